This is an optimization exercise on Yosys and OpenROAD, whose aim is small area and a short achievable clock period, not a production implementation.
In this exercise RTL edits were held to simulation tests only and were not proved equivalent to the original.
The runs stand in the order in which they began. Some may have run side by side, so a run need not build on the results above it, and the first need not be the original design.
The series may have gaps, and a smaller design here may also do less where the tests do not look.
Power figures rest on the tool's default switching activity, not on a simulated workload.

--- config.mk ---
export PLATFORM = sky130hd
export DESIGN_NAME = automaton_top
export DESIGN_NICKNAME = automaton_top
export VERILOG_FILES = /design/flow/design.v
export SDC_FILE = /design/flow/constraint.sdc
export NUM_CORES = 4
export LEC_CHECK = 0
export CAP_MARGIN = 20
export CORE_MARGIN = 2
export CORE_UTILIZATION = 40
export SLEW_MARGIN = 20
--- constraint.sdc ---
create_clock -name core_clock -period 5.0 [get_ports {clk}]
set_input_delay 1.0000 -clock core_clock [delete_from_list [all_inputs] [get_ports {clk}]]
set_output_delay 1.0000 -clock core_clock [all_outputs]
set_load 0.01 [all_outputs]
--- design.v ---
`default_nettype none
package automaton_pkg;
  typedef logic [8-1:0]        ste_vec_t;        
  typedef logic [8-1:0]     symbol_t;
  typedef logic [10-1:0]     wb_adr_t;
  typedef logic [32-1:0]    wb_data_t;        
  typedef logic [$clog2(8)-1:0] ste_idx_t;
  typedef logic [16-1:0] report_count_t;
  typedef enum logic {
    BUS_IDLE,
    BUS_ACK
  } bus_state_t;
endpackage
`default_nettype wire
`default_nettype none
module wb_config_port (
  input  logic                          clk,
  input  logic                          rst,
  input  logic                          cyc,
  input  logic                          stb,
  input  logic                          we,
  input  automaton_pkg::wb_adr_t        adr,
  input  automaton_pkg::wb_data_t       dat_w,
  output automaton_pkg::wb_data_t       dat_r,
  output logic                          ack,
  output logic                          cfg_we,
  output automaton_pkg::ste_idx_t       cfg_ste,
  output logic [3:0]                    cfg_ofs,
  output automaton_pkg::wb_data_t       cfg_data,
  output automaton_pkg::symbol_t        symbol,
  output logic                          step,
  output logic                          clear,
  input  automaton_pkg::ste_vec_t       active,
  input  automaton_pkg::report_count_t  report_count
);
  localparam int OFS_BITS = $clog2(16);
  localparam automaton_pkg::wb_adr_t STE_REGION_END = automaton_pkg::wb_adr_t'(8 * 16);
  automaton_pkg::bus_state_t state;
  logic       wr_stb;
  logic       rd_stb;
  logic       in_ste_region;
  always_ff @(posedge clk) begin
    if (rst) begin
      state <= automaton_pkg::BUS_IDLE;
    end else begin
      case (state)
        automaton_pkg::BUS_IDLE: begin
          if (cyc && stb) begin
            state <= automaton_pkg::BUS_ACK;
          end
        end
        automaton_pkg::BUS_ACK: begin
          state <= automaton_pkg::BUS_IDLE;
        end
        default: begin
          state <= automaton_pkg::BUS_IDLE;
        end
      endcase
    end
  end
  assign ack = (state == automaton_pkg::BUS_ACK);
  assign wr_stb        = ack && we;
  assign rd_stb        = ack && !we;
  assign in_ste_region = (adr < STE_REGION_END);
  assign cfg_we   = wr_stb && in_ste_region;
  assign cfg_ste  = adr[OFS_BITS +: $clog2(8)];
  assign cfg_ofs  = adr[OFS_BITS-1:0];
  assign cfg_data = dat_w;
  assign symbol = dat_w[8-1:0];
  assign step   = wr_stb && (adr == 10'h200);
  assign clear  = wr_stb && (adr == 10'h203);
  always_comb begin
    dat_r = '0;
    if (rd_stb) begin
      case (adr)
        10'h201: dat_r = automaton_pkg::wb_data_t'(active);
        10'h202:  dat_r = automaton_pkg::wb_data_t'(report_count);
        default:     dat_r = '0;
      endcase
    end
  end
endmodule
`default_nettype wire
`default_nettype none
module ste_cell #(
  parameter int STE_ID = 0
) (
  input  logic                     clk,
  input  logic                     rst,
  input  logic                     cfg_we,
  input  automaton_pkg::ste_idx_t  cfg_ste,
  input  logic [3:0]               cfg_ofs,
  input  automaton_pkg::wb_data_t  cfg_data,
  input  automaton_pkg::symbol_t   symbol,
  input  logic                     active,
  output automaton_pkg::ste_vec_t  contrib,
  output logic                     hit
);
  localparam int WORD_BITS = $clog2(8);
  localparam int BIT_BITS  = $clog2(32);
  automaton_pkg::wb_data_t class_q [8];   
  automaton_pkg::ste_vec_t succ_q;
  logic     start_q;
  logic     report_q;
  logic     sel;
  logic     class_bit;
  logic     match;
  assign sel = cfg_we && (cfg_ste == automaton_pkg::ste_idx_t'(STE_ID));
  always_ff @(posedge clk) begin
    if (rst) begin
      for (int k = 0; k < 8; k++) begin
        class_q[k] <= '0;
      end
      succ_q   <= '0;
      start_q  <= 1'b0;
      report_q <= 1'b0;
    end else if (sel) begin
      if (cfg_ofs < 8) begin
        class_q[cfg_ofs[WORD_BITS-1:0]] <= cfg_data;
      end else if (cfg_ofs == 4'd8) begin
        succ_q <= cfg_data[8-1:0];
      end else if (cfg_ofs == 4'd9) begin
        start_q  <= cfg_data[0];
        report_q <= cfg_data[1];
      end
    end
  end
  assign class_bit = class_q[symbol[8-1 -: WORD_BITS]][symbol[BIT_BITS-1:0]];
  assign match   = (active || start_q) && class_bit;
  assign contrib = match ? succ_q : '0;
  assign hit     = match && report_q;
endmodule
`default_nettype wire
`default_nettype none
module activation_router (
  input  logic                          clk,
  input  logic                          rst,
  input  logic                          step,
  input  logic                          clear,
  input  logic [8*8-1:0]      contrib,   
  input  automaton_pkg::ste_vec_t       hit,
  output automaton_pkg::ste_vec_t       active,
  output logic                          report,
  output automaton_pkg::report_count_t  report_count
);
  automaton_pkg::ste_vec_t next_active;
  logic     any_hit;
  always_comb begin
    next_active = '0;
    for (int i = 0; i < 8; i++) begin
      next_active = next_active | contrib[i*8 +: 8];
    end
  end
  assign any_hit = |hit;
  always_ff @(posedge clk) begin
    if (rst || clear) begin
      active       <= '0;
      report       <= 1'b0;
      report_count <= '0;
    end else if (step) begin
      active <= next_active;
      report <= any_hit;
      if (any_hit) begin
        report_count <= report_count + 1'b1;   
      end
    end else begin
      report <= 1'b0;   
    end
  end
endmodule
`default_nettype wire
`default_nettype none
module automaton_top (
  input  logic                     clk,
  input  logic                     rst,
  input  logic                     cyc,
  input  logic                     stb,
  input  logic                     we,
  input  automaton_pkg::wb_adr_t   adr,
  input  automaton_pkg::wb_data_t  dat_w,
  output automaton_pkg::wb_data_t  dat_r,
  output logic                     ack,
  output logic                     report
);
  logic          cfg_we;
  automaton_pkg::ste_idx_t      cfg_ste;
  logic [3:0]    cfg_ofs;
  automaton_pkg::wb_data_t      cfg_data;
  automaton_pkg::symbol_t       symbol;
  logic          step;
  logic          clear;
  automaton_pkg::ste_vec_t      active;
  automaton_pkg::report_count_t report_count;
  logic [8*8-1:0]    contrib;          
  automaton_pkg::ste_vec_t      hit;
  wb_config_port port_i (
    .clk          (clk),
    .rst          (rst),
    .cyc          (cyc),
    .stb          (stb),
    .we           (we),
    .adr          (adr),
    .dat_w        (dat_w),
    .dat_r        (dat_r),
    .ack          (ack),
    .cfg_we       (cfg_we),
    .cfg_ste      (cfg_ste),
    .cfg_ofs      (cfg_ofs),
    .cfg_data     (cfg_data),
    .symbol       (symbol),
    .step         (step),
    .clear        (clear),
    .active       (active),
    .report_count (report_count)
  );
  for (genvar g = 0; g < 8; g++) begin : g_ste
    ste_cell #(
      .STE_ID (g)
    ) cell_i (
      .clk      (clk),
      .rst      (rst),
      .cfg_we   (cfg_we),
      .cfg_ste  (cfg_ste),
      .cfg_ofs  (cfg_ofs),
      .cfg_data (cfg_data),
      .symbol   (symbol),
      .active   (active[g]),
      .contrib  (contrib[g*8 +: 8]),
      .hit      (hit[g])
    );
  end
  activation_router router_i (
    .clk          (clk),
    .rst          (rst),
    .step         (step),
    .clear        (clear),
    .contrib      (contrib),
    .hit          (hit),
    .active       (active),
    .report       (report),
    .report_count (report_count)
  );
endmodule
`default_nettype wire
--- run.sh ---
#!/bin/bash
# synth_recipe.tcl (not shown) runs the flow's synth.tcl, then flattens the netlist and writes it again
# the make line also repeats each setting of config.mk as NAME=value (left out here)
make -C /OpenROAD-flow-scripts/flow DESIGN_CONFIG=/design/flow/config.mk WORK_HOME=/design/flow/orfs CLKGATE_MAP_FILE= SYNTH_SCRIPT=/design/flow/synth_recipe.tcl finish
==> flow_metrics.env, run 1 <==
export IMPL_gp_congestion=0.887
export IMPL_vias=59800
export IMPL_slew_headroom_pct=20.7
export IMPL_synthTopCellsByCount="edfxtp_1, and2_1, clkbuf_1, nor3_1, mux4_2"
export IMPL_postLayoutCellArea_mm2=0.112
export IMPL_syn_to_final_growth_pct=13.4
export IMPL_track_usage_pct=24.5
export IMPL_reg2reg_slack_ps=1130
export IMPL_synth_cell_types=87
export IMPL_skew_ps=50.4
export IMPL_yosys_cell_count_top_type="edfxtp_1"
export IMPL_fin_nets=6856
export IMPL_r2r_start="g_ste[6].cell_i.class_q[6][30]"
export IMPL_cts_htree_levels=4
export IMPL_synth_seq_cells=2154
export IMPL_cp_endpoint="dat_r[8]"
export IMPL_synth_ff_type="edfxtp_1"
export IMPL_placed_cells=9801
export IMPL_numCtsBuffers=225
export IMPL_ys_seq_area_share_pct=64.7
export IMPL_yosys_top_cells_area="edfxtp_1, and2_1, mux4_2"
export IMPL_status="finished clean"
export IMPL_die_area_mm2=0.250
export IMPL_timing_final_ws_setup_ps=529
export IMPL_synthCells=6694
export IMPL_maxSlewViolCount=0
export IMPL_critPathCaptureType="output port"
export IMPL_cts_buffer_depth=3
export IMPL_yosysWarnings=10
export IMPL_reg2regPathDepth=13
export IMPL_antenna_found_initial=25
export IMPL_cts_setup_buffers=0
export IMPL_startpoint_type="primary input"
export IMPL_drive_above_1_share_pct=19.0
export IMPL_hold_buffers=0
export IMPL_postPlaceCellArea_mm2=0.105
export IMPL_fin_setup_tns_ps=0
export IMPL_leakagePower_nw=40.6
export IMPL_pin_count=81
export IMPL_routed_wirelength_um=309000
export IMPL_worstMarginPinSlew_ps=1190
export IMPL_async_flop_share_pct=0
export IMPL_rsz0062_at_grt="no"
export IMPL_finalHoldViolCount=0
export IMPL_crit_fanout=8
export IMPL_route_detailed_drc=0
export IMPL_initial_utilization_pct=40.1
export IMPL_cp_startpoint="adr[1]"
export IMPL_clock_fmax_mhz=224
export IMPL_routed_via_density=5.84
export IMPL_grt_ovfl_total=0
export IMPL_drt_iter0_markers=7800
export IMPL_yosys_area_top_type_share_pct=62.5
export IMPL_die_x_um=500
export IMPL_crit_type="in -> out"
export IMPL_grt_first_pass_wirelength_um=441000
export IMPL_dp_slack_ps=-148
export IMPL_cts_tree="done"
export IMPL_die_h_um=500
export IMPL_syn_avg_cell_area_um2=14.7
export IMPL_portBuffers=64
export IMPL_maxCapViolCount=0
export IMPL_rows=182
export IMPL_finalNonFillerCells=10200
export IMPL_critPathRequiredTime_ps=4000
export IMPL_powerDensity_mw_per_mm2=354
export IMPL_r2r_end="router_i.report_count[1]"
export IMPL_finalCritPeriodShare_pct=89.4
export IMPL_clk_latency_ps=890
export IMPL_synth_top_area_cell="edfxtp_1"
export IMPL_drtAntennaViolNets=0
export IMPL_peakVddDrop_v=0.000321
export IMPL_drt_pass1_iter_count=6
export IMPL_cts_sinks=2154
export IMPL_grt_pass1_vias=59100
export IMPL_place_hpwl_um=193000
export IMPL_core_area_mm2=0.245
export IMPL_path_clk_slew_ps=60
export IMPL_ctsResizeCount=0
export IMPL_final_util_pct=45.5
export IMPL_setup_violations=0
export IMPL_grt_max_degree=115
export IMPL_critPathArrivalTime_ps=3470
export IMPL_min_period_ps=4470
export IMPL_hold_depth=2
export IMPL_ctsRootBufferMaster="clkbuf_16"
export IMPL_wl_per_cell_um=30.2
export IMPL_netlist_area_mm2=0.0984
export IMPL_holdWs_ps=469
export IMPL_hp_class="reg -> reg"
export IMPL_synth_edff_count=2048
export IMPL_power_mw=39.5
routing by layer:
| metal | global-route usage [%] | wire length (um) | vias up |
|---|---|---|---|
| met5 | 0 | 34 | - |
| met4 | 7.06 | 9030 | 6 |
| met3 | 4.39 | 28700 | 504 |
| met2 | 38.4 | 144000 | 2980 |
| met1 | 34.8 | 128000 | 31200 |
| li1 | - | - | 25100 |
power breakdown:
part	switching [mW]	internal, mW
clock	7.18	9.06
combinational	1.94	0.967
sequential	0.138	20.2
total	9.26	30.2
registers in the layout, indices dropped and copies added, names as in the netlist:
signal,count
router_i.report,1
router_i.active,8
g_ste.cell_i.start_q,8
g_ste.cell_i.report_q,8
g_ste.cell_i.succ_q,64
g_ste.cell_i.class_q,2048
router_i.report_count,16
port_i.state,1
worst min path at each step:
stage	from	to	slack (ps)
after floorplan	g_ste[3].cell_i.report_q	g_ste[3].cell_i.report_q	440
after global placement	g_ste[1].cell_i.start_q	g_ste[1].cell_i.start_q	450
after detailed placement	g_ste[3].cell_i.start_q	g_ste[3].cell_i.start_q	450
after CTS	g_ste[1].cell_i.start_q	g_ste[1].cell_i.start_q	460
after global routing	g_ste[0].cell_i.start_q	g_ste[0].cell_i.start_q	490
final	g_ste[0].cell_i.start_q	g_ste[0].cell_i.start_q	470
cell type report:
cell class | count | area (um^2)
timing repair buffer | 568 | 5420
inverter | 18 | 83.8
tap | 3220 | 4030
antenna | 8 | 20.0
fill | 21200 | 134000
multi-input combinational | 3841 | 31400
clock buffer | 299 | 6010
sequential | 2154 | 63600
clock inverter | 123 | 1060
worst max-delay path, stage by stage:
cell	delay, ps
clkdlybuf4s50_1	740
or3b_4	460
nor2_1	220
inv_1	100
nor2_1	230
and2_1	170
clkdlybuf4s50_1	540
placed cells by master (no fill, tap or decap), types with 66 or more instances in the layout:
cell type / synthesis / layout
nand2_1: 99 / 92
dfxtp_1: 106 / 106
clkbuf_16: 0 / 227
and2_1: 1682 / 1679
edfxtp_1: 2048 / 2048
buf_12: 10 / 90
mux2i_1: 264 / 264
nor2_1: 245 / 238
mux4_2: 346 / 346
a22oi_1: 156 / 156
mux4_1: 76 / 76
buf_4: 52 / 418
or2_2: 69 / 69
a21oi_1: 113 / 113
clkbuf_1: 456 / 66
nor3_1: 392 / 392
cells by family (layout without fill, tap and decap cells):
group           count (synthesis)  after routing  synth area share, %
buf+inv                       714           1008                 3.64
other cells                     1             24              0.00381
mux                           701            701                 12.8
simple gates                 2628           2628                 15.3
xor+xnor                        2              2               0.0178
fa+ha+maj                       1              1               0.0127
compound gates                493            493                 3.52
flops                        2154           2154                 64.7
==> inputs of run 2 (changes only) <==
==> design.v (replaced) <==
`default_nettype none
package automaton_pkg;
  typedef logic [8-1:0]        ste_vec_t;        
  typedef logic [8-1:0]     symbol_t;
  typedef logic [10-1:0]     wb_adr_t;
  typedef logic [32-1:0]    wb_data_t;        
  typedef logic [$clog2(8)-1:0] ste_idx_t;
  typedef logic [16-1:0] report_count_t;
  typedef enum logic {
    BUS_IDLE,
    BUS_ACK
  } bus_state_t;
endpackage
`default_nettype wire
`default_nettype none
module wb_config_port (
  input  logic [8-1:0]     symbol,
  input  logic [2:0]               rot,
  output logic [31:0]              bsel,
  output logic [8-1:0]  ssel
);
  logic [2:0] slot;
  assign slot = symbol[7:5] + rot;
  always_comb begin
    for (int b = 0; b < 32; b++) bsel[b] = symbol[4:0] == 5'(b);
    for (int p = 0; p < 8; p++) ssel[p] = slot == 3'(p);
  end
endmodule
`default_nettype wire
`default_nettype none
module ste_aoi3 (
  input  logic [2:0] sel,
  input  logic [2:0] data,
  output logic       y_n
);
  assign y_n = ~|(sel & data);
endmodule
module ste_cell #(
  parameter logic [8-1:0] POL = '0    
) (
  input  logic [8*32-1:0] words,      
  input  logic [31:0]                bsel,
  output logic [8-1:0]    word_bit
);
  localparam int G = 11;   
  logic [33:0] bsel_x;
  assign bsel_x = {2'b00, bsel};
  for (genvar p = 0; p < 8; p++) begin : g_slot
    logic [33:0]  word_x;
    logic [G-1:0] grp_n;
    assign word_x = {2'b00, words[32*p +: 32]};
    for (genvar g = 0; g < G; g++) begin : g_grp
      ste_aoi3 aoi_i (
        .sel  (bsel_x[3*g +: 3]),
        .data (word_x[3*g +: 3]),
        .y_n  (grp_n[g])
      );
    end
    assign word_bit[p] = POL[p] ^ ~&grp_n;
  end
endmodule
`default_nettype wire
`default_nettype none
module activation_router (
  input  logic        load,
  input  logic        load_n,
  input  logic [31:0] data,
  input  logic [31:0] prev,
  output logic [31:0] next_n
);
  assign next_n = ~((data & {32{load}}) | (prev & {32{load_n}}));
endmodule
`default_nettype wire
`default_nettype none
module automaton_top (
  input  logic                     clk,
  input  logic                     rst,
  input  logic                     cyc,
  input  logic                     stb,
  input  logic                     we,
  input  automaton_pkg::wb_adr_t   adr,
  input  automaton_pkg::wb_data_t  dat_w,
  output automaton_pkg::wb_data_t  dat_r,
  output logic                     ack,
  output logic                     report
);
  localparam int N = 8;
  localparam int W = 8;
  localparam logic [W-1:0] POL = 8'b0011_0011;
  logic [2:0]   rot;         
  logic [31:0]  ring  [N][W];
  logic [W-1:0] valid [N];
  automaton_pkg::ste_vec_t succ_q [N];
  automaton_pkg::ste_vec_t start_q;
  automaton_pkg::ste_vec_t rep_q;
  automaton_pkg::ste_vec_t class_q;  
  automaton_pkg::ste_vec_t active;
  logic [15:0]  rdata_q;     
  automaton_pkg::report_count_t count_q;
  automaton_pkg::report_count_t count;
  assign count = count_q + 16'(report);
  always_ff @(posedge clk) begin
    rot <= rot + 3'd1;
    case (adr)
      10'h201: rdata_q <= 16'(active);
      10'h202:  rdata_q <= count;
      default:     rdata_q <= '0;
    endcase
  end
  assign dat_r = 32'(rdata_q);
  logic ack_q;
  always_ff @(posedge clk) begin
    if (rst) begin
      ack_q <= 1'b0;
      ack   <= 1'b0;
    end else begin
      ack_q <= !ack_q && cyc && stb;
      ack   <= !ack && cyc && stb;
    end
  end
  logic       held;
  logic       ste_wr;
  logic       cls_wr;
  logic [2:0] port_word [W/2];   
  assign held   = cyc && stb && we;
  assign ste_wr = adr[9:7] == 3'd0;
  assign cls_wr = held && ste_wr && !adr[3];
  always_ff @(posedge clk) begin
    for (int q = 0; q < W / 2; q++) port_word[q] <= 3'(2 * q) - rot - 3'd2;
  end
  for (genvar i = 0; i < N; i++) begin : g_ste
    logic ste_sel;
    logic wr_ack;
    assign ste_sel = ste_wr && adr[6:4] == 3'(i);
    assign wr_ack  = ack_q && we && ste_sel;
    for (genvar p = 0; p < W; p++) begin : g_slot
      if (p % 2 == 0) begin : g_port
        logic load;
        assign load = cls_wr && adr[6:4] == 3'(i) && adr[2:0] == port_word[p / 2];
        logic [31:0] next_n;
        activation_router port_i (
          .load   (load),
          .load_n (!load),
          .data   (POL[p] ? dat_w : ~dat_w),
          .prev   (ring[i][(p + W - 1) % W]),
          .next_n (next_n)
        );
        always_ff @(posedge clk) begin
          ring[i][p] <= next_n;
        end
      end else begin : g_pass
        always_ff @(posedge clk) begin
          ring[i][p] <= ring[i][p - 1];
        end
      end
    end
    always_ff @(posedge clk) begin
      for (int w = 0; w < W; w++) begin
        if (rst) valid[i][w] <= 1'b0;
        else if (wr_ack && adr[3:0] == 4'(w)) valid[i][w] <= 1'b1;
      end
    end
    always_ff @(posedge clk) begin
      if (rst) begin
        succ_q[i]  <= '0;
        start_q[i] <= 1'b0;
        rep_q[i]   <= 1'b0;
      end else if (wr_ack) begin
        if (adr[3:0] == 4'd8) begin
          succ_q[i] <= dat_w[8-1:0];
        end
        if (adr[3:0] == 4'd9) begin
          start_q[i] <= dat_w[0];
          rep_q[i]   <= dat_w[1];
        end
      end
    end
  end
  logic [31:0]  bsel;
  logic [W-1:0] ssel;
  logic [W-1:0] word_bit [N];
  logic [W-1:0] word_q   [N];
  logic [W-1:0] ssel_q;
  automaton_pkg::ste_vec_t valid_q;
  wb_config_port dec_i (
    .symbol (dat_w[7:0]),
    .rot    (rot),
    .bsel   (bsel),
    .ssel   (ssel)
  );
  for (genvar i = 0; i < N; i++) begin : g_look
    logic [W*32-1:0] words;
    for (genvar p = 0; p < W; p++) begin : g_w
      assign words[32*p +: 32] = ring[i][p];
    end
    ste_cell #(
      .POL (POL)
    ) look_i (
      .words    (words),
      .bsel     (bsel),
      .word_bit (word_bit[i])
    );
  end
  always_ff @(posedge clk) begin
    ssel_q <= ssel;
    for (int i = 0; i < N; i++) begin
      word_q[i]  <= word_bit[i];
      valid_q[i] <= valid[i][dat_w[7:5]];
    end
  end
  always_comb begin
    for (int i = 0; i < N; i++) begin
      class_q[i] = |(word_q[i] & ssel_q) && valid_q[i];
    end
  end
  automaton_pkg::ste_vec_t match;
  automaton_pkg::ste_vec_t next_active;
  logic step;
  logic clear;
  logic any_hit;
  always_comb begin
    next_active = '0;
    for (int i = 0; i < N; i++) begin
      match[i] = (active[i] || start_q[i]) && class_q[i];
      if (match[i]) next_active = next_active | succ_q[i];
    end
  end
  assign any_hit = |(match & rep_q);
  assign step    = ack_q && we && adr == 10'h200;
  assign clear   = ack_q && we && adr == 10'h203;
  always_ff @(posedge clk) begin
    if (rst || clear) begin
      active  <= '0;
      report  <= 1'b0;
      count_q <= '0;
    end else begin
      if (step) active <= next_active;
      report  <= step && any_hit;
      count_q <= count;
    end
  end
endmodule
`default_nettype wire
--- a/config.mk
+++ b/config.mk
@@ -7,5 +7,7 @@
 export LEC_CHECK = 0
 export CAP_MARGIN = 20
 export CORE_MARGIN = 2
-export CORE_UTILIZATION = 40
+export CORE_UTILIZATION = 45
+export SETUP_SLACK_MARGIN = 2.55
 export SLEW_MARGIN = 20
+export SYNTH_HIERARCHICAL = 1
==> run 2 against run 1 <==
Against the previous run: critical endpoint is now ring[12][24]; design area decreased by 26%; die area decreased by 37%; maximum frequency is 74% higher; hold slack got worse by 140 ps; highest routed layer unchanged; setup slack gained 1900 ps.
==> flow_metrics.env, run 2 <==
export IMPL_status="finished clean"
export IMPL_fin_setup_tns_ps=0
export IMPL_power_mw=37.1
export IMPL_core_area_mm2=0.154
export IMPL_vias=54600
export IMPL_seq_power_share_pct=50.4
export IMPL_synth_cell_types=55
export IMPL_route_detailed_drc=0
export IMPL_cts_htree_levels=4
export IMPL_cts_tree="done"
export IMPL_drtAntennaViolNets=0
export IMPL_path_clk_slew_ps=60
export IMPL_reg2reg_slack_ps=2580
export IMPL_synth_edff_count=0
export IMPL_grt_first_pass_wirelength_um=375000
export IMPL_critPathRequiredTime_ps=5720
export IMPL_largest_reg_flops=2048
export IMPL_clk_latency_ps=860
export IMPL_initial_utilization_pct=45.3
export IMPL_worstMarginPinSlew_ps=1220
export IMPL_syn_to_final_growth_pct=18.6
export IMPL_critPathArrivalTime_ps=3290
export IMPL_skew_ps=31.0
export IMPL_layout_commonest_cell="dfxtp_1"
export IMPL_die_x_um=397
export IMPL_peakVddDrop_v=0.000309
export IMPL_fin_nets=5943
export IMPL_intPower_mw=28.7
export IMPL_grt_max_degree=102
export IMPL_min_period_ps=2560
export IMPL_synth_seq_cells=2323
export IMPL_power_frac_clock_pct=45.4
export IMPL_synth_top_area_cell="dfxtp_1"
export IMPL_rsz0062_at_grt="yes"
export IMPL_final_cell_mix="dfxtp_1, a22oi_1, a222oi_1"
export IMPL_reg2regPathDepth=7
export IMPL_netlist_area_mm2=0.0696
export IMPL_clock_fmax_mhz=390
export IMPL_finalCritPeriodShare_pct=51.2
export IMPL_grt_ovfl_total=0
export IMPL_holdWs_ps=329
export IMPL_r2r_start="ssel_q[2]"
export IMPL_finalNonFillerCells=8125
export IMPL_setup_violations=0
export IMPL_fillers=13000
export IMPL_slew_headroom_pct=18.6
export IMPL_crit_fanout=32
export IMPL_startpoint_type="primary input"
export IMPL_leakagePower_nw=37.3
export IMPL_drt_pass1_iter_count=13
export IMPL_yosys_area_top_type_share_pct=66.9
export IMPL_hold_path_startpoint="ring[38][8]"
export IMPL_synthTopCellsByCount="dfxtp_1, a22oi_1, a222oi_1, nand2_1, nor2_1"
export IMPL_cts_sinks=2323
export IMPL_yosys_top_cells_area="dfxtp_1, a22oi_1, a222oi_1"
export IMPL_gp_congestion=0.909
export IMPL_hp_class="reg -> reg"
export IMPL_async_flop_share_pct=0
export IMPL_cp_startpoint="adr[2]"
export IMPL_die_h_um=397
export IMPL_switching_share_pct=22.7
export IMPL_drt_iter0_markers=10600
export IMPL_die_area_mm2=0.158
export IMPL_combPwrFrac_pct=4.2
export IMPL_syn_avg_cell_area_um2=12.7
export IMPL_antenna_found_initial=12
export IMPL_place_hpwl_um=162000
export IMPL_pin_count=81
export IMPL_portBuffers=64
export IMPL_powerDensity_mw_per_mm2=450
export IMPL_maxCapViolCount=0
export IMPL_rows=144
export IMPL_hold_depth=0
export IMPL_placed_cells=7629
export IMPL_top_register="ring"
export IMPL_routed_via_density=6.72
export IMPL_wl_per_cell_um=33.0
export IMPL_crit_type="in -> reg"
export IMPL_yosys_cell_count_top_type="dfxtp_1"
export IMPL_drive_above_1_share_pct=13.9
export IMPL_p_sw_mw=8.43
export IMPL_maxSlewViolCount=0
export IMPL_track_usage_pct=32.8
export IMPL_r2r_end="active[2]"
export IMPL_finalHoldViolCount=0
export IMPL_ys_seq_area_share_pct=66.9
export IMPL_ctsRootBufferMaster="clkbuf_16"
export IMPL_grt_pass1_vias=51900
export IMPL_routed_wirelength_um=268000
export IMPL_yosysWarnings=19
export IMPL_synth_ff_type="dfxtp_1"
export IMPL_numCtsBuffers=218
export IMPL_hold_buffers=0
export IMPL_synthCells=5479
export IMPL_critPathCaptureType="flip-flop"
export IMPL_worst_hold_path_endpoint="ring[39][8]"
export IMPL_cts_buffer_depth=3
-- run 2: area by class of cell --
type | count | area, um^2 | area share [%]
clock buffer | 330 | 6460 | 7.84
multi-input combinational | 2971 | 22500 | 27.3
clock inverter | 75 | 891 | 1.08
tap | 2044 | 2560 | 3.10
antenna | 6 | 15.0 | 0.0182
inverter | 40 | 150 | 0.182
timing repair buffer | 336 | 3350 | 4.07
sequential | 2323 | 46500 | 56.4
-- run 2: metal layers --
metal	track usage (%)	vias up	routed length, um
met1	44.0	27100	106000
met2	48.6	3771	115000
met5	0	-	74
met4	17.1	10	15200
li1	-	23000	-
met3	8.31	668	32000
-- run 2: worst max-delay path by stage --
stage                              end  slack, ps  depth (start not counted)
after detailed placement  ring[22][28]        870                          7
after global placement    word_q[2][2]        880                          7
after CTS                     dat_r[2]       2550                          1
final                     ring[12][24]       2440                          6
after global routing       ring[52][4]       2480                          6
after floorplan           word_q[2][5]       2320                          5
-- run 2: logic make-up (layout without fill, tap and decap cells) --
kind of cell	after synthesis	in the layout	synth area share, %
multiplexers	16	16	0.518
other	9	150	0.0486
AO/OA/AOI/OAI	1971	1971	23.3
XOR/XNOR	25	25	0.356
buffers and inverters	335	781	3.17
AND/OR/NAND/NOR	794	809	5.67
flip-flops	2323	2323	66.9
adder cells (fa/ha/maj)	6	6	0.119
-- run 2: timing repair --
action,4_1_cts,5_1_grt
cloned,13,4
setup buffers,64,4
setup endpoints to repair,1172,1049
gates resized for setup,135,92
endpoints found under the hold margin,0,0
pin swaps,38,25
-- run 2: power groups by stage --
stage	clock, mW	sequential (mW)	combinational (mW)
final	16.9	18.7	1.55
after global routing	17.7	18.7	1.56
after CTS	16.9	18.7	1.48
after detailed placement	0	19.1	1.44
after global placement	0	19.1	1.44
after floorplan	0	19.1	0.641
-- run 2: per-stage QoR --
stage / setup slack (ps) / utilization, % / cell area [um^2]
floorplan: 2320 / - / 70700
global placement: 882 / 47.8 / 73400
detailed placement: 872 / 47.8 / 73400
CTS: 2550 / 53.3 / 82000
global route: 2480 / 53.6 / 82500
finish: 2440 / 53.7 / 82500
-- run 2: per-module statistics from Yosys, one instance, submodules excluded, excerpt --
module	copies in the design	flip-flops and latches	cells inside	area [um^2]
automaton_top	1	2323	3233	51400
wb_config_port	1	0	62	354
activation_router	32	0	38	289
ste_aoi3	704	0	1	10.0
-- run 2: worst max-delay path: stages --
cell	delay (ps)
dlygate4sd2_1	460
xnor2_1	530
and3_2	520
nand2_1	90
buf_4	270
a22oi_1	390
==> inputs of run 3 (changes only) <==
==> flow/run.sh (new file) <==
#!/bin/bash
# The standard layout, with the port buffers made of buf_4 cells instead of
# the slow delay buffers that buffer_ports picks by default.
set -euo pipefail
bash standard.sh synth > synth.log 2>&1
bash standard.sh "BUFFER_PORTS_ARGS=-buffer_cell sky130_fd_sc_hd__buf_4" finish > layout.log 2>&1
==> standard.sh (new file) <==
#!/bin/bash
# synth_recipe.tcl (not shown) runs the flow's synth.tcl, then flattens the netlist and writes it again
# the make line also repeats each setting of config.mk as NAME=value (left out here)
make -C /OpenROAD-flow-scripts/flow DESIGN_CONFIG=/design/flow/config.mk WORK_HOME=/design/flow/orfs CLKGATE_MAP_FILE= SYNTH_SCRIPT=/design/flow/synth_recipe.tcl "${@:-finish}"
--- a/config.mk
+++ b/config.mk
@@ -8,6 +8,8 @@
 export CAP_MARGIN = 20
 export CORE_MARGIN = 2
 export CORE_UTILIZATION = 45
-export SETUP_SLACK_MARGIN = 2.55
+export CTS_CLUSTER_DIAMETER = 80
+export CTS_CLUSTER_SIZE = 24
+export SETUP_SLACK_MARGIN = 2.6
 export SLEW_MARGIN = 20
 export SYNTH_HIERARCHICAL = 1
removed: run.sh
==> run 3 against run 2 <==
Against the previous run: synthesized cell count is the same; clock power decreased by about 40%; clock-buffer cell count decreased by 212; flip-flop and latch count did not move; sequential power hardly changed; first-iteration DRC count grew 9.5%; sequential share of layout area rose by 1.9 points; highest routed layer unchanged.
==> flow_metrics.env, run 3 <==
export IMPL_postPlaceCellArea_mm2=0.0732
export IMPL_hold_buffers=0
export IMPL_hold_path_startpoint="ring[54][18]"
export IMPL_rsz0062_at_grt="yes"
export IMPL_drt_pass1_iter_count=11
export IMPL_syn_to_final_growth_pct=14.7
export IMPL_clk_latency_ps=790
export IMPL_cp_endpoint="word_q[5][7]"
export IMPL_synthCells=5479
export IMPL_top_register="ring"
export IMPL_place_hpwl_um=167000
export IMPL_postLayoutCellArea_mm2=0.0798
export IMPL_layout_commonest_cell="dfxtp_1"
export IMPL_gp_congestion=0.920
export IMPL_ys_seq_area_share_pct=66.9
export IMPL_drt_iter0_markers=11600
export IMPL_leakagePower_nw=36.0
export IMPL_fin_nets=5985
export IMPL_syn_avg_cell_area_um2=12.7
export IMPL_startpoint_type="primary input"
export IMPL_portBuffers=64
export IMPL_largest_reg_flops=2048
export IMPL_slew_headroom_pct=17.4
export IMPL_core_area_mm2=0.154
export IMPL_cts_buffer_depth=3
export IMPL_wl_per_cell_um=35.1
export IMPL_drtAntennaViolNets=0
export IMPL_critPathRequiredTime_ps=5650
export IMPL_clock_fmax_mhz=399
export IMPL_critPathArrivalTime_ps=3150
export IMPL_crit_type="in -> reg"
export IMPL_setup_violations=0
export IMPL_power_mw=30.4
export IMPL_yosys_cell_count_top_type="dfxtp_1"
export IMPL_yosys_area_top_type_share_pct=66.9
export IMPL_vias=55700
export IMPL_synthTopCellsByCount="dfxtp_1, a22oi_1, a222oi_1, nand2_1, nor2_1"
export IMPL_maxCapViolCount=0
export IMPL_grt_ovfl_total=0
export IMPL_crit_fanout=32
export IMPL_finalHoldViolCount=0
export IMPL_skew_ps=40.4
export IMPL_track_usage_pct=34.1
export IMPL_die_x_um=397
export IMPL_synth_ff_type="dfxtp_1"
export IMPL_routed_wirelength_um=281000
export IMPL_antenna_found_initial=13
export IMPL_cts_tree="done"
export IMPL_r2r_start="ssel_q[3]"
export IMPL_cts_htree_levels=3
export IMPL_reg2regPathDepth=6
export IMPL_synth_seq_cells=2323
export IMPL_final_util_pct=51.9
export IMPL_path_clk_slew_ps=90
export IMPL_synth_edff_count=0
export IMPL_yosys_top_cells_area="dfxtp_1, a22oi_1, a222oi_1"
export IMPL_min_period_ps=2500
export IMPL_die_area_mm2=0.158
export IMPL_rows=144
export IMPL_reg2reg_slack_ps=2600
export IMPL_drive_above_1_share_pct=13.3
export IMPL_peakVddDrop_v=0.000351
export IMPL_final_cell_mix="dfxtp_1, a22oi_1, a222oi_1"
export IMPL_status="finished clean"
export IMPL_grt_first_pass_wirelength_um=388000
export IMPL_synth_top_area_cell="dfxtp_1"
export IMPL_ctsRootBufferMaster="clkbuf_16"
export IMPL_grt_pass1_vias=52100
export IMPL_pin_count=81
export IMPL_critPathCaptureType="flip-flop"
export IMPL_worstMarginPinSlew_ps=1240
export IMPL_r2r_end="report"
export IMPL_die_h_um=397
export IMPL_async_flop_share_pct=0
export IMPL_route_detailed_drc=0
export IMPL_fin_setup_tns_ps=0
export IMPL_netlist_area_mm2=0.0696
export IMPL_grt_max_degree=84
export IMPL_numCtsBuffers=110
export IMPL_yosysWarnings=19
export IMPL_finalCritPeriodShare_pct=50.1
export IMPL_initial_utilization_pct=45.3
export IMPL_cts_sinks=2323
export IMPL_cp_startpoint="dat_w[4]"
export IMPL_routed_via_density=6.95
export IMPL_synth_cell_types=55
export IMPL_hp_class="reg -> reg"
export IMPL_powerDensity_mw_per_mm2=381
export IMPL_maxSlewViolCount=0
[run 3: area by class of cell]
cell class                      instances  area [um^2]
Tap cell                             2044         2560
Sequential cell                      2323        46500
Clock inverter                         19          220
Clock buffer                          118         2850
Multi-Input combinational cell       3000        22700
Antenna cell                            6         15.0
Fill cell                           13100        73900
Timing Repair Buffer                  457         4710
Inverter                               40          150
[run 3: critical path: stages]
cell and delay, ps:
buf_16 130, nand3b_1 180, buf_12 120, buf_12 100, buf_12 100, nor2_4 50, buf_12 170, a222oi_1 530
nand4_1 350, or3_1 390
[run 3: modules after synthesis (local to each module, per instance), excerpt]
| module | cells | copies in the design | flip-flops and latches |
|---|---|---|---|
| wb_config_port | 62 | 1 | 0 |
| activation_router | 38 | 32 | 0 |
| automaton_top | 3233 | 1 | 2323 |
| ste_aoi3 | 1 | 704 | 0 |
[run 3: timing repair]
item / 4_1_cts / 5_1_grt
setup endpoints to repair: 1124 / 654
setup buffers: 170 / 47
resized for setup: 106 / 49
pin swaps: 115 / 48
cloned: 50 / 3
[run 3: worst min-delay path by stage]
stage	depth (start not counted)	endpoint	slack (ps)
after CTS	0	ring[33][24]	330
after global placement	0	ring[5][3]	330
final	0	ring[55][18]	320
after detailed placement	0	ring[7][16]	330
after global routing	0	ring[55][20]	340
after floorplan	0	ring[11][15]	330
[run 3: report_power, final]
group | leakage, nW | switching, mW | internal (mW)
clock | 1.49 | 5.88 | 4.20
sequential | 19.2 | 0.0669 | 18.6
combinational | 15.3 | 1.20 | 0.459
[run 3: cell families (layout without fill, tap and decap cells)]
family | Yosys count | in the layout | share of synthesized area, %
simple gates | 794 | 838 | 5.67
flops | 2323 | 2323 | 66.9
compound gates | 1971 | 1971 | 23.3
mux | 16 | 16 | 0.518
xor+xnor | 25 | 25 | 0.356
other cells | 9 | 150 | 0.0486
buf+inv | 335 | 634 | 3.17
fa+ha+maj | 6 | 6 | 0.119
[run 3: per-stage QoR]
| step | std cells | hold slack (ps) | setup WS, ps |
|---|---|---|---|
| floorplan | 5614 | 330 | 2320 |
| global placement | 7594 | 331 | 951 |
| detailed placement | 7594 | 335 | 982 |
| CTS | 7951 | 332 | 2460 |
| global route | 8001 | 336 | 2540 |
| finish | 8007 | 324 | 2500 |
[run 3: per-layer routing]
layer	share of wire [%]	track usage, %	wire, um	up-vias
met4	6.5	19.2	18300	10
met1	39	45.9	108000	27700
met3	13	9.39	36700	771
met5	0.041	0	115	-
met2	42	49.3	117000	4206
li1	-	-	-	23000
==> inputs of run 4 (changes only) <==
--- a/design.v
+++ b/design.v
@@ -35,6 +35,13 @@
 );
   assign y_n = ~|(sel & data);
 endmodule
+module ste_aoi2 (
+  input  logic [1:0] sel,
+  input  logic [1:0] data,
+  output logic       y_n
+);
+  assign y_n = ~|(sel & data);
+endmodule
 module ste_cell #(
   parameter logic [8-1:0] POL = '0    
 ) (
@@ -42,20 +49,21 @@
   input  logic [31:0]                bsel,
   output logic [8-1:0]    word_bit
 );
-  localparam int G = 11;   
-  logic [33:0] bsel_x;
-  assign bsel_x = {2'b00, bsel};
+  localparam int G = 10;   
   for (genvar p = 0; p < 8; p++) begin : g_slot
-    logic [33:0]  word_x;
-    logic [G-1:0] grp_n;
-    assign word_x = {2'b00, words[32*p +: 32]};
+    logic [G:0] grp_n;
     for (genvar g = 0; g < G; g++) begin : g_grp
       ste_aoi3 aoi_i (
-        .sel  (bsel_x[3*g +: 3]),
-        .data (word_x[3*g +: 3]),
+        .sel  (bsel[3*g +: 3]),
+        .data (words[32*p + 3*g +: 3]),
         .y_n  (grp_n[g])
       );
     end
+    ste_aoi2 aoi_last_i (
+      .sel  (bsel[31:30]),
+      .data (words[32*p + 30 +: 2]),
+      .y_n  (grp_n[G])
+    );
     assign word_bit[p] = POL[p] ^ ~&grp_n;
   end
 endmodule
@@ -69,6 +77,15 @@
   output logic [31:0] next_n
 );
   assign next_n = ~((data & {32{load}}) | (prev & {32{load_n}}));
+endmodule
+module activation_router_or (
+  input  logic        load,
+  input  logic        load_n,
+  input  logic [31:0] data,
+  input  logic [31:0] prev,
+  output logic [31:0] next_n
+);
+  assign next_n = ~((data | {32{load_n}}) & (prev | {32{load}}));
 endmodule
 `default_nettype wire
 `default_nettype none
@@ -89,7 +106,6 @@
   localparam logic [W-1:0] POL = 8'b0011_0011;
   logic [2:0]   rot;         
   logic [31:0]  ring  [N][W];
-  logic [W-1:0] valid [N];
   automaton_pkg::ste_vec_t succ_q [N];
   automaton_pkg::ste_vec_t start_q;
   automaton_pkg::ste_vec_t rep_q;
@@ -122,11 +138,13 @@
   logic       ste_wr;
   logic       cls_wr;
   logic [2:0] port_word [W/2];   
+  logic       rst_q;             
   assign held   = cyc && stb && we;
   assign ste_wr = adr[9:7] == 3'd0;
   assign cls_wr = held && ste_wr && !adr[3];
   always_ff @(posedge clk) begin
     for (int q = 0; q < W / 2; q++) port_word[q] <= 3'(2 * q) - rot - 3'd2;
+    rst_q <= rst;
   end
   for (genvar i = 0; i < N; i++) begin : g_ste
     logic ste_sel;
@@ -135,16 +153,26 @@
     assign wr_ack  = ack_q && we && ste_sel;
     for (genvar p = 0; p < W; p++) begin : g_slot
       if (p % 2 == 0) begin : g_port
-        logic load;
-        assign load = cls_wr && adr[6:4] == 3'(i) && adr[2:0] == port_word[p / 2];
+        logic wr;
         logic [31:0] next_n;
-        activation_router port_i (
-          .load   (load),
-          .load_n (!load),
-          .data   (POL[p] ? dat_w : ~dat_w),
-          .prev   (ring[i][(p + W - 1) % W]),
-          .next_n (next_n)
-        );
+        assign wr = cls_wr && adr[6:4] == 3'(i) && adr[2:0] == port_word[p / 2];
+        if (POL[p]) begin : g_inv
+          activation_router port_i (
+            .load   (wr && !rst),
+            .load_n (!(wr || rst || rst_q)),
+            .data   (dat_w),
+            .prev   (ring[i][(p + W - 1) % W]),
+            .next_n (next_n)
+          );
+        end else begin : g_true
+          activation_router_or port_i (
+            .load   (wr || rst || rst_q),
+            .load_n (!wr || rst),
+            .data   (~dat_w),
+            .prev   (ring[i][(p + W - 1) % W]),
+            .next_n (next_n)
+          );
+        end
         always_ff @(posedge clk) begin
           ring[i][p] <= next_n;
         end
@@ -152,12 +180,6 @@
         always_ff @(posedge clk) begin
           ring[i][p] <= ring[i][p - 1];
         end
-      end
-    end
-    always_ff @(posedge clk) begin
-      for (int w = 0; w < W; w++) begin
-        if (rst) valid[i][w] <= 1'b0;
-        else if (wr_ack && adr[3:0] == 4'(w)) valid[i][w] <= 1'b1;
       end
     end
     always_ff @(posedge clk) begin
@@ -181,7 +203,6 @@
   logic [W-1:0] word_bit [N];
   logic [W-1:0] word_q   [N];
   logic [W-1:0] ssel_q;
-  automaton_pkg::ste_vec_t valid_q;
   wb_config_port dec_i (
     .symbol (dat_w[7:0]),
     .rot    (rot),
@@ -202,15 +223,12 @@
     );
   end
   always_ff @(posedge clk) begin
-    ssel_q <= ssel;
-    for (int i = 0; i < N; i++) begin
-      word_q[i]  <= word_bit[i];
-      valid_q[i] <= valid[i][dat_w[7:5]];
-    end
+    for (int p = 0; p < W; p++) ssel_q[p] <= ssel[p] && !(rst_q && p % 2 == 1);
+    for (int i = 0; i < N; i++) word_q[i] <= word_bit[i];
   end
   always_comb begin
     for (int i = 0; i < N; i++) begin
-      class_q[i] = |(word_q[i] & ssel_q) && valid_q[i];
+      class_q[i] = |(word_q[i] & ssel_q);
     end
   end
   automaton_pkg::ste_vec_t match;
==> run 4 against run 3 <==
Against the previous run: core utilization shrank 0.52 points; largest power group unchanged; flip-flop and latch count shrank 71; register-to-register slack worse by 120 ps.
==> flow_metrics.env, run 4 <==
export IMPL_routed_wirelength_um=275000
export IMPL_syn_avg_cell_area_um2=12.9
export IMPL_slew_headroom_pct=22.8
export IMPL_cts_buffer_depth=3
export IMPL_top_regs="ring (2048), succ_q (64), word_q (64)"
export IMPL_track_usage_pct=34.2
export IMPL_cts_tree="done"
export IMPL_powerDensity_mw_per_mm2=387
export IMPL_synth_ff_type="dfxtp_1"
export IMPL_syn_to_final_growth_pct=13.6
export IMPL_grt_ovfl_total=0
export IMPL_vias=52600
export IMPL_final_cell_mix="dfxtp_1, a222oi_1, a22oi_1"
export IMPL_routed_via_density=7.08
export IMPL_pin_count=81
export IMPL_die_area_mm2=0.151
export IMPL_cts_sinks=2252
export IMPL_synthTopCellsByCount="dfxtp_1, a222oi_1, a22oi_1, o22ai_1, nor2_1"
export IMPL_core_area_mm2=0.147
export IMPL_yosysWarnings=17
export IMPL_drtAntennaViolNets=0
export IMPL_portBuffers=64
export IMPL_cts_htree_levels=3
export IMPL_largest_reg_flops=2048
export IMPL_crit_type="in -> reg"
export IMPL_path_clk_slew_ps=90
export IMPL_synth_comb_area_leader="compound AO/OA/AOI/OAI gates"
export IMPL_ys_seq_area_share_pct=67.7
export IMPL_wl_per_cell_um=37.1
export IMPL_startpoint_type="primary input"
export IMPL_netlist_area_mm2=0.0666
export IMPL_clk_latency_ps=780
export IMPL_top_register="ring"
export IMPL_synth_compound_area_share_pct=23.3
export IMPL_grt_max_degree=86
export IMPL_yosys_top_cells_area="dfxtp_1, a222oi_1, a22oi_1"
export IMPL_status="finished clean"
export IMPL_drive_above_1_share_pct=14.4
export IMPL_route_detailed_drc=0
export IMPL_die_x_um=389
export IMPL_setup_violations=0
export IMPL_hold_buffers=0
export IMPL_dp_slack_ps=1120
export IMPL_maxCapViolCount=0
export IMPL_die_h_um=389
export IMPL_drt_iter0_markers=10800
export IMPL_timing_final_ws_setup_ps=2410
export IMPL_yosys_mux_area_fraction_pct=0.496
export IMPL_synth_edff_count=0
export IMPL_rows=141
export IMPL_fin_nets=5527
export IMPL_critPathRequiredTime_ps=5580
export IMPL_gp_congestion=0.936
export IMPL_hp_class="reg -> reg"
export IMPL_maxSlewViolCount=0
export IMPL_finalHoldViolCount=0
export IMPL_worstMarginPinSlew_ps=1160
export IMPL_synth_seq_cells=2252
export IMPL_yosys_cell_count_top_type="dfxtp_1"
export IMPL_min_period_ps=2590
export IMPL_clock_fmax_mhz=386
export IMPL_fin_setup_tns_ps=0
export IMPL_synth_simple_gate_area_share_pct=4.77
export IMPL_drt_pass1_iter_count=11
export IMPL_synth_xor_area_share_pct=0.372
export IMPL_leakagePower_nw=26.4
export IMPL_synth_cell_types=56
export IMPL_critPathArrivalTime_ps=3170
export IMPL_skew_ps=33.6
export IMPL_numCtsBuffers=107
export IMPL_layout_commonest_cell="dfxtp_1"
export IMPL_async_flop_share_pct=0
export IMPL_crit_fanout=32
export IMPL_place_hpwl_um=165000
export IMPL_critPathCaptureType="flip-flop"
export IMPL_finalCritPeriodShare_pct=51.8
export IMPL_grt_pass1_vias=48900
export IMPL_synthCells=5159
export IMPL_ctsRootBufferMaster="clkbuf_16"
export IMPL_initial_utilization_pct=45.2
export IMPL_antenna_found_initial=13
export IMPL_synthAdderAreaFrac_pct=0.124
export IMPL_yosys_area_top_type_share_pct=67.7
export IMPL_grt_first_pass_wirelength_um=372000
export IMPL_peakVddDrop_v=0.000318
export IMPL_synth_top_area_cell="dfxtp_1"
export IMPL_rsz0062_at_grt="yes"
run 4: cell count changes in the layout (fill, tap and decap cells not counted), moves of 38 or more:
cell / before / now
buf_4: 351 / 301
dfxtp_1: 2317 / 2245
a22oi_1: 1052 / 557
a21oi_1: 151 / 55
conb_1: 144 / 16
nand2_1: 164 / 102
o22ai_1: 0 / 512
a22oi_2: 0 / 68
nand3_1: 151 / 113
a222oi_1: 713 / 642
run 4: layout make-up:
cell class / instances / area (um^2)
Sequential cell: 2252 / 45100
Timing Repair Buffer: 425 / 4540
Antenna cell: 4 / 10.0
Clock buffer: 115 / 2800
Inverter: 48 / 180
Tap cell: 1930 / 2410
Clock inverter: 12 / 161
Multi-Input combinational cell: 2640 / 20500
Fill cell: 12600 / 71600
run 4: routing by layer:
layer  routed length, um  track usage, %  part of all wire (%)
met1              104000            45.7                    38
met4               20500            21.5                   7.4
met5                  53               0                 0.019
met2              114000            49.6                    42
met3               36400            8.55                    13
run 4: final timing paths:
check | startpoint | endpoint | slack [ps] | cells past startpoint
setup reg to reg | rst_q | ring[36][0] | 2480 | 3
hold / removal | ring[56][8] | ring[57][8] | 330 | 0
setup / recovery | rst | ring[36][0] | 2410 | 4
hold reg to reg | ring[56][8] | ring[57][8] | 330 | 0
run 4: report_power, final:
group	total [mW]	internal, mW	switching, mW
Clock	9.79	4.08	5.71
Sequential	18.0	18.0	0.0399
Combinational	1.48	0.341	1.14
run 4: critical path, stage by stage:
cell and delay, ps:
buf_4 190, or2_2 690, a21oi_4 970, a22oi_1 250
run 4: cells by family after synthesis:
group | count (synthesis)
compound gates | 1915
xor+xnor | 25
fa+ha+maj | 6
buf+inv | 309
flops | 2252
mux | 33
other cells | 1
simple gates | 618
run 4: per-module statistics from Yosys (local to each module, per instance), a selection:
| module | flops+latches | cells inside | area [um^2] | copies in the design |
|---|---|---|---|---|
| wb_config_port | 0 | 62 | 354 | 1 |
| activation_router_or | 0 | 38 | 251 | 16 |
| activation_router | 0 | 38 | 289 | 16 |
| automaton_top | 2252 | 2921 | 48900 | 1 |
| ste_aoi2 | 0 | 1 | 12.5 | 64 |
| ste_aoi3 | 0 | 1 | 10.0 | 640 |
run 4: what timing repair did:
action                                  in CTS  in global routing
setup buffers                               73                 91
endpoints found under the setup margin    1097                757
gates resized for setup                     68                 71
cloned                                      25                 13
pin swaps                                   66                108
run 4: stage by stage:
step | total power [mW] | cells | hold slack, ps | utilization, % | cell area [um^2]
global route | 29.9 | 7423 | 341 | 51.4 | 75700
floorplan | 19.0 | 5174 | 330 | - | 67300
CTS | 29.2 | 7318 | 333 | 50.2 | 74000
global placement | 19.7 | 7091 | 332 | 47.3 | 69700
detailed placement | 19.7 | 7093 | 335 | 47.3 | 69700
finish | 29.3 | 7426 | 330 | 51.4 | 75700
==> inputs of run 5 (changes only) <==
--- a/design.v
+++ b/design.v
@@ -139,12 +139,16 @@
   logic       cls_wr;
   logic [2:0] port_word [W/2];   
   logic       rst_q;             
+  logic       rst_qq;            
+  logic       clr;               
   assign held   = cyc && stb && we;
   assign ste_wr = adr[9:7] == 3'd0;
   assign cls_wr = held && ste_wr && !adr[3];
+  assign clr    = rst_q || rst_qq;
   always_ff @(posedge clk) begin
     for (int q = 0; q < W / 2; q++) port_word[q] <= 3'(2 * q) - rot - 3'd2;
-    rst_q <= rst;
+    rst_q  <= rst;
+    rst_qq <= rst_q;
   end
   for (genvar i = 0; i < N; i++) begin : g_ste
     logic ste_sel;
@@ -158,16 +162,16 @@
         assign wr = cls_wr && adr[6:4] == 3'(i) && adr[2:0] == port_word[p / 2];
         if (POL[p]) begin : g_inv
           activation_router port_i (
-            .load   (wr && !rst),
-            .load_n (!(wr || rst || rst_q)),
+            .load   (wr),
+            .load_n (!(wr || clr)),
             .data   (dat_w),
             .prev   (ring[i][(p + W - 1) % W]),
             .next_n (next_n)
           );
         end else begin : g_true
           activation_router_or port_i (
-            .load   (wr || rst || rst_q),
-            .load_n (!wr || rst),
+            .load   (wr || clr),
+            .load_n (!wr),
             .data   (~dat_w),
             .prev   (ring[i][(p + W - 1) % W]),
             .next_n (next_n)
@@ -223,7 +227,7 @@
     );
   end
   always_ff @(posedge clk) begin
-    for (int p = 0; p < W; p++) ssel_q[p] <= ssel[p] && !(rst_q && p % 2 == 1);
+    for (int p = 0; p < W; p++) ssel_q[p] <= ssel[p] && !rst_q && !(rst_qq && p % 2 == 1);
     for (int i = 0; i < N; i++) word_q[i] <= word_bit[i];
   end
   always_comb begin
==> run 5 against run 4 <==
Against the previous run: clock power up 2%; total power up 0.23%; non-clock buffer count down 117; core utilization down 0.90 points; flip-flop and latch count up 1; clock skew up 7.4 ps; register-to-register slack better by 40 ps; via count down 3.3%; first-iteration DRC count down 7.1%; critical endpoint is now word_q[3][5]; largest cell class unchanged; largest power group unchanged.
==> flow_metrics.env, run 5 <==
export IMPL_status="finished clean"
export IMPL_setup_violations=0
export IMPL_yosys_top_cells_area="dfxtp_1, a222oi_1, a22oi_1"
export IMPL_grt_max_degree=86
export IMPL_initial_utilization_pct=45.2
export IMPL_leakagePower_nw=25.9
export IMPL_ys_seq_area_share_pct=67.9
export IMPL_rsz0062_at_grt="yes"
export IMPL_fin_nets=5406
export IMPL_rows=141
export IMPL_path_clk_slew_ps=90
export IMPL_grt_ovfl_total=0
export IMPL_finalCritPeriodShare_pct=49.9
export IMPL_peakVddDrop_v=0.000328
export IMPL_cts_tree="done"
export IMPL_syn_to_final_growth_pct=11.8
export IMPL_track_usage_pct=31.4
export IMPL_reg2regPathDepth=7
export IMPL_synthCells=5167
export IMPL_critPathArrivalTime_ps=3170
export IMPL_cts_buffer_depth=3
export IMPL_die_x_um=388
export IMPL_syn_avg_cell_area_um2=12.9
export IMPL_synth_cell_types=52
export IMPL_top_regs="ring (2048), succ_q (64), word_q (64)"
export IMPL_routed_wirelength_um=253000
export IMPL_worstMarginPinSlew_ps=1090
export IMPL_place_hpwl_um=156000
export IMPL_top_register="ring"
export IMPL_core_area_mm2=0.147
export IMPL_grt_pass1_vias=47400
export IMPL_drive_above_1_share_pct=12.4
export IMPL_dp_slack_ps=1060
export IMPL_hold_depth=0
export IMPL_async_flop_share_pct=0
export IMPL_synth_top_area_cell="dfxtp_1"
export IMPL_seq_area_mm2=0.0451
export IMPL_crit_type="in -> reg"
export IMPL_crit_fanout=12
export IMPL_hold_buffers=0
export IMPL_gp_congestion=0.905
export IMPL_drt_iter0_markers=10000
export IMPL_layout_commonest_cell="dfxtp_1"
export IMPL_yosysWarnings=17
export IMPL_synth_ff_type="dfxtp_1"
export IMPL_die_h_um=388
export IMPL_drt_pass1_iter_count=10
export IMPL_die_area_mm2=0.151
export IMPL_largest_reg_flops=2048
export IMPL_maxSlewViolCount=0
export IMPL_route_detailed_drc=0
export IMPL_min_period_ps=2490
export IMPL_routed_via_density=6.95
export IMPL_clk_latency_ps=790
export IMPL_fin_setup_tns_ps=0
export IMPL_critPathRequiredTime_ps=5670
export IMPL_yosys_cell_count_top_type="dfxtp_1"
export IMPL_timing_final_ws_setup_ps=2510
export IMPL_grt_first_pass_wirelength_um=347000
export IMPL_ctsRootBufferMaster="clkbuf_16"
export IMPL_startpoint_type="primary input"
export IMPL_slew_headroom_pct=27.0
export IMPL_cts_sinks=2253
export IMPL_netlist_area_mm2=0.0665
export IMPL_maxCapViolCount=0
export IMPL_antenna_found_initial=8
export IMPL_multi_input_comb_area_mm2=0.0202
export IMPL_final_cell_mix="dfxtp_1, a222oi_1, a22oi_1"
export IMPL_synth_seq_cells=2253
export IMPL_pin_count=81
export IMPL_numCtsBuffers=109
export IMPL_finalHoldViolCount=0
export IMPL_cts_htree_levels=3
export IMPL_drtAntennaViolNets=0
export IMPL_yosys_area_top_type_share_pct=67.9
export IMPL_portBuffers=64
export IMPL_skew_ps=41.0
export IMPL_vias=50800
export IMPL_synth_edff_count=0
export IMPL_powerDensity_mw_per_mm2=395
export IMPL_synthTopCellsByCount="dfxtp_1, a222oi_1, a22oi_1, o22ai_1, nor2_1"
export IMPL_fillers=12800
export IMPL_critPathCaptureType="flip-flop"
export IMPL_wl_per_cell_um=34.5
export IMPL_clock_fmax_mhz=401
export IMPL_hp_class="reg -> reg"
run 5: worst paths after layout:
| check | start | to | slack (ps) |
|---|---|---|---|
| max reg2reg | ssel_q[2] | report | 2520 |
| min | ring[58][19] | ring[59][19] | 330 |
| min reg2reg | ring[58][19] | ring[59][19] | 330 |
| max | dat_w[2] | word_q[3][5] | 2510 |
run 5: through the flow:
step,power [mW],hold slack (ps),std cells,cell area [um^2],utilization (%)
after detailed placement,19.6,335,7079,69500,47.3
after global routing,30.0,338,7315,74300,50.5
after global placement,19.6,333,7077,69500,47.2
after CTS,29.3,330,7275,73400,49.9
after floorplan,19.0,330,5182,67200,-
final,29.4,332,7317,74300,50.5
run 5: what timing repair did:
action	in CTS	in global routing
resized for setup	66	57
cloned	10	9
pin swaps	33	33
endpoints found under the setup margin	892	741
setup buffers	43	31
run 5: cell families after synthesis:
family / share of synthesized area, %
AO/OA/AOI/OAI: 23.1
adder cells (fa/ha/maj): 0.124
buffers and inverters: 3.13
other: 0.00564
multiplexers: 0.377
AND/OR/NAND/NOR: 5.03
XOR/XNOR: 0.373
flip-flops: 67.9
run 5: where the power goes:
part	total, mW	internal [mW]	switching (mW)
Combinational	1.36	0.310	1.05
Clock	9.98	4.19	5.79
Sequential	18.0	18.0	0.0322
run 5: area by class of cell:
| type | instances | share of cell area [%] |
|---|---|---|
| well taps | 1930 | 3.25 |
| inverters | 40 | 0.202 |
| diodes | 2 | 0.00674 |
| flip-flops and latches | 2253 | 60.7 |
| multi-input cells | 2641 | 27.3 |
| clock buffers | 118 | 3.79 |
| repair buffers | 308 | 4.34 |
| clock inverters | 25 | 0.423 |
run 5: critical path, cell delays in order:
cell	delay, ps
buf_16	130
buf_12	130
or3b_4	450
buf_12	160
buf_12	120
nor2_4	300
buf_4	340
a222oi_1	180
nand4_1	210
nor3_1	110
run 5: metal layers:
layer  GRT usage (%)  wire length [um]  share of wire [%]
met5               0                30              0.012
met2            45.9            106000                 42
met4            14.6             13500                5.3
met1            44.3            102000                 40
met3            6.98             31200                 12
run 5: per-module statistics from Yosys, one instance, submodules excluded, a selection:
module	cell area (um^2)	flops+latches	copies in the design	cells
activation_router_or	251	0	16	38
automaton_top	48800	2253	1	2929
wb_config_port	354	0	1	62
ste_aoi3	10.0	0	640	1
ste_aoi2	12.5	0	64	1
activation_router	289	0	16	38
==> inputs of run 6 (changes only) <==
--- a/design.v
+++ b/design.v
@@ -42,12 +42,10 @@
 );
   assign y_n = ~|(sel & data);
 endmodule
-module ste_cell #(
-  parameter logic [8-1:0] POL = '0    
-) (
+module ste_cell (
   input  logic [8*32-1:0] words,      
   input  logic [31:0]                bsel,
-  output logic [8-1:0]    word_bit
+  output logic [8-1:0]    word_n
 );
   localparam int G = 10;   
   for (genvar p = 0; p < 8; p++) begin : g_slot
@@ -64,7 +62,7 @@
       .data (words[32*p + 30 +: 2]),
       .y_n  (grp_n[G])
     );
-    assign word_bit[p] = POL[p] ^ ~&grp_n;
+    assign word_n[p] = &grp_n;
   end
 endmodule
 `default_nettype wire
@@ -204,7 +202,7 @@
   end
   logic [31:0]  bsel;
   logic [W-1:0] ssel;
-  logic [W-1:0] word_bit [N];
+  logic [W-1:0] word_n   [N];   
   logic [W-1:0] word_q   [N];
   logic [W-1:0] ssel_q;
   wb_config_port dec_i (
@@ -218,21 +216,19 @@
     for (genvar p = 0; p < W; p++) begin : g_w
       assign words[32*p +: 32] = ring[i][p];
     end
-    ste_cell #(
-      .POL (POL)
-    ) look_i (
+    ste_cell look_i (
       .words    (words),
       .bsel     (bsel),
-      .word_bit (word_bit[i])
+      .word_n   (word_n[i])
     );
   end
   always_ff @(posedge clk) begin
     for (int p = 0; p < W; p++) ssel_q[p] <= ssel[p] && !rst_q && !(rst_qq && p % 2 == 1);
-    for (int i = 0; i < N; i++) word_q[i] <= word_bit[i];
+    for (int i = 0; i < N; i++) word_q[i] <= word_n[i];
   end
   always_comb begin
     for (int i = 0; i < N; i++) begin
-      class_q[i] = |(word_q[i] & ssel_q);
+      class_q[i] = |((word_q[i] ^ ~POL) & ssel_q);
     end
   end
   automaton_pkg::ste_vec_t match;
==> run 6 against run 5 <==
Against the previous run: still clean on timing, DRC and antenna; first-iteration DRC count rose by 2.3%; total power fell by 0.90%; design area rose by 3.4%; non-clock buffer count rose by 82; setup slack got worse by 110 ps; via count rose by 2.4%; maximum frequency fell by 4.4%; sequential share of layout area fell by 2.0 points; core utilization rose by 1.6 points; critical path depth rose by 2; register-to-register slack barely moved; critical endpoint is now ring[20][28].
==> flow_metrics.env, run 6 <==
export IMPL_startpoint_type="primary input"
export IMPL_synth_simple_gate_area_share_pct=5.42
export IMPL_maxSlewViolCount=0
export IMPL_postLayoutCellArea_mm2=0.0768
export IMPL_path_clk_slew_ps=90
export IMPL_synth_top_area_cell="dfxtp_1"
export IMPL_multi_input_comb_area_mm2=0.0216
export IMPL_track_usage_pct=32.8
export IMPL_cts_tree="done"
export IMPL_crit_fanout=8
export IMPL_maxCapViolCount=0
export IMPL_grt_max_degree=86
export IMPL_critPathCaptureType="flip-flop"
export IMPL_status="finished clean"
export IMPL_async_flop_share_pct=0
export IMPL_drt_pass1_iter_count=10
export IMPL_min_period_ps=2610
export IMPL_peakVddDrop_v=0.000329
export IMPL_skew_ps=42.2
export IMPL_p_sw_mw=6.84
export IMPL_finalCritPeriodShare_pct=52.2
export IMPL_intPower_mw=22.2
export IMPL_clk_latency_ps=800
export IMPL_final_util_pct=52.1
export IMPL_synth_xor_area_share_pct=0.371
export IMPL_numCtsBuffers=105
export IMPL_drt_iter0_markers=10200
export IMPL_cts_htree_levels=3
export IMPL_finalHoldViolCount=0
export IMPL_portBuffers=64
export IMPL_top_regs="ring (2048), succ_q (64), word_q (64)"
export IMPL_clock_fmax_mhz=383
export IMPL_drtAntennaViolNets=0
export IMPL_initial_utilization_pct=45.3
export IMPL_grt_pass1_vias=48100
export IMPL_fin_setup_tns_ps=0
export IMPL_postPlaceCellArea_mm2=0.0698
export IMPL_synthTopCellsByCount="dfxtp_1, a222oi_1, a22oi_1, o22ai_1, nor2_1"
export IMPL_wl_per_cell_um=35.8
export IMPL_rows=141
export IMPL_powerDensity_mw_per_mm2=379
export IMPL_synth_compound_area_share_pct=22.6
export IMPL_die_h_um=389
export IMPL_pin_count=81
export IMPL_place_hpwl_um=159000
export IMPL_hold_buffers=0
export IMPL_netlist_area_mm2=0.0667
export IMPL_hp_class="reg -> reg"
export IMPL_top_register="ring"
export IMPL_slew_headroom_pct=31.4
export IMPL_cts_sinks=2253
export IMPL_yosys_area_top_type_share_pct=67.6
export IMPL_grt_first_pass_wirelength_um=360000
export IMPL_switching_share_pct=23.5
export IMPL_worstMarginPinSlew_ps=1030
export IMPL_syn_to_final_growth_pct=15.1
export IMPL_placed_cells=7085
export IMPL_final_cell_mix="dfxtp_1, a222oi_1, o22ai_1"
export IMPL_ys_seq_area_share_pct=67.6
export IMPL_routed_wirelength_um=265000
export IMPL_layout_commonest_cell="dfxtp_1"
export IMPL_gp_congestion=0.942
export IMPL_ctsRootBufferMaster="clkbuf_16"
export IMPL_yosys_cell_count_top_type="dfxtp_1"
export IMPL_routed_via_density=7.04
export IMPL_critPathRequiredTime_ps=5700
export IMPL_drive_above_1_share_pct=17.3
export IMPL_finalNonFillerCells=7389
export IMPL_leakagePower_nw=26.8
export IMPL_holdWs_ps=337
export IMPL_power_frac_clock_pct=32.8
export IMPL_core_area_mm2=0.147
export IMPL_grt_ovfl_total=0
export IMPL_synthAdderAreaFrac_pct=0.124
export IMPL_largest_reg_flops=2048
export IMPL_yosys_top_cells_area="dfxtp_1, a222oi_1, a22oi_1"
export IMPL_critPathArrivalTime_ps=3310
export IMPL_fillers=12600
export IMPL_synth_seq_cells=2253
export IMPL_combPwrFrac_pct=5.2
export IMPL_seq_power_share_pct=61.9
export IMPL_synth_edff_count=0
export IMPL_cts_buffer_depth=3
export IMPL_fin_nets=5486
export IMPL_die_area_mm2=0.151
export IMPL_yosys_mux_area_fraction_pct=0.705
export IMPL_rsz0062_at_grt="yes"
export IMPL_synth_comb_area_leader="compound AO/OA/AOI/OAI gates"
export IMPL_route_detailed_drc=0
export IMPL_synthCells=5154
export IMPL_seq_area_mm2=0.0451
export IMPL_setup_violations=0
export IMPL_antenna_found_initial=8
export IMPL_synth_ff_type="dfxtp_1"
export IMPL_syn_avg_cell_area_um2=12.9
export IMPL_yosysWarnings=17
export IMPL_crit_type="in -> reg"
export IMPL_synth_cell_types=48
export IMPL_vias=52000
export IMPL_die_x_um=389
## run 6: cell types whose count changed in the layout (fill, tap and decap cells not counted), moves of 30 or more
cell	before	now
nor3_1	39	8
a22oi_2	66	171
nor3_2	2	66
nand2_1	89	59
a22oi_1	571	448
or3_1	33	1
## run 6: routing by layer
metal  track usage (%)  part of all wire [%]  vias to the layer above
li1                  -                     -                    21500
met1              44.5                    39                    26100
met2              48.4                    42                     3729
met3              8.48                    13                      717
met4              16.4                   5.9                        8
met5                 0                 0.035                        -
## run 6: power groups by stage
stage	clock network, mW	registers (mW)	logic (mW)
final	9.56	18.0	1.52
after global routing	10.2	18.0	1.50
after CTS	9.56	18.0	1.37
after detailed placement	0	18.4	1.24
after global placement	0	18.4	1.24
after floorplan	0	18.4	0.579
## run 6: cells by family after synthesis
group / count (synthesis)
flops: 2253
other cells: 1
simple gates: 655
xor+xnor: 25
fa+ha+maj: 6
mux: 47
buf+inv: 309
compound gates: 1858
## run 6: final timing paths
kind	start	endpoint	cells after the start	slack, ps
worst min-delay path	ring[42][1]	ring[43][1]	0	340
worst min register to register	ring[42][1]	ring[43][1]	0	340
worst max register to register	port_word[3][0]	ring[28][24]	7	2530
worst max-delay path	adr[8]	ring[20][28]	12	2390
## run 6: layout make-up
class / count / area share, %
diodes: 9 / 0.0293
clock buffers: 110 / 3.47
clock inverters: 14 / 0.212
repair buffers: 390 / 6.03
inverters: 56 / 0.274
multi-input cells: 2627 / 28.1
well taps: 1930 / 3.14
flip-flops and latches: 2253 / 58.7
## run 6: timing repair
item	CTS	global route
resized for setup	245	194
gates cloned	37	21
endpoints found under the setup margin	1062	808
pin swaps	55	55
setup buffers	76	37
endpoints found under the hold margin	0	0
## run 6: Yosys stat by module, one instance, submodules excluded
module / cells inside / cell area (um^2) / times used / flops+latches
ste_cell: 32 / 220 / 8 / 0
activation_router_or: 38 / 251 / 16 / 0
automaton_top: 2916 / 48800 / 1 / 2253
wb_config_port: 62 / 354 / 1 / 0
ste_aoi2: 1 / 12.5 / 64 / 0
activation_router: 38 / 289 / 16 / 0
ste_aoi3: 1 / 10.0 / 640 / 0
## run 6: through the flow
step                      power [mW]  setup WS [ps]
final                           29.1           2390
after global routing            29.7           2400
after CTS                       28.9           2460
after detailed placement        19.7            954
after global placement          19.7           1010
after floorplan                 19.0           1970
## run 6: critical path: stages
cell and delay (ps):
buf_6 90, or3_4 410, nor3_4 330, nand2_4 140, or3_4 410, buf_6 150
nor2_4 90, buf_12 130, buf_6 90, buf_6 100, nor2_4 100, a22oi_2 250
==> inputs of run 7 (changes only) <==
--- a/design.v
+++ b/design.v
@@ -42,10 +42,12 @@
 );
   assign y_n = ~|(sel & data);
 endmodule
-module ste_cell (
+module ste_cell #(
+  parameter logic [8-1:0] POL = '0    
+) (
   input  logic [8*32-1:0] words,      
   input  logic [31:0]                bsel,
-  output logic [8-1:0]    word_n
+  output logic [8-1:0]    word_bit
 );
   localparam int G = 10;   
   for (genvar p = 0; p < 8; p++) begin : g_slot
@@ -62,7 +64,7 @@
       .data (words[32*p + 30 +: 2]),
       .y_n  (grp_n[G])
     );
-    assign word_n[p] = &grp_n;
+    assign word_bit[p] = POL[p] ^ ~&grp_n;
   end
 endmodule
 `default_nettype wire
@@ -114,7 +116,7 @@
   automaton_pkg::report_count_t count;
   assign count = count_q + 16'(report);
   always_ff @(posedge clk) begin
-    rot <= rot + 3'd1;
+    rot <= rst ? 3'd0 : rot + 3'd1;
     case (adr)
       10'h201: rdata_q <= 16'(active);
       10'h202:  rdata_q <= count;
@@ -144,7 +146,7 @@
   assign cls_wr = held && ste_wr && !adr[3];
   assign clr    = rst_q || rst_qq;
   always_ff @(posedge clk) begin
-    for (int q = 0; q < W / 2; q++) port_word[q] <= 3'(2 * q) - rot - 3'd2;
+    for (int q = 0; q < W / 2; q++) port_word[q] <= 3'(2 * q) - (rst ? 3'd1 : rot + 3'd2);
     rst_q  <= rst;
     rst_qq <= rst_q;
   end
@@ -202,7 +204,7 @@
   end
   logic [31:0]  bsel;
   logic [W-1:0] ssel;
-  logic [W-1:0] word_n   [N];   
+  logic [W-1:0] word_bit [N];
   logic [W-1:0] word_q   [N];
   logic [W-1:0] ssel_q;
   wb_config_port dec_i (
@@ -216,19 +218,21 @@
     for (genvar p = 0; p < W; p++) begin : g_w
       assign words[32*p +: 32] = ring[i][p];
     end
-    ste_cell look_i (
+    ste_cell #(
+      .POL (POL)
+    ) look_i (
       .words    (words),
       .bsel     (bsel),
-      .word_n   (word_n[i])
+      .word_bit (word_bit[i])
     );
   end
   always_ff @(posedge clk) begin
     for (int p = 0; p < W; p++) ssel_q[p] <= ssel[p] && !rst_q && !(rst_qq && p % 2 == 1);
-    for (int i = 0; i < N; i++) word_q[i] <= word_n[i];
+    for (int i = 0; i < N; i++) word_q[i] <= word_bit[i];
   end
   always_comb begin
     for (int i = 0; i < N; i++) begin
-      class_q[i] = |((word_q[i] ^ ~POL) & ssel_q);
+      class_q[i] = |(word_q[i] & ssel_q);
     end
   end
   automaton_pkg::ste_vec_t match;
==> run 7 against run 6 <==
Against the previous run: via count about the same; clock power up 2%; first-iteration DRC count down 3.4%; design area down 1.2%; total power up 0.86%; register-to-register slack about the same; combinational power up 3%; sequential share of layout area up 0.77 points; highest routed layer unchanged.
==> flow_metrics.env, run 7 <==
export IMPL_status="finished clean"
export IMPL_core_area_mm2=0.147
export IMPL_crit_fanout=48
export IMPL_route_detailed_drc=0
export IMPL_synth_edff_count=0
export IMPL_cts_tree="done"
export IMPL_cts_buffer_depth=3
export IMPL_placed_cells=7083
export IMPL_power_frac_clock_pct=33.1
export IMPL_wl_per_cell_um=35.9
export IMPL_top_register="ring"
export IMPL_die_x_um=388
export IMPL_routed_via_density=7.04
export IMPL_critPathBufInv=3
export IMPL_drtAntennaViolNets=0
export IMPL_drt_iter0_markers=9891
export IMPL_cts_sinks=2255
export IMPL_grt_pass1_vias=49100
export IMPL_drt_pass1_iter_count=10
export IMPL_fin_nets=5481
export IMPL_top_layer="met5"
export IMPL_maxSlewViolCount=0
export IMPL_numCtsBuffers=106
export IMPL_die_h_um=388
export IMPL_critPathRequiredTime_ps=5670
export IMPL_crit_type="in -> reg"
export IMPL_async_flop_share_pct=0
export IMPL_netlist_area_mm2=0.0664
export IMPL_p_sw_mw=6.93
export IMPL_ctsRootBufferMaster="clkbuf_16"
export IMPL_largest_reg_flops=2048
export IMPL_slew_headroom_pct=35.7
export IMPL_ys_seq_area_share_pct=67.9
export IMPL_wl_met1_um=97000
export IMPL_syn_avg_cell_area_um2=12.9
export IMPL_final_cell_mix="dfxtp_1, a222oi_1, o22ai_1"
export IMPL_portBuffers=64
export IMPL_intPower_mw=22.4
export IMPL_combPwrFrac_pct=5.4
export IMPL_clock_fmax_mhz=395
export IMPL_slowest_delay_ps=860
export IMPL_synth_cell_types=51
export IMPL_pin_count=81
export IMPL_grt_ovfl_total=0
export IMPL_min_period_ps=2530
export IMPL_place_hpwl_um=160000
export IMPL_grt_first_pass_wirelength_um=357000
export IMPL_yosys_top_cells_area="dfxtp_1, a222oi_1, a22oi_1"
export IMPL_startpoint_type="primary input"
export IMPL_worstMarginPinSlew_ps=965
export IMPL_setup_violations=0
export IMPL_seq_power_share_pct=61.5
export IMPL_synth_seq_cells=2255
export IMPL_peakVddDrop_v=0.000402
export IMPL_yosys_cell_count_top_type="dfxtp_1"
export IMPL_finalCritPeriodShare_pct=50.6
export IMPL_drive_above_1_share_pct=14.8
export IMPL_route_met3_wl_um=30300
export IMPL_final_util_pct=51.6
export IMPL_rsz0062_at_grt="yes"
export IMPL_worst_path_max_delay_cell="a222oi_1"
export IMPL_yosysWarnings=17
export IMPL_synth_ff_type="dfxtp_1"
export IMPL_reg2reg_slack_ps=2540
export IMPL_critPathCaptureType="flip-flop"
export IMPL_grt_max_degree=65
export IMPL_synthCells=5142
export IMPL_path_clk_slew_ps=90
export IMPL_powerDensity_mw_per_mm2=387
export IMPL_hp_class="reg -> reg"
export IMPL_routed_wirelength_um=265000
export IMPL_crit_chain="buf_16 -> nand2b_4 -> buf_6 -> nor2_4 -> buf_12 -> a222oi_1 -> nand3_1 -> or3_1"
export IMPL_power_mw=29.3
export IMPL_initial_utilization_pct=45.2
export IMPL_track_usage_pct=32.5
export IMPL_skew_ps=33.2
export IMPL_rows=141
export IMPL_top_regs="ring (2048), succ_q (64), word_q (64)"
export IMPL_die_area_mm2=0.151
export IMPL_leakagePower_nw=26.8
export IMPL_wl_met2_um=116000
export IMPL_cts_htree_levels=3
export IMPL_syn_to_final_growth_pct=14.2
export IMPL_layout_commonest_cell="dfxtp_1"
export IMPL_vias=52000
export IMPL_fin_setup_tns_ps=0
export IMPL_finalNonFillerCells=7385
export IMPL_gp_congestion=0.915
export IMPL_path_delay_family="compound AO/OA/AOI/OAI gates"
export IMPL_finalHoldViolCount=0
export IMPL_antenna_found_initial=14
export IMPL_synthTopCellsByCount="dfxtp_1, a222oi_1, a22oi_1, o22ai_1, nor2_1"
export IMPL_switching_share_pct=23.6
export IMPL_maxCapViolCount=0
export IMPL_yosys_area_top_type_share_pct=67.9
export IMPL_clk_latency_ps=780
export IMPL_critPathArrivalTime_ps=3200
export IMPL_synth_top_area_cell="dfxtp_1"
[run 7: area by class of cell]
class,count,area (um^2)
diodes,9,22.5
fillers,12700,71300
flip-flops and latches,2255,45100
clock buffers,114,2740
multi-input cells,2624,20600
well taps,1930,2410
repair buffers,401,4630
inverters,39,146
clock inverters,13,183
[run 7: kinds of logic after synthesis]
logic type | synth area share, %
xor gates and xnor gates | 0.399
DFF | 67.9
muxes | 0.603
and+or+nand+nor | 4.75
buffers and inverters | 3.15
adders and majority gates | 0.143
other | 0.00564
AOI/OAI and AO/OA | 23.0
[run 7: routing by layer]
metal / track usage (%) / up-vias
met5: 0 / -
met4: 21.5 / 10
met3: 7.04 / 876
met2: 50.3 / 3709
met1: 40.8 / 26000
li1: - / 21500
[run 7: Yosys stat by module, one instance, submodules excluded, a selection]
module	flops+latches	copies in the design
wb_config_port	0	1
automaton_top	2255	1
activation_router	0	16
ste_aoi3	0	640
activation_router_or	0	16
ste_aoi2	0	64
[run 7: repair_timing]
item | in CTS | in global routing
setup buffers | 72 | 41
gates cloned | 23 | 30
pin swaps | 62 | 56
endpoints found under the setup margin | 1093 | 836
hold buffers | 0 | 0
gates resized for setup | 148 | 156
[run 7: metrics by stage]
stage	hold slack (ps)	setup WS, ps	cell area (um^2)
after floorplan	330	1930	67100
after global placement	332	974	69600
after detailed placement	335	1110	69700
after CTS	339	2510	74200
after global routing	341	2470	75800
final	333	2470	75900
[run 7: path summary, 6_finish.rpt]
check | startpoint | end | cells after the start
max | dat_w[0] | word_q[3][2] | 8
min | ring[38][28] | ring[39][28] | 0
max reg2reg | rst_q | ring[28][14] | 4
min reg2reg | ring[38][28] | ring[39][28] | 0
[run 7: power by group through the flow]
stage          sequential (mW)  clock, mW  combinational [mW]
2_1_floorplan             18.5          0               0.585
3_3_place_gp              18.5          0                1.30
3_5_place_dp              18.5          0                1.30
4_1_cts                   18.1       9.74                1.40
5_1_grt                   18.1       10.4                1.55
6_report                  18.1       9.71                1.57
==> inputs of run 8 (changes only) <==
--- a/config.mk
+++ b/config.mk
@@ -7,7 +7,7 @@
 export LEC_CHECK = 0
 export CAP_MARGIN = 20
 export CORE_MARGIN = 2
-export CORE_UTILIZATION = 45
+export CORE_UTILIZATION = 50
 export CTS_CLUSTER_DIAMETER = 80
 export CTS_CLUSTER_SIZE = 24
 export SETUP_SLACK_MARGIN = 2.6
==> run 8 against run 7 <==
Against the previous run: maximum frequency is essentially flat; sequential power is essentially flat; total power is essentially flat; critical path depth grew 1; highest routed layer unchanged.
==> flow_metrics.env, run 8 <==
export IMPL_status="finished clean"
export IMPL_crit_chain="buf_16 -> or3_4 -> buf_4 -> buf_4 -> nor2_4 -> buf_6 -> a222oi_1 -> nand4_1 -> or3_1"
export IMPL_wl_per_cell_um=38.4
export IMPL_switching_share_pct=23.7
export IMPL_hold_buffers=0
export IMPL_drtAntennaViolNets=0
export IMPL_combPwrFrac_pct=5.7
export IMPL_min_period_ps=2530
export IMPL_critPathArrivalTime_ps=3200
export IMPL_power_frac_clock_pct=32.8
export IMPL_peakVddDrop_v=0.000298
export IMPL_yosysWarnings=17
export IMPL_die_area_mm2=0.136
export IMPL_gp_congestion=0.906
export IMPL_slowest_delay_ps=620
export IMPL_powerDensity_mw_per_mm2=385
export IMPL_grt_max_degree=73
export IMPL_syn_avg_cell_area_um2=12.9
export IMPL_multi_input_comb_area_mm2=0.0208
export IMPL_ctsRootBufferMaster="clkbuf_16"
export IMPL_maxCapViolCount=0
export IMPL_numCtsBuffers=105
export IMPL_power_mw=29.4
export IMPL_path_clk_slew_ps=100
export IMPL_p_sw_mw=6.97
export IMPL_seq_power_share_pct=61.5
export IMPL_route_detailed_drc=0
export IMPL_die_x_um=369
export IMPL_path_delay_family="simple AND/OR/NAND/NOR gates"
export IMPL_slew_headroom_pct=19.8
export IMPL_yosys_top_cells_area="dfxtp_1, a222oi_1, a22oi_1"
export IMPL_leakagePower_nw=26.9
export IMPL_cts_htree_levels=3
export IMPL_drt_pass1_iter_count=11
export IMPL_place_hpwl_um=158000
export IMPL_seq_area_mm2=0.0452
export IMPL_worst_path_max_delay_cell="a222oi_1"
export IMPL_crit_fanout=24
export IMPL_startpoint_type="primary input"
export IMPL_intPower_mw=22.4
export IMPL_final_util_pct=57.9
export IMPL_layout_commonest_cell="dfxtp_1"
export IMPL_setup_violations=0
export IMPL_drt_iter0_markers=10700
export IMPL_rsz0062_at_grt="yes"
export IMPL_critPathCaptureType="flip-flop"
export IMPL_yosys_cell_count_top_type="dfxtp_1"
export IMPL_top_register="ring"
export IMPL_finalHoldViolCount=0
export IMPL_largest_reg_flops=2048
export IMPL_critPathBufInv=4
export IMPL_grt_ovfl_total=0
export IMPL_synth_edff_count=0
export IMPL_finalCritPeriodShare_pct=50.6
export IMPL_synthTopCellsByCount="dfxtp_1, a222oi_1, a22oi_1, o22ai_1, nor2_1"
export IMPL_ys_seq_area_share_pct=67.9
export IMPL_clk_latency_ps=790
export IMPL_synth_ff_type="dfxtp_1"
export IMPL_final_cell_mix="dfxtp_1, a222oi_1, o22ai_1"
export IMPL_cts_tree="done"
export IMPL_synth_cell_types=51
export IMPL_hp_class="reg -> reg"
export IMPL_clock_fmax_mhz=395
export IMPL_netlist_area_mm2=0.0664
export IMPL_core_area_mm2=0.132
export IMPL_portBuffers=64
export IMPL_fin_setup_tns_ps=0
export IMPL_synth_seq_cells=2255
export IMPL_rows=133
export IMPL_track_usage_pct=37.6
export IMPL_routed_via_density=7.31
export IMPL_die_h_um=369
export IMPL_fin_nets=5504
export IMPL_skew_ps=39.2
export IMPL_synth_top_area_cell="dfxtp_1"
export IMPL_vias=52800
export IMPL_routed_wirelength_um=278000
export IMPL_fillers=10800
export IMPL_yosys_area_top_type_share_pct=67.9
export IMPL_cts_buffer_depth=3
export IMPL_synthCells=5142
export IMPL_drive_above_1_share_pct=15.6
export IMPL_maxSlewViolCount=0
export IMPL_grt_pass1_vias=48700
export IMPL_initial_utilization_pct=50.5
export IMPL_cts_sinks=2255
export IMPL_top_regs="ring (2048), succ_q (64), word_q (64)"
export IMPL_antenna_found_initial=8
export IMPL_grt_first_pass_wirelength_um=367000
export IMPL_async_flop_share_pct=0
export IMPL_critPathRequiredTime_ps=5660
export IMPL_pin_count=81
export IMPL_crit_type="in -> reg"
export IMPL_worstMarginPinSlew_ps=1200
export IMPL_syn_to_final_growth_pct=14.6
export IMPL_crit_top_cell="buf_4"
run 8: cell counts after synthesis:
Identical to the previous run, type by type.
run 8: power by group through the flow:
stage	clock, mW	sequential (mW)	combinational [mW]
final	9.63	18.1	1.67
after global routing	10.2	18.1	1.64
after CTS	9.61	18.0	1.46
after detailed placement	0	18.5	1.32
after global placement	0	18.5	1.32
after floorplan	0	18.5	0.585
run 8: what timing repair did:
action	CTS	global route
setup buffers	83	47
pin swaps	80	136
endpoints found under the setup margin	1044	894
endpoints found under the hold margin	0	0
gates resized for setup	147	189
gates cloned	27	37
run 8: final timing paths:
check             cells past startpoint  slack (ps)            to         start
setup / recovery                      9        2470  word_q[1][2]      dat_w[3]
setup reg to reg                      8        2530     active[1]     ssel_q[0]
hold / removal                        0         340  ring[59][21]  ring[58][21]
hold reg to reg                       0         340  ring[59][21]  ring[58][21]
run 8: metrics by stage:
stage	cells	setup WS (ps)	hold slack (ps)	cell area, um^2
after floorplan	5157	1930	330	67100
after global placement	6904	1120	331	69400
after detailed placement	6904	1090	335	69400
after CTS	7136	2460	344	74100
after global routing	7220	2500	348	76200
final	7222	2470	338	76200
run 8: modules after synthesis (local to each module, per instance), excerpt:
module	cell area, um^2	cells	copies in the design	flip-flops and latches
automaton_top	48800	2904	1	2255
wb_config_port	354	62	1	0
activation_router	289	38	16	0
activation_router_or	251	38	16	0
ste_aoi2	12.5	1	64	0
ste_aoi3	10.0	1	640	0
run 8: cells by family after synthesis:
logic type	after synthesis	synth area share, %
compound gates	1883	23.0
other cells	1	0.00564
mux	40	0.603
simple gates	628	4.75
flops	2255	67.9
buf+inv	301	3.15
fa+ha+maj	7	0.143
xor+xnor	27	0.399
run 8: metal layers:
layer,global-route usage (%),share of wire (%),vias up
li1,-,-,21500
met1,49.4,37,26300
met2,55.2,42,4147
met3,8.97,13,902
met4,24.7,7.7,6
met5,0,0.080,-
run 8: worst reg2reg max path, cell delays in order (launching register included):
cell and delay [ps]:
dfxtp_4 370, buf_4 200, a22oi_1 320, a41oi_1 240
buf_4 270, a22o_1 270, a221o_1 290, a221oi_2 270
a21oi_1 120
run 8: layout make-up:
cell class              count  share of cell area, %
diodes                      2                0.00657
repair buffers            425                   6.65
well taps                1755                   2.88
inverters                  39                  0.192
flip-flops and latches   2255                   59.3
multi-input cells        2624                   27.3
clock inverters            10                  0.143
clock buffers             112                   3.58

## static timing again, ports no longer ideal
The flow's constraints put no driver on any port. The routed layouts listed below were extracted and timed again, unchanged, in two steps.
Step 1 (the two cells are an assumption about what drives the block):
set clk [get_ports {clk}]
set_driving_cell -lib_cell sky130_fd_sc_hd__clkbuf_16 $clk
set_driving_cell -lib_cell sky130_fd_sc_hd__buf_2 [delete_from_list [all_inputs] $clk]
Step 2 adds t to the input delays and takes it off the output delays; t is the mean of the earliest and latest rising clock arrival at the registers after step 1. Input paths then give back, and output paths get back, about the clock's delay inside the block.
Slacks: ideal / step 1 / step 2; pairs: ideal / step 1.
run	shift t [ns]	setup WS [ns]	hold slack, ns	worst data-port slew with drivers (ns)
run 1	0.962	0.529 / 0.492 / -0.227	0.469 / 0.469 / 0.469	0.17
run 2	0.929	2.438 / 2.477 / 1.548	0.329 / 0.329 / 0.329	0.09
run 3	0.853	2.496 / 2.277 / 1.424	0.324 / 0.324 / 0.324	0.35
run 4	0.853	2.412 / 2.231 / 1.377	0.330 / 0.330 / 0.330	0.38
run 5	0.851	2.506 / 2.389 / 1.538	0.332 / 0.332 / 0.332	0.24
run 6	0.851	2.392 / 2.368 / 1.518	0.337 / 0.337 / 0.337	0.32
run 7	0.845	2.468 / 2.305 / 1.460	0.333 / 0.333 / 0.333	0.39
run 8	0.843	2.468 / 2.259 / 1.415	0.338 / 0.338 / 0.338	0.31
Met with ideal ports but missed after step 2: setup timing in run 1. The setup slack of run 3, which loses most, moves by -0.219 ns with the drivers and by -1.072 ns with both steps.
